This is an optimization exercise on Yosys and OpenROAD, whose aim is small area, not a production implementation.
The RTL was checked by simulation tests, not by an equivalence proof against the original design.
The runs stand in the order in which they began. Some may have run side by side, so a run need not build on the results above it, and the first need not be the original design.
Some runs may be left out. An edit can pass the tests and still lose a function that they never use.
Power figures rest on the tool's default switching activity, not on a simulated workload.

### design/flow/run.sh
#!/bin/bash
# synth_recipe.tcl (not shown) runs the flow's synth.tcl, then flattens the netlist and writes it again
# the make line also repeats each setting of config.mk as NAME=value (left out here)
make -C /OpenROAD-flow-scripts/flow DESIGN_CONFIG=/design/flow/config.mk WORK_HOME=/design/flow/orfs CLKGATE_MAP_FILE= SYNTH_SCRIPT=/design/flow/synth_recipe.tcl finish
### design/flow/config.mk
export PLATFORM = sky130hd
export DESIGN_NAME = fmap_stream_reader
export DESIGN_NICKNAME = fmap_stream_reader
export VERILOG_FILES = /design/flow/design.v
export SDC_FILE = /design/flow/constraint.sdc
export NUM_CORES = 4
export LEC_CHECK = 0
export CAP_MARGIN = 20
export CORE_AREA = 10 10 440 440
export DIE_AREA = 0 0 450 450
export SLEW_MARGIN = 20
### design/flow/constraint.sdc
create_clock -name core_clock -period 10.0 [get_ports {clk}]
set_input_delay 2.0000 -clock core_clock [delete_from_list [all_inputs] [get_ports {clk}]]
set_output_delay 2.0000 -clock core_clock [all_outputs]
set_load 0.01 [all_outputs]
### design/flow/design.v
package fmap_stream_reader_pkg;
  localparam int unsigned DEF_DATA_W      = 32;
  localparam int unsigned DEF_FMAP_W      = 6;
  localparam int unsigned DEF_FMAP_H      = 6;
  localparam int unsigned DEF_TIMEOUT_CYC = 4096;
  localparam int unsigned POS_W           = 3;
  typedef enum logic [2:0] {
    S_IDLE,
    S_ENG_RST,
    S_ENG_START,
    S_WAIT_DONE,
    S_STREAM
  } state_t;
  function automatic integer idx_w(input integer n);
    if (n <= 2) idx_w = 1;
    else        idx_w = $clog2(n);
  endfunction
endpackage
module max4_signed #(
  parameter int unsigned DATA_W = 32
) (
  input  logic signed [DATA_W-1:0] a,
  input  logic signed [DATA_W-1:0] b,
  input  logic signed [DATA_W-1:0] c,
  input  logic signed [DATA_W-1:0] d,
  output logic signed [DATA_W-1:0] y
);
  logic signed [DATA_W-1:0] ab;
  logic signed [DATA_W-1:0] cd;
  always_comb begin
    ab = (a > b) ? a : b;
    cd = (c > d) ? c : d;
    y  = (ab > cd) ? ab : cd;
  end
endmodule
import fmap_stream_reader_pkg::*;
module fmap_stream_reader #(
  parameter int unsigned DATA_W      = DEF_DATA_W,
  parameter int unsigned FMAP_W      = DEF_FMAP_W,
  parameter int unsigned FMAP_H      = DEF_FMAP_H,
  parameter int unsigned TIMEOUT_CYC = DEF_TIMEOUT_CYC
) (
  input  logic                                   clk,
  input  logic                                   rst,
  input  logic                                   frame_req,
  input  logic                                   pool_en,
  output logic                                   eng_rst,
  output logic                                   eng_start,
  input  logic                                   eng_done,
  input  logic [FMAP_W*FMAP_H*DATA_W-1:0]        fmap,
  output logic                                   m_valid,
  input  logic                                   m_ready,
  output logic signed [DATA_W-1:0]               m_data,
  output logic [POS_W-1:0]                       m_row,
  output logic [POS_W-1:0]                       m_col,
  output logic                                   m_last,
  output logic                                   busy,
  output logic                                   err,
  output logic [15:0]                            frame_cnt
);
  localparam int unsigned N  = FMAP_W * FMAP_H;
  localparam int unsigned AW = (N <= 2) ? 1 : $clog2(N);
  localparam int unsigned TW = (TIMEOUT_CYC <= 2) ? 1 : $clog2(TIMEOUT_CYC);
  fmap_stream_reader_pkg::state_t state;
  fmap_stream_reader_pkg::state_t state_nx;
  logic                     pool_q;
  logic [TW-1:0]            tcnt;
  logic                     tc_hit;
  logic [POS_W-1:0]         row;
  logic [POS_W-1:0]         col;
  logic [POS_W-1:0]         row_last;
  logic [POS_W-1:0]         col_last;
  logic                     v_q;
  logic signed [DATA_W-1:0] d_q;
  logic [POS_W-1:0]         r_q;
  logic [POS_W-1:0]         c_q;
  logic                     l_q;
  logic                     xfer;
  logic                     done_frame;
  logic                     load;
  int unsigned              ri;
  int unsigned              ci;
  logic [AW-1:0]            i_norm;
  logic [AW-1:0]            i00;
  logic [AW-1:0]            i01;
  logic [AW-1:0]            i10;
  logic [AW-1:0]            i11;
  logic signed [DATA_W-1:0] pool_val;
  logic signed [DATA_W-1:0] beat_val;
  assign tc_hit     = (tcnt == TW'(TIMEOUT_CYC - 1));
  assign row_last   = pool_q ? POS_W'(FMAP_H/2 - 1) : POS_W'(FMAP_H - 1);
  assign col_last   = pool_q ? POS_W'(FMAP_W/2 - 1) : POS_W'(FMAP_W - 1);
  assign xfer       = v_q & m_ready;
  assign done_frame = xfer & l_q;
  assign load       = (state == S_STREAM) && (!v_q || (m_ready && !l_q));
  always_comb begin
    ri     = 32'(row);
    ci     = 32'(col);
    i_norm = AW'(ri * FMAP_W + ci);
    i00    = AW'(2 * ri * FMAP_W + 2 * ci);
    i01    = i00 + AW'(1);
    i10    = i00 + AW'(FMAP_W);
    i11    = i10 + AW'(1);
  end
  max4_signed #(
    .DATA_W (DATA_W)
  ) u_max4 (
    .a (fmap[i00*DATA_W +: DATA_W]),
    .b (fmap[i01*DATA_W +: DATA_W]),
    .c (fmap[i10*DATA_W +: DATA_W]),
    .d (fmap[i11*DATA_W +: DATA_W]),
    .y (pool_val)
  );
  assign beat_val = pool_q ? pool_val : $signed(fmap[i_norm*DATA_W +: DATA_W]);
  always_ff @(posedge clk or posedge rst) begin
    if (rst) begin
      state <= S_IDLE;
    end else begin
      state <= state_nx;
    end
  end
  always_comb begin
    state_nx = state;
    case (state)
      S_IDLE:      if (frame_req) state_nx = S_ENG_RST;
      S_ENG_RST:   state_nx = S_ENG_START;
      S_ENG_START: state_nx = S_WAIT_DONE;
      S_WAIT_DONE: begin
        if (eng_done)    state_nx = S_STREAM;
        else if (tc_hit) state_nx = S_IDLE;
      end
      S_STREAM:    if (done_frame) state_nx = S_IDLE;
      default:     state_nx = S_IDLE;
    endcase
  end
  always_ff @(posedge clk or posedge rst) begin
    if (rst) begin
      pool_q    <= 1'b0;
      err       <= 1'b0;
      tcnt      <= '0;
      row       <= '0;
      col       <= '0;
      v_q       <= 1'b0;
      d_q       <= '0;
      r_q       <= '0;
      c_q       <= '0;
      l_q       <= 1'b0;
      frame_cnt <= '0;
    end else begin
      case (state)
        S_IDLE: begin
          if (frame_req) begin
            pool_q <= pool_en;
            err    <= 1'b0;
          end
        end
        S_ENG_START: begin
          tcnt <= '0;
          row  <= '0;
          col  <= '0;
        end
        S_WAIT_DONE: begin
          if (!eng_done) begin
            if (tc_hit) err  <= 1'b1;
            else        tcnt <= tcnt + 1'b1;
          end
        end
        S_STREAM: begin
          if (done_frame) begin
            v_q       <= 1'b0;
            l_q       <= 1'b0;
            frame_cnt <= frame_cnt + 1'b1;
          end else if (load) begin
            v_q <= 1'b1;
            d_q <= beat_val;
            r_q <= row;
            c_q <= col;
            l_q <= (row == row_last) && (col == col_last);
            if (col == col_last) begin
              col <= '0;
              row <= row + 1'b1;
            end else begin
              col <= col + 1'b1;
            end
          end
        end
        default: ;
      endcase
    end
  end
  assign eng_rst   = (state == S_ENG_RST);
  assign eng_start = (state == S_ENG_START);
  assign busy      = (state != S_IDLE);
  assign m_valid = v_q;
  assign m_data  = d_q;
  assign m_row   = r_q;
  assign m_col   = c_q;
  assign m_last  = l_q;
endmodule
==> results of run 1 <==
-- cell type report --
| type | count | share of cell area (%) |
|---|---|---|
| timing repair buffer | 1333 | 26.4 |
| inverter | 87 | 0.653 |
| clock inverter | 7 | 0.134 |
| clock buffer | 9 | 0.447 |
| tap | 2464 | 6.11 |
| sequential | 79 | 3.93 |
| antenna | 157 | 0.779 |
| multi-input combinational | 2746 | 61.5 |
-- through the flow --
| stage | worst slack, ps | std cells |
|---|---|---|
| 3_5_place_dp | 946 | 6709 |
| 6_report | 775 | 6882 |
| 4_1_cts | 930 | 6725 |
| 3_3_place_gp | 1010 | 6709 |
| 2_1_floorplan | 2800 | 3281 |
| 5_1_grt | 554 | 6834 |
-- Yosys cell counts (all sizes together), types with 12 or more instances --
cell	count	share of area [%]
o31ai	43	0.92
nand4	30	0.54
nor3	63	0.90
o221ai	98	2.5
dfrtp	79	5.6
buf	223	3.7
nand2	374	4.0
nor2b	12	0.21
clkbuf	146	1.6
o21ai	74	1.1
and2	27	0.48
nand2b	28	0.50
a32o	64	1.8
ha	105	3.8
inv	85	0.91
mux2	104	3.3
xnor2	16	0.42
o32a	23	0.66
o22ai	86	1.5
nand3	189	2.7
or3	18	0.32
mux4	733	47
nor2	72	0.77
a21oi	111	1.6
a21o	20	0.43
mux2i	334	9.6
-- registers in the layout, summed over array words and instances, names as in the netlist, 3 cells and up --
signal / cells
d_q: 32
frame_cnt: 16
tcnt: 12
c_q: 3
col: 3
r_q: 3
row: 3
state: 3
-- final timing paths --
check / slack, ps / endpoint / cells after the start
max in group asynchronous: 6820 / col[0] / 3
min in group asynchronous: 1950 / err / 2
hold reg to reg: 470 / frame_cnt[15] / 1
setup / recovery: 780 / d_q[5] / 26
hold / removal: 470 / frame_cnt[15] / 1
setup reg to reg: 780 / d_q[5] / 26
-- per-layer routing --
layer  vias up  global-route usage [%]
li1      15925                       -
met1     21405                    36.1
met2      3285                    44.6
met3       671                    9.83
met4       108                    16.3
met5         -                       0
-- power groups by stage --
stage	registers (W)	logic [W]	clock network [W]
4_1_cts	0.000535	0.00767	0.000363
5_1_grt	0.000545	0.00811	0.000372
3_5_place_dp	0.000542	0.00763	0
6_report	0.000539	0.00776	0.000354
3_3_place_gp	0.000544	0.00761	0
2_1_floorplan	0.000479	0.00458	0
-- cells by family (layout without fill, tap and decap cells) --
logic type | Yosys count | in the layout
muxes | 1171 | 1171
and+or+nand+nor | 841 | 841
AOI/OAI and AO/OA | 600 | 600
buffers and inverters | 456 | 1436
adders and majority gates | 107 | 107
DFF | 79 | 79
xor gates and xnor gates | 27 | 27
other | 0 | 157
==> results.yml, run 1 <==
global_route:
  antenna_found_initial: 289
  grt_overflow: 0
  first_global_vias: 39660
  grt_pass1_wl_microns: 404000
  grt_start_max_net_pins: 127
  track_usage_pct: 29.3
synthesis:
  synth_ff_type: "dfrtp_1"
  yosys_register_bits: 79
  muxShareOfSynthArea_pct: 60.1
  synth_edf_count: 0
  synth_nets: 4546
  synth.distinct_cells: 69
  synthAdderAreaFrac_pct: 3.87
  avgSynthCellArea_sq_um: 10.7
  synth_xor_area_share_pct: 0.751
  async_flop_share_pct: 100
  yosys_warnings: 2
  synth_simple_gate_area_share_pct: 11.0
  syn_inst: 3281
  synth_compound_area_share_pct: 12.4
  synth_comb_area_leader: "multiplexers"
  yosysSeqAreaShare_pct: 5.65
  synth_area_sq_um: 35000
cts:
  clk_latency_ps: 380
  htreeDepth: 3
  cts_buffers: 9
  cts_hold_buf: 0
  cts_setup_buffers: 0
  cts_root_buf: "clkbuf_16"
  clock_path_buffers: 2
  cts_tree: "built"
  clock-sinks: 79
  cts_resized: 0
  clk_pin_slew_ps: 80
routing:
  met2_length_microns: 140000
  vias: 41394
  drt-wirelength-per-cell_microns: 45.7
  drt_iter0_drc: 5478
  top_layer: "met5"
  drc_errors: 0
  wl_met1_microns: 121000
  ant_nets: 0
  met3_length_microns: 33100
  drtPass1Iterations: 5
  wl_microns: 314000
  vias_per_cell: 6.01
die:
  start_util_pct: 19.1
  rows: 157
  die_height_microns: 450
  core_sq_um: 183000
  fp.dieW_microns: 450
  floorplan.die_area_sq_um: 203000
  io_pins: 1218
final_layout:
  mostFrequentLayoutCell: "clkdlybuf4s50_1"
  final.fill_count: 19400
  drive_gt1_share_pct: 23.6
  final_area_sq_um: 50400
  areaGrowthSynthToFinish_pct: 44.1
  final_cell_mix: "1217 x clkdlybuf4s50_1, 733 x mux4_2, 371 x nand2_1, 334 x mux2i_1, 188 x nand3_1"
  register_area_sq_um: 1980
  nNetsFinal: 5521
  multi_input_area_sq_um: 31000
  final_core_util_pct: 27.5
setup_path:
  crit_buf_inv: 5
  rr_startpoint: "row[0]"
  slowest_stage: "fa_4"
  cp_data_required_time_ps: 10270
  cp-startpoint: "row[0]"
  crit_path_max_fanout: 39
  crit_family: "simple AND/OR/NAND/NOR gates"
  critPathKind: "reg -> reg"
  crit_arrival_ps: 9490
  critPathLaunchType: "flop"
  max_stage_delay_ps: 1360
  critPathCaptureType: "flop"
pwr:
  peakVddDrop_mv: 0.133
  p_sw_share_pct: 53.9
  p_leak_nw: 15.7
  power.internal_w: 0.00399
  power.total_w: 0.00865
  switchingPower_w: 0.00466
  seqPwrFrac_pct: 6.2
  clockPowerShare_pct: 4.1
  combinationalPowerShare_pct: 89.7
  p_per_area_nw_per_um2: 172
placement:
  dpl_cell_area_sq_um: 49700
  place_congestion: 1.02
  io_buffers: 1217
  dp_hpwl_microns: 270000
timing:
  rsz0062_at_grt: "no"
  finClkSkew_ps: 11.5
  finalCritPeriodShare_pct: 92.2
  min_period_ps: 9220
  finalSetupTns_ps: 0
  fmaxAchievable_ghz: 0.108
  maxSlewViolCount: 0
  timing.hold.ws_ps: 474
  final-hold-violation-count: 0
  slew_headroom_pct: 23.7
  worst_pin_slew_ps: 1130
  setup_viol: 0
outcome:
  outcome: "no timing/DRC/antenna violations"
hold_path:
  min_path_type: "reg -> reg"
  worstHoldStart: "frame_cnt[15]"
flow_run:
  cap_viol_max_count: 0
==> run 2: changes to the inputs <==
==> design/flow/design.v (replaced) <==
package fmap_stream_reader_pkg;
  localparam int unsigned DEF_DATA_W      = 32;
  localparam int unsigned DEF_FMAP_W      = 6;
  localparam int unsigned DEF_FMAP_H      = 6;
  localparam int unsigned DEF_TIMEOUT_CYC = 4096;
  localparam int unsigned POS_W           = 3;
  typedef enum logic [2:0] {
    S_IDLE,
    S_ENG_RST,
    S_ENG_START,
    S_WAIT_DONE,
    S_STREAM
  } state_t;
  function automatic integer idx_w(input integer n);
    if (n <= 2) idx_w = 1;
    else        idx_w = $clog2(n);
  endfunction
endpackage
module max2_sel #(
  parameter int unsigned DATA_W = 32
) (
  input  logic signed [DATA_W-1:0] a,
  input  logic signed [DATA_W-1:0] b,
  input  logic                     pool,
  input  logic                     pick,
  output logic signed [DATA_W-1:0] y
);
  function automatic logic [1:0] cmp(input logic [DATA_W-1:0] x, input logic [DATA_W-1:0] z,
                                     input int lo, input int w);
    logic [1:0] h;
    logic [1:0] l;
    if (w == 1) begin
      cmp = {x[lo] & !z[lo], x[lo] ~^ z[lo]};
    end else begin
      h   = cmp(x, z, lo + w / 2, w - w / 2);
      l   = cmp(x, z, lo, w / 2);
      cmp = {h[1] | (h[0] & l[1]), h[0] & l[0]};
    end
  endfunction
  logic [1:0] c;
  logic       sel;
  always_comb begin
    c   = cmp({!a[DATA_W-1], a[DATA_W-2:0]}, {!b[DATA_W-1], b[DATA_W-2:0]}, 0, DATA_W);
    sel = pool ? c[1] : pick;
    y   = sel ? a : b;
  end
endmodule
import fmap_stream_reader_pkg::*;
module fmap_stream_reader #(
  parameter int unsigned DATA_W      = DEF_DATA_W,
  parameter int unsigned FMAP_W      = DEF_FMAP_W,
  parameter int unsigned FMAP_H      = DEF_FMAP_H,
  parameter int unsigned TIMEOUT_CYC = DEF_TIMEOUT_CYC
) (
  input  logic                                   clk,
  input  logic                                   rst,
  input  logic                                   frame_req,
  input  logic                                   pool_en,
  output logic                                   eng_rst,
  output logic                                   eng_start,
  input  logic                                   eng_done,
  input  logic [FMAP_W*FMAP_H*DATA_W-1:0]        fmap,
  output logic                                   m_valid,
  input  logic                                   m_ready,
  output logic signed [DATA_W-1:0]               m_data,
  output logic [POS_W-1:0]                       m_row,
  output logic [POS_W-1:0]                       m_col,
  output logic                                   m_last,
  output logic                                   busy,
  output logic                                   err,
  output logic [15:0]                            frame_cnt
);
  localparam int unsigned WW = FMAP_W / 2;
  localparam int unsigned WH = FMAP_H / 2;
  logic                     s_rst;
  logic                     s_start;
  logic                     s_wait;
  logic                     s_strm;
  logic                     pool_q;
  logic [11:0]              tcnt;
  logic                     tc_fb;
  logic                     tc_hit;
  logic                     v_q;
  logic signed [DATA_W-1:0] d_q;
  logic [POS_W-1:0]         r_q;
  logic [POS_W-1:0]         c_q;
  logic                     l_q;
  logic                     xfer;
  logic                     done_frame;
  logic                     load;
  logic [POS_W-1:0]         row;
  logic [POS_W-1:0]         col;
  logic [POS_W-1:0]         row_last;
  logic [POS_W-1:0]         col_last;
  logic [POS_W-1:0]         wr;
  logic [POS_W-1:0]         wc;
  logic [WH*WW-1:0]         wsel;
  logic signed [DATA_W-1:0] q00, q01, q10, q11;
  logic signed [DATA_W-1:0] m0, m1, beat_val;
  function automatic logic [15:0] inc16(input logic [15:0] x);
    for (int i = 0; i < 16; i++) inc16[i] = x[i] ^ (&(x | ~((16'd1 << i) - 16'd1)));
  endfunction
  assign tc_fb      = tcnt[11] ^ tcnt[5] ^ tcnt[3] ^ tcnt[0] ^ (tcnt[10:0] == 11'd0);
  assign tc_hit     = (tcnt == 12'h800);
  assign row_last   = pool_q ? POS_W'(WH - 1) : POS_W'(FMAP_H - 1);
  assign col_last   = pool_q ? POS_W'(WW - 1) : POS_W'(FMAP_W - 1);
  assign l_q        = (r_q == row_last) && (c_q == col_last);
  assign xfer       = v_q & m_ready;
  assign done_frame = xfer & l_q;
  assign load       = s_strm & (!v_q | (m_ready & !l_q));
  always_comb begin
    if (!v_q) begin
      row = '0;
      col = '0;
    end else if (c_q == col_last) begin
      row = r_q + 1'b1;
      col = '0;
    end else begin
      row = r_q;
      col = c_q + 1'b1;
    end
    wr = pool_q ? row : (row >> 1);
    wc = pool_q ? col : (col >> 1);
    for (int i = 0; i < WH; i++)
      for (int j = 0; j < WW; j++)
        wsel[i*WW+j] = (wr == POS_W'(i)) && (wc == POS_W'(j));
  end
  always_comb begin
    q00 = '0;
    q01 = '0;
    q10 = '0;
    q11 = '0;
    for (int i = 0; i < WH; i++)
      for (int j = 0; j < WW; j++) begin
        q00 = q00 | ({DATA_W{wsel[i*WW+j]}} & fmap[DATA_W*((2*i)*FMAP_W + 2*j)     +: DATA_W]);
        q01 = q01 | ({DATA_W{wsel[i*WW+j]}} & fmap[DATA_W*((2*i)*FMAP_W + 2*j + 1) +: DATA_W]);
        q10 = q10 | ({DATA_W{wsel[i*WW+j]}} & fmap[DATA_W*((2*i+1)*FMAP_W + 2*j)   +: DATA_W]);
        q11 = q11 | ({DATA_W{wsel[i*WW+j]}} & fmap[DATA_W*((2*i+1)*FMAP_W + 2*j+1) +: DATA_W]);
      end
  end
  max2_sel #(.DATA_W(DATA_W)) u_m0 (.a(q00), .b(q01), .pool(pool_q), .pick(!col[0]), .y(m0));
  max2_sel #(.DATA_W(DATA_W)) u_m1 (.a(q10), .b(q11), .pool(pool_q), .pick(!col[0]), .y(m1));
  max2_sel #(.DATA_W(DATA_W)) u_m2 (.a(m0),  .b(m1),  .pool(pool_q), .pick(!row[0]), .y(beat_val));
  always_ff @(posedge clk or posedge rst) begin
    if (rst) begin
      s_rst     <= 1'b0;
      s_start   <= 1'b0;
      s_wait    <= 1'b0;
      s_strm    <= 1'b0;
      err       <= 1'b0;
      v_q       <= 1'b0;
      frame_cnt <= '0;
    end else begin
      s_rst   <= !busy & frame_req;
      s_start <= s_rst;
      s_wait  <= s_start | (s_wait & !eng_done & !tc_hit);
      s_strm  <= (s_wait & eng_done) | (s_strm & !done_frame);
      if (!busy && frame_req)               err <= 1'b0;
      else if (s_wait && !eng_done && tc_hit) err <= 1'b1;
      if (done_frame) begin
        v_q       <= 1'b0;
        frame_cnt <= inc16(frame_cnt);
      end else if (load) begin
        v_q <= 1'b1;
      end
    end
  end
  always_ff @(posedge clk) begin
    if (!busy && frame_req) pool_q <= pool_en;
  end
  always_ff @(posedge clk) begin
    if (s_start)     tcnt <= '0;
    else if (s_wait) tcnt <= {tcnt[10:0], tc_fb};
  end
  always_ff @(posedge clk) begin
    if (load) begin
      d_q <= beat_val;
      r_q <= row;
      c_q <= col;
    end
  end
  assign eng_rst   = s_rst;
  assign eng_start = s_start;
  assign busy      = s_rst | s_start | s_wait | s_strm;
  assign m_valid = v_q;
  assign m_data  = d_q;
  assign m_row   = r_q;
  assign m_col   = c_q;
  assign m_last  = l_q;
endmodule
==> design/flow/flow/run.sh (new file) <==
#!/bin/bash
# Standard layout with two changes:
#  - synthesis maps the logic with this flow's area-oriented ABC script
#    (flow/abc.script) and without the half/full-adder extraction; the rest of
#    the synthesis script (synth_recipe.tcl) is unchanged, so the registers are
#    the standard synthesis's;
#  - the ports are buffered with the smallest buffer cell.
set -euo pipefail
W=$PWD
export MY_ABC_SCRIPT=$W/flow/abc.script
cat flow/abc_override.tcl synth_recipe.tcl > $W/flow_synth.tcl
bash standard.sh SYNTH_SCRIPT=$W/flow_synth.tcl ADDER_MAP_FILE= \
  "BUFFER_PORTS_ARGS=-buffer_cell sky130_fd_sc_hd__buf_1" finish > standard_flow.log 2>&1
==> design/flow/flow/abc.script (new file) <==
strash
dch
amap
strash
dch
amap
topo
buffer -c
upsize -c -D 7000
dnsize -c -D 7000
==> design/flow/flow/abc_override.tcl (new file) <==
# Technology mapping with this flow's own ABC script (MY_ABC_SCRIPT) in place
# of ORFS's; everything else in the synthesis is the standard one.
proc abc {args} {
  set i [lsearch -exact $args -script]
  if {$i >= 0 && [info exists ::env(MY_ABC_SCRIPT)]} {
    lset args [expr {$i + 1}] $::env(MY_ABC_SCRIPT)
  }
  yosys abc {*}$args
}
==> design/flow/standard.sh (new file) <==
#!/bin/bash
# synth_recipe.tcl (not shown) runs the flow's synth.tcl, then flattens the netlist and writes it again
# the make line also repeats each setting of config.mk as NAME=value (left out here)
make -C /OpenROAD-flow-scripts/flow DESIGN_CONFIG=/design/flow/config.mk WORK_HOME=/design/flow/orfs CLKGATE_MAP_FILE= SYNTH_SCRIPT=/design/flow/synth_recipe.tcl "${@:-finish}"
removed: design/flow/run.sh
==> run 2 against run 1 <==
Still clean. Final area is 61% lower. Final cell count is 24% lower. Register-to-register slack worse by 300 ps. Synthesized area is 71% lower. Worst setup slack worse by 300 ps. Utilization is 17 points lower. Non-clock buffer count is 76 higher. Clock power hardly changed. Combinational power is 9.3% higher. First-iteration DRC count is 0.78% higher. Critical endpoint is now d_q[19].
==> results.yml, run 2 <==
hold_path:
  min_path_type: "reg -> reg"
  min_to: "s_start"
  worstHoldStart: "s_rst"
  hold_path_depth: 0
die:
  die_height_microns: 450
  start_util_pct: 5.62
  io_pins: 1218
  floorplan.die_area_sq_um: 203000
  fp.dieW_microns: 450
  rows: 157
  core_sq_um: 183000
setup_path:
  critPathLaunchType: "flop"
  slowest_stage: "nor2_4"
  path_common_cell: "buf_4"
  crit_arrival_ps: 9720
  cp-startpoint: "c_q[0]"
  r2r.worst_path.cells: 36
  r2r_slack_ps: 480
  cp_data_required_time_ps: 10190
  critPathCaptureType: "flop"
  rr_endpoint: "d_q[19]"
  crit_path_max_fanout: 21
  crit_family: "simple AND/OR/NAND/NOR gates"
  crit_buf_inv: 8
  max_stage_delay_ps: 740
  rr_startpoint: "c_q[0]"
  critPathKind: "reg -> reg"
synthesis:
  yosysSeqAreaShare_pct: 19.0
  synth.top_cells.by_area: "a222oi_1 32%, edfxtp_1 11%, dfrtp_1 5.3%"
  synth_edf_count: 39
  yosys_register_bits: 73
  syn_inst: 1377
  yosysMostFrequentCell: "a222oi_1"
  synth_nets: 2535
  synth_area_sq_um: 10300
  yosys_warnings: 2
  yosysTopAreaCellShare_pct: 32.3
  synth_top_area_cell: "a222oi_1"
  synth.cells.most_frequent: "332 x a222oi_1, 135 x nor2_1, 128 x nand2_1"
  async_flop_share_pct: 30.1
  synth_ff_type: "edfxtp_1"
  avgSynthCellArea_sq_um: 7.48
  synth.distinct_cells: 49
timing:
  fmaxAchievable_ghz: 0.105
  final-hold-violation-count: 0
  timing.hold.ws_ps: 401
  min_period_ps: 9520
  finClkSkew_ps: 11.8
  worst_pin_slew_ps: 1240
  maxSlewViolCount: 0
  setup_viol: 0
  finalSetupTns_ps: 0
  finalCritPeriodShare_pct: 95.2
  slew_headroom_pct: 17.5
  rsz0062_at_grt: "no"
cts:
  cts_hold_buf: 0
  clk_latency_ps: 370
  htreeDepth: 3
  clk_pin_slew_ps: 60
  clock-sinks: 73
  cts_buffers: 9
  cts_root_buf: "clkbuf_16"
  cts_tree: "built"
  clock_path_buffers: 2
placement:
  dp_hpwl_microns: 214000
  io_buffers: 1217
  dp_cells: 5098
  dpl_cell_area_sq_um: 19100
  place_congestion: 0.958
routing:
  ant_nets: 0
  wl_microns: 232000
  drt_iter0_drc: 5521
  drt-wirelength-per-cell_microns: 44.5
  drc_errors: 0
  vias: 22320
  drtPass1Iterations: 14
  vias_per_cell: 4.29
final_layout:
  areaGrowthSynthToFinish_pct: 90.8
  mostFrequentLayoutCell: "buf_1"
  final_area_sq_um: 19700
  largest_reg_flops: 32
  final_cell_mix: "1217 x buf_1, 332 x a222oi_1, 167 x buf_4, 128 x nand2_1, 126 x nor2_1"
  nNetsFinal: 3808
  top_regs: "d_q: 32 flops, frame_cnt: 16 flops, tcnt: 12 flops"
  final_cells: 5205
  drive_gt1_share_pct: 8.70
  top_register: "d_q"
  final.fill_count: 21750
flow_run:
  cap_viol_max_count: 0
global_route:
  track_usage_pct: 21.4
  grt_overflow: 0
  first_global_vias: 20162
  grt_pass1_wl_microns: 274000
  antenna_found_initial: 381
  grt_start_max_net_pins: 75
pwr:
  p_leak_nw: 5.81
  peakVddDrop_mv: 0.257
  p_per_area_nw_per_um2: 482
  power.total_w: 0.00947
outcome:
  outcome: "no timing/DRC/antenna violations"
run 2: cell count changes after synthesis, sizes merged, moves of 104 or more:
cell and delta:
mux4 -733, mux2i -334, mux2 -104, ha -105
nand3 -123, buf -144, a222oi +329, nand2 -246
run 2: metrics by stage:
stage,util [%],setup WS [ps]
2_1_floorplan,-,2760
4_1_cts,10.6,512
3_5_place_dp,10.4,588
5_1_grt,10.6,2.52
6_report,10.7,476
3_3_place_gp,10.3,375
run 2: area by class of cell:
class | count | area, sq um | share of cell area, %
multi-input cells | 1094 | 7640 | 38.8
repair buffers | 1409 | 6210 | 31.6
well taps | 2464 | 3080 | 15.7
flip-flops and latches | 73 | 1960 | 9.98
inverters | 63 | 236 | 1.20
clock buffers | 9 | 225 | 1.15
diodes | 86 | 215 | 1.09
clock inverters | 7 | 85.1 | 0.433
run 2: report_power, final:
part | switching, W | leakage [nW] | total (W) | internal (W)
clock | 0.000137 | 0.151 | 0.000353 | 0.000216
combinational | 0.00551 | 4.88 | 0.00848 | 0.00297
sequential | 0.0000753 | 0.782 | 0.000640 | 0.000565
run 2: logic make-up after synthesis:
| group | count (synthesis) | share of synthesized area, % |
|---|---|---|
| AO/OA/AOI/OAI | 648 | 52.8 |
| flip-flops | 73 | 19.0 |
| buffers and inverters | 210 | 8.21 |
| AND/OR/NAND/NOR | 446 | 20.0 |
run 2: layer usage:
| layer | vias up | wire length, microns | global-route usage [%] |
|---|---|---|---|
| met5 | - | 1520 | 0 |
| met4 | 238 | 6200 | 4.39 |
| met3 | 735 | 31000 | 11.5 |
| met2 | 2136 | 113000 | 37.7 |
| met1 | 10453 | 79400 | 22.5 |
| li1 | 8758 | - | - |
run 2: what timing repair did:
item	CTS	global route
endpoints found under the setup margin	0	31
resized for setup	0	1
setup buffers	0	3
run 2: worst max-delay path by stage:
stage / to / slack (ps) / cells past startpoint
floorplan: d_q[7] / 2760 / 35
detailed placement: d_q[19] / 590 / 43
CTS: d_q[19] / 510 / 43
finish: d_q[19] / 480 / 36
global placement: d_q[31] / 380 / 37
global route: d_q[31] / 3 / 43
==> run 3: changes to the inputs <==
--- a/design/flow/design.v
+++ b/design/flow/design.v
@@ -25,23 +25,9 @@
   input  logic                     pick,
   output logic signed [DATA_W-1:0] y
 );
-  function automatic logic [1:0] cmp(input logic [DATA_W-1:0] x, input logic [DATA_W-1:0] z,
-                                     input int lo, input int w);
-    logic [1:0] h;
-    logic [1:0] l;
-    if (w == 1) begin
-      cmp = {x[lo] & !z[lo], x[lo] ~^ z[lo]};
-    end else begin
-      h   = cmp(x, z, lo + w / 2, w - w / 2);
-      l   = cmp(x, z, lo, w / 2);
-      cmp = {h[1] | (h[0] & l[1]), h[0] & l[0]};
-    end
-  endfunction
-  logic [1:0] c;
-  logic       sel;
+  logic sel;
   always_comb begin
-    c   = cmp({!a[DATA_W-1], a[DATA_W-2:0]}, {!b[DATA_W-1], b[DATA_W-2:0]}, 0, DATA_W);
-    sel = pool ? c[1] : pick;
+    sel = pool ? (a > b) : pick;
     y   = sel ? a : b;
   end
 endmodule
@@ -70,6 +56,7 @@
   output logic                                   err,
   output logic [15:0]                            frame_cnt
 );
+  localparam int unsigned TW = (TIMEOUT_CYC <= 2) ? 1 : $clog2(TIMEOUT_CYC);
   localparam int unsigned WW = FMAP_W / 2;
   localparam int unsigned WH = FMAP_H / 2;
   logic                     s_rst;
@@ -77,8 +64,7 @@
   logic                     s_wait;
   logic                     s_strm;
   logic                     pool_q;
-  logic [11:0]              tcnt;
-  logic                     tc_fb;
+  logic [TW-1:0]            tcnt;
   logic                     tc_hit;
   logic                     v_q;
   logic signed [DATA_W-1:0] d_q;
@@ -100,11 +86,12 @@
   function automatic logic [15:0] inc16(input logic [15:0] x);
     for (int i = 0; i < 16; i++) inc16[i] = x[i] ^ (&(x | ~((16'd1 << i) - 16'd1)));
   endfunction
-  assign tc_fb      = tcnt[11] ^ tcnt[5] ^ tcnt[3] ^ tcnt[0] ^ (tcnt[10:0] == 11'd0);
-  assign tc_hit     = (tcnt == 12'h800);
+  function automatic logic [TW-1:0] inc12(input logic [TW-1:0] x);
+    for (int i = 0; i < TW; i++) inc12[i] = x[i] ^ (&(x | ~((TW'(1) << i) - TW'(1))));
+  endfunction
+  assign tc_hit     = (tcnt == TW'(TIMEOUT_CYC - 1));
   assign row_last   = pool_q ? POS_W'(WH - 1) : POS_W'(FMAP_H - 1);
   assign col_last   = pool_q ? POS_W'(WW - 1) : POS_W'(FMAP_W - 1);
-  assign l_q        = (r_q == row_last) && (c_q == col_last);
   assign xfer       = v_q & m_ready;
   assign done_frame = xfer & l_q;
   assign load       = s_strm & (!v_q | (m_ready & !l_q));
@@ -147,6 +134,7 @@
       s_start   <= 1'b0;
       s_wait    <= 1'b0;
       s_strm    <= 1'b0;
+      pool_q    <= 1'b0;
       err       <= 1'b0;
       v_q       <= 1'b0;
       frame_cnt <= '0;
@@ -155,8 +143,11 @@
       s_start <= s_rst;
       s_wait  <= s_start | (s_wait & !eng_done & !tc_hit);
       s_strm  <= (s_wait & eng_done) | (s_strm & !done_frame);
-      if (!busy && frame_req)               err <= 1'b0;
-      else if (s_wait && !eng_done && tc_hit) err <= 1'b1;
+      if (!busy && frame_req) begin
+        pool_q <= pool_en;
+        err    <= 1'b0;
+      end
+      if (s_wait && !eng_done && tc_hit) err <= 1'b1;
       if (done_frame) begin
         v_q       <= 1'b0;
         frame_cnt <= inc16(frame_cnt);
@@ -166,17 +157,15 @@
     end
   end
   always_ff @(posedge clk) begin
-    if (!busy && frame_req) pool_q <= pool_en;
-  end
-  always_ff @(posedge clk) begin
     if (s_start)     tcnt <= '0;
-    else if (s_wait) tcnt <= {tcnt[10:0], tc_fb};
+    else if (s_wait) tcnt <= inc12(tcnt);
   end
   always_ff @(posedge clk) begin
     if (load) begin
       d_q <= beat_val;
       r_q <= row;
       c_q <= col;
+      l_q <= (row == row_last) && (col == col_last);
     end
   end
   assign eng_rst   = s_rst;
==> design/flow/flow/run.sh (replaced) <==
#!/bin/bash
# Standard synthesis and layout, with the ports buffered by the smallest
# buffer cell instead of the one buffer_ports picks by default.
set -euo pipefail
export BUFFER_PORTS_ARGS="-buffer_cell sky130_fd_sc_hd__buf_1"
bash standard.sh finish > standard_flow.log 2>&1
removed: design/flow/flow/abc.script
removed: design/flow/flow/abc_override.tcl
==> run 3 against run 2 <==
Synthesized cell count increased by 34%. Worst setup slack got worse by 27 ps. Final cell count increased by 8.5%. Register-to-register slack got worse by 30 ps. Sequential share of layout area decreased by 1.5 points. Routed wire length increased by 7.2%. Synthesized area increased by 36%. Critical path depth decreased by 3. Non-clock buffer count increased by 14. Sequential cell count increased by 1. Worst hold slack improved by 8.4 ps.
==> results.yml, run 3 <==
outcome:
  outcome: "no timing/DRC/antenna violations"
global_route:
  grt_pass1_wl_microns: 299000
  antenna_found_initial: 273
  track_usage_pct: 23.1
  grt_start_max_net_pins: 58
  first_global_vias: 23639
  grt_overflow: 0
synthesis:
  synth_compound_area_share_pct: 36.9
  yosys_warnings: 2
  synthAdderAreaFrac_pct: 9.62
  synth_edf_count: 39
  synth.distinct_cells: 78
  syn_inst: 1840
  synth_area_sq_um: 14100
  synth.cells.most_frequent: "263 x nand2_1, 163 x a22oi_1, 114 x mux2i_1"
  yosysSeqAreaShare_pct: 14.1
  synth_ff_type: "edfxtp_1"
  yosysMostFrequentCell: "nand2_1"
  synth_nets: 3106
  synth_xor_area_share_pct: 1.37
  async_flop_share_pct: 31.1
  synth_simple_gate_area_share_pct: 20.6
  synth_comb_area_leader: "compound AO/OA/AOI/OAI gates"
  yosys_register_bits: 74
  synth_top_area_cell: "ha_1"
  yosysTopAreaCellShare_pct: 9.62
  synth.top_cells.by_area: "ha_1 9.6%, a22oi_1 8.7%, edfxtp_1 8.3%"
  muxShareOfSynthArea_pct: 9.48
  avgSynthCellArea_sq_um: 7.64
timing:
  slew_headroom_pct: 19.8
  setup_viol: 0
  min_period_ps: 9550
  rsz0062_at_grt: "no"
  finalCritPeriodShare_pct: 95.5
  final-hold-violation-count: 0
  worst_pin_slew_ps: 1200
  finalSetupTns_ps: 0
  setup_ws_ps: 449
  finClkSkew_ps: 16.7
  maxSlewViolCount: 0
  fmaxAchievable_ghz: 0.105
die:
  io_pins: 1218
  core_sq_um: 183000
  die_height_microns: 450
  rows: 157
  floorplan.die_area_sq_um: 203000
  fp.dieW_microns: 450
  start_util_pct: 7.66
final_layout:
  nNetsFinal: 4379
  areaGrowthSynthToFinish_pct: 66.8
  largest_reg_flops: 32
  final_cell_mix: "1217 x buf_1, 261 x nand2_1, 179 x buf_4, 163 x a22oi_1, 114 x mux2i_1"
  register_area_sq_um: 1990
  drive_gt1_share_pct: 9.11
  final.fill_count: 21654
  multi_input_area_sq_um: 11100
  mostFrequentLayoutCell: "buf_1"
  final_core_util_pct: 12.8
  final_cells: 5648
  top_regs: "d_q: 32 flops, frame_cnt: 16 flops, tcnt: 12 flops"
  top_register: "d_q"
cts:
  cts_root_buf: "clkbuf_16"
  cts_tree: "built"
  clk_pin_slew_ps: 80
  htreeDepth: 3
  clock_path_buffers: 2
  clk_latency_ps: 420
  clock-sinks: 74
  cts_buffers: 9
placement:
  dp_hpwl_microns: 226000
  place_congestion: 1.03
  io_buffers: 1217
  preCtsSetupSlack_ps: -26.1
  dp_cells: 5553
hold_path:
  min_path_type: "reg -> reg"
setup_path:
  slowest_stage: "a2111oi_1"
  critPathLaunchType: "flop"
  crit_arrival_ps: 9730
  cp_data_required_time_ps: 10180
  critPathKind: "reg -> reg"
  max_stage_delay_ps: 940
  critPathCaptureType: "flop"
  crit_path_max_fanout: 39
  path_common_cell: "buf_4"
routing:
  ant_nets: 0
  drc_errors: 0
  wl_microns: 248000
  drt_iter0_drc: 3420
  drt-wirelength-per-cell_microns: 44.0
  vias: 24556
  vias_per_cell: 4.35
  drtPass1Iterations: 10
flow_run:
  cap_viol_max_count: 0
[run 3: changes by cell type after synthesis, moves of 29 or more]
cell | previous run | this run
nand2_1 | 128 | 263
mux2i_1 | 0 | 114
inv_1 | 61 | 95
nor2_1 | 135 | 40
a22o_1 | 6 | 74
ha_1 | 0 | 108
a22oi_1 | 46 | 163
nand4_1 | 22 | 67
o22ai_1 | 47 | 15
a21oi_1 | 54 | 89
a222oi_1 | 332 | 75
buf_2 | 46 | 75
[run 3: cells by family after synthesis]
group	Yosys count
xor+xnor	22
fa+ha+maj	108
compound gates	678
buf+inv	256
simple gates	571
mux	131
flops	74
[run 3: critical path, delay by kind of cell, from the launching register on]
kind / cells / cell delay, ps
AOI/OAI and AO/OA: 11 / 4110
adders and majority gates: 2 / 560
buffers and inverters: 11 / 2200
DFF: 1 / 570
muxes: 2 / 550
and+or+nand+nor: 7 / 1260
[run 3: per-stage QoR]
stage	instance area, sq um	hold WS [ps]
3_5_place_dp	22900	400
6_report	23400	410
5_1_grt	23400	437
3_3_place_gp	22800	394
2_1_floorplan	14100	435
4_1_cts	23200	410
[run 3: layer usage]
metal  vias to the layer above  share of wire (%)  global-route usage, %
met5                         -               0.28                      0
met4                       112                4.1                   7.80
met3                       535                9.1                   7.26
met2                      1900                 48                   39.5
met1                     12037                 39                   27.0
li1                       9972                  -                      -
[run 3: cell type report]
class / instances / share of cell area, %
multi-input combinational: 1510 / 47.4
clock inverter: 7 / 0.299
antenna: 66 / 0.704
timing repair buffer: 1423 / 27.4
inverter: 95 / 1.52
sequential: 74 / 8.48
clock buffer: 9 / 0.961
tap: 2464 / 13.1
[run 3: worst paths after layout]
kind,slack (ps),start,depth (start not counted),to
max,450,pool_q,33,d_q[31]
min,410,s_rst,0,s_start
max reg2reg,450,pool_q,33,d_q[31]
min reg2reg,410,s_rst,0,s_start
max in group asynchronous,7990,rst,3,frame_cnt[1]
min in group asynchronous,1620,rst,3,frame_cnt[15]
[run 3: what timing repair did]
item                                    CTS  global route
setup buffers                             3            10
resized for setup                         0             6
pin swaps                                 1             2
endpoints found under the setup margin   16            32
hold endpoints to repair                  0             0
hold buffers                              0             0
Power of run 3 is not shown: the default activity estimate is doubtful for this run.
==> run 4: changes to the inputs <==
==> design/flow/design.v: back to that of run 2 <==
==> design/flow/flow/run.sh (replaced) <==
#!/bin/bash
# Standard layout with two changes:
#  - synthesis maps the logic with this flow's area-oriented ABC script
#    (flow/abc.script) and without the half/full-adder extraction; the rest of
#    the synthesis script (synth_recipe.tcl) is unchanged, so the registers are
#    the standard synthesis's;
#  - the ports are buffered with the smallest buffer cell;
#  - pins may sit one routing track apart, so that they fit on a smaller die.
set -euo pipefail
W=$PWD
export MY_ABC_SCRIPT=$W/flow/abc.script
cat flow/abc_override.tcl synth_recipe.tcl > $W/flow_synth.tcl
bash standard.sh SYNTH_SCRIPT=$W/flow_synth.tcl ADDER_MAP_FILE= \
  "BUFFER_PORTS_ARGS=-buffer_cell sky130_fd_sc_hd__buf_1" \
  "PLACE_PINS_ARGS=-min_distance 1 -min_distance_in_tracks" finish > standard_flow.log 2>&1
==> design/flow/flow/abc.script (new file) <==
strash
dch
amap
strash
dch
amap
topo
buffer -c
upsize -c -D 7000
dnsize -c -D 7000
==> design/flow/flow/abc_override.tcl (new file) <==
# Technology mapping with this flow's own ABC script (MY_ABC_SCRIPT) in place
# of ORFS's; everything else in the synthesis is the standard one.
proc abc {args} {
  set i [lsearch -exact $args -script]
  if {$i >= 0 && [info exists ::env(MY_ABC_SCRIPT)]} {
    lset args [expr {$i + 1}] $::env(MY_ABC_SCRIPT)
  }
  yosys abc {*}$args
}
--- a/design/flow/config.mk
+++ b/design/flow/config.mk
@@ -6,6 +6,6 @@
 export NUM_CORES = 4
 export LEC_CHECK = 0
 export CAP_MARGIN = 20
-export CORE_AREA = 10 10 440 440
-export DIE_AREA = 0 0 450 450
+export CORE_AREA = 5 5 195 195
+export DIE_AREA = 0 0 200 200
 export SLEW_MARGIN = 20
==> run 4 against run 3 <==
The flow now stops in global routing. Synthesized area decreased by 27%. Synthesized cell count decreased by 25%.
==> results.yml, run 4 <==
synthesis:
  yosysMostFrequentCell: "a222oi_1"
  yosysTopAreaCellShare_pct: 32.3
  synth_top_area_cell: "a222oi_1"
  yosys_warnings: 2
  avgSynthCellArea_sq_um: 7.48
  synth.top_cells.by_area: "a222oi_1 32%, edfxtp_1 11%, dfrtp_1 5.3%"
  async_flop_share_pct: 30.1
  synth_area_sq_um: 10300
  synth_ff_type: "edfxtp_1"
  synth_nets: 2535
  synth.cells.most_frequent: "332 x a222oi_1, 135 x nor2_1, 128 x nand2_1"
  syn_inst: 1377
  synth.distinct_cells: 49
  synth_edf_count: 39
  yosysSeqAreaShare_pct: 19.0
  yosys_register_bits: 73
global_route:
  grt_start_max_net_pins: 77
  first_global_vias: 21607
  track_usage_pct: 53.5
  grt_pass1_wl_microns: 152000
  grt_overflow: 6
outcome:
  lastStage: "global routing"
  stop_error: "[ERROR GRT-0116] Global routing finished with congestion. Check the congestion regions in the DRC Viewer."
  outcome: "stopped before the end"
cts:
  cts_setup_buffers: 0
  clock_path_buffers: 2
  cts_buffers: 9
  clock-sinks: 73
  htreeDepth: 3
  cts_root_buf: "clkbuf_16"
  cts_hold_buf: 0
  cts_resized: 0
die:
  rows: 69
  io_pins: 1218
  fp.dieW_microns: 200
  start_util_pct: 29.0
  die_height_microns: 200
placement:
  dp_hpwl_microns: 97900
  io_buffers: 1217
  place_congestion: 1.23
  dp_cells: 2946
run 4: per-layer routing:
layer / track usage, % / overflow
met4: 42.8 / 1
met5: 10.6 / 0
met3: 34.6 / 0
met1: 59.9 / 0
met2: 69.4 / 5
run 4: worst max-delay path by stage:
stage          endpoint  slack [ps]   start  cells after the start
3_5_place_dp    d_q[17]         380  pool_q                     37
2_1_floorplan    d_q[7]        2760  c_q[0]                     35
4_1_cts         d_q[19]         350  pool_q                     35
3_3_place_gp    d_q[27]         620  c_q[0]                     39
run 4: stage by stage:
| step | instance area, sq um | setup slack [ps] | hold WS (ps) | util (%) |
|---|---|---|---|---|
| after floorplan | 10300 | 2760 | 428 | - |
| after global placement | 15400 | 621 | 389 | 43.3 |
| after detailed placement | 15400 | 382 | 390 | 43.3 |
| after CTS | 15700 | 354 | 402 | 44.0 |
run 4: cells by family after synthesis:
kind of cell	share of synthesized area [%]
AO/OA/AOI/OAI	52.8
AND/OR/NAND/NOR	20.0
buffers and inverters	8.21
flip-flops	19.0
==> run 5: changes to the inputs <==
--- a/design/flow/design.v
+++ b/design/flow/design.v
@@ -104,21 +104,20 @@
   assign tc_hit     = (tcnt == 12'h800);
   assign row_last   = pool_q ? POS_W'(WH - 1) : POS_W'(FMAP_H - 1);
   assign col_last   = pool_q ? POS_W'(WW - 1) : POS_W'(FMAP_W - 1);
-  assign l_q        = (r_q == row_last) && (c_q == col_last);
+  assign l_q        = (row == row_last + 1'b1);
   assign xfer       = v_q & m_ready;
   assign done_frame = xfer & l_q;
   assign load       = s_strm & (!v_q | (m_ready & !l_q));
   always_comb begin
-    if (!v_q) begin
-      row = '0;
-      col = '0;
-    end else if (c_q == col_last) begin
-      row = r_q + 1'b1;
-      col = '0;
+    if (col == '0) begin
+      r_q = row - 1'b1;
+      c_q = col_last;
     end else begin
-      row = r_q;
-      col = c_q + 1'b1;
+      r_q = row;
+      c_q = col - 1'b1;
     end
+  end
+  always_comb begin
     wr = pool_q ? row : (row >> 1);
     wc = pool_q ? col : (col >> 1);
     for (int i = 0; i < WH; i++)
@@ -173,10 +172,19 @@
     else if (s_wait) tcnt <= {tcnt[10:0], tc_fb};
   end
   always_ff @(posedge clk) begin
-    if (load) begin
-      d_q <= beat_val;
-      r_q <= row;
-      c_q <= col;
+    if (load) d_q <= beat_val;
+  end
+  always_ff @(posedge clk) begin
+    if (s_start) begin
+      row <= '0;
+      col <= '0;
+    end else if (load) begin
+      if (col == col_last) begin
+        row <= row + 1'b1;
+        col <= '0;
+      end else begin
+        col <= col + 1'b1;
+      end
     end
   end
   assign eng_rst   = s_rst;
--- a/design/flow/flow/run.sh
+++ b/design/flow/flow/run.sh
@@ -1,5 +1,5 @@
 #!/bin/bash
-# Standard layout with two changes:
+# Standard layout with three changes:
 #  - synthesis maps the logic with this flow's area-oriented ABC script
 #    (flow/abc.script) and without the half/full-adder extraction; the rest of
 #    the synthesis script (synth_recipe.tcl) is unchanged, so the registers are
==> run 5 against run 4 <==
The run again fails in global routing. Synthesized cell count fell by 1.5%. Synthesized area fell by 0.98%.
==> results.yml, run 5 <==
cts:
  cts_setup_buffers: 0
  cts_buffers: 9
  cts_resized: 0
  cts_hold_buf: 0
  clock_path_buffers: 2
  cts_root_buf: "clkbuf_16"
  htreeDepth: 3
  clock-sinks: 73
die:
  die_height_microns: 200
  io_pins: 1218
  fp.dieW_microns: 200
  start_util_pct: 28.7
  rows: 69
placement:
  dp_hpwl_microns: 99500
  place_congestion: 1.16
  io_buffers: 1217
synthesis:
  synth.distinct_cells: 52
  yosysMostFrequentCell: "a222oi_1"
  synth.cells.most_frequent: "367 x a222oi_1, 134 x nor2_1, 97 x nand2_1"
  yosysSeqAreaShare_pct: 18.6
  yosys_warnings: 2
  async_flop_share_pct: 30.1
  synth_edf_count: 33
  synth_top_area_cell: "a222oi_1"
  synth_ff_type: "edfxtp_1"
  syn_inst: 1357
  synth.top_cells.by_area: "a222oi_1 36%, edfxtp_1 9.7%, dfrtp_1 5.4%"
  synth_area_sq_um: 10200
  yosysTopAreaCellShare_pct: 36.0
  synth_nets: 2515
  avgSynthCellArea_sq_um: 7.52
  yosys_register_bits: 73
global_route:
  grt_overflow: 29
  track_usage_pct: 56.3
  first_global_vias: 21405
  grt_start_max_net_pins: 80
  grt_pass1_wl_microns: 160000
outcome:
  stop_error: "[ERROR GRT-0116] Global routing finished with congestion. Check the congestion regions in the DRC Viewer."
  lastStage: "global routing"
  outcome: "stopped before the end"
==> run 5: how the worst max path moves through the flow <==
stage | startpoint | end | slack (ps) | cells after the start
4_1_cts | pool_q | d_q[12] | 690 | 33
3_5_place_dp | fmap[193] | d_q[22] | 680 | 31
3_3_place_gp | fmap[193] | d_q[0] | 1030 | 31
2_1_floorplan | fmap[384] | d_q[22] | 2520 | 35
==> run 5: cells by family after synthesis <==
| group | count (synthesis) | share of synthesized area (%) |
|---|---|---|
| AO/OA/AOI/OAI | 650 | 53.6 |
| buffers and inverters | 205 | 7.92 |
| flip-flops | 73 | 18.6 |
| AND/OR/NAND/NOR | 429 | 19.8 |
==> run 5: through the flow <==
stage / cells / setup WS [ps] / cell area [sq um] / hold WS, ps / utilization, %
after floorplan: 1357 / 2520 / 10200 / 428 / -
after global placement: 2924 / 1030 / 15200 / 385 / 42.9
after detailed placement: 2925 / 682 / 15300 / 390 / 42.9
after CTS: 2941 / 688 / 15600 / 405 / 43.9
==> run 5: layer usage <==
metal,GRT overflow,track usage (%)
met2,21,79.1
met1,0,58.8
met3,0,35.2
met4,8,46.9
met5,0,4.06
==> run 6: changes to the inputs <==
==> design/flow/flow/abc.script (replaced) <==
strash
dch
amap
strash
dch
amap
strash
dch
amap
topo
buffer -c
upsize -c -D 7000
dnsize -c -D 7000
--- a/design/flow/config.mk
+++ b/design/flow/config.mk
@@ -6,6 +6,7 @@
 export NUM_CORES = 4
 export LEC_CHECK = 0
 export CAP_MARGIN = 20
-export CORE_AREA = 5 5 195 195
-export DIE_AREA = 0 0 200 200
+export CORE_AREA = 5 5 235 235
+export CTS_BUF_LIST = sky130_fd_sc_hd__clkbuf_4 sky130_fd_sc_hd__clkbuf_8
+export DIE_AREA = 0 0 240 240
 export SLEW_MARGIN = 20
==> run 6 against run 5 <==
Now clean on timing, DRC and antenna. Synthesized area decreased by 0.74%. Synthesized cell count decreased by 2.2%.
==> results.yml, run 6 <==
global_route:
  grt_pass1_wl_microns: 134000
  first_global_vias: 18733
  grt_start_max_net_pins: 83
  antenna_found_initial: 70
  grt_overflow: 0
  track_usage_pct: 31.5
synthesis:
  yosysSeqAreaShare_pct: 18.8
  yosysMostFrequentCell: "a222oi_1"
  async_flop_share_pct: 30.1
  synth_ff_type: "edfxtp_1"
  yosys_warnings: 2
  yosys_register_bits: 73
  syn_inst: 1327
  yosysTopAreaCellShare_pct: 37.8
  synth_nets: 2485
  synth.cells.most_frequent: "382 x a222oi_1, 146 x nor2_1, 87 x nand2_1"
  synth_top_area_cell: "a222oi_1"
  synth_area_sq_um: 10100
  synth.top_cells.by_area: "a222oi_1 38%, edfxtp_1 9.8%, dfrtp_1 5.4%"
  synth_edf_count: 33
  avgSynthCellArea_sq_um: 7.63
  synth.distinct_cells: 55
routing:
  vias: 19793
  wl_microns: 101000
  ant_nets: 0
  drt-wirelength-per-cell_microns: 31.6
  drt_iter0_drc: 4107
  drtPass1Iterations: 30
  drc_errors: 0
  vias_per_cell: 6.17
hold_path:
  hold_path_depth: 0
  min_path_type: "reg -> reg"
placement:
  place_congestion: 1.06
  dp_cells: 3113
  dp_hpwl_microns: 84000
  io_buffers: 1217
timing:
  min_period_ps: 9200
  setup_viol: 0
  fmaxAchievable_ghz: 0.109
  worst_pin_slew_ps: 912
  maxSlewViolCount: 0
  slew_headroom_pct: 39.2
  final-hold-violation-count: 0
  finalCritPeriodShare_pct: 92.0
  timing.hold.ws_ps: 404
  finalSetupTns_ps: 0
  rsz0062_at_grt: "no"
  finClkSkew_ps: 14.1
final_layout:
  areaGrowthSynthToFinish_pct: 56.1
  nNetsFinal: 3601
  mostFrequentLayoutCell: "buf_1"
  final_cell_mix: "1217 x buf_1, 382 x a222oi_1, 140 x nor2_1, 87 x nand2_1, 82 x nand3_1"
  top_register: "d_q"
  top_regs: "d_q: 32 flops, frame_cnt: 16 flops, tcnt: 12 flops"
  drive_gt1_share_pct: 3.35
  final.fill_count: 6046
  largest_reg_flops: 32
  final_cells: 3208
cts:
  clock_path_buffers: 2
  cts_tree: "built"
  htreeDepth: 3
  clk_pin_slew_ps: 80
  clk_latency_ps: 340
  clock-sinks: 73
  cts_root_buf: "clkbuf_8"
  cts_buffers: 9
setup_path:
  critPathKind: "reg -> reg"
  path_common_cell: "nand2_1"
  crit_family: "compound AO/OA/AOI/OAI gates"
  crit_arrival_ps: 9250
  crit_cells: 49
  slowest_stage: "a222oi_1"
  max_stage_delay_ps: 550
  crit_buf_inv: 6
  cp_data_required_time_ps: 10050
  r2r.worst_path.cells: 49
  critPathCaptureType: "flop"
  crit_path_max_fanout: 41
  critPathLaunchType: "flop"
outcome:
  outcome: "no timing/DRC/antenna violations"
pwr:
  combinationalPowerShare_pct: 85.9
  power.internal_w: 0.00261
  clockPowerShare_pct: 4.4
  p_per_area_nw_per_um2: 413
  switchingPower_w: 0.00392
  peakVddDrop_mv: 0.166
  p_leak_nw: 4.87
  seqPwrFrac_pct: 9.7
  p_sw_share_pct: 60.0
flow_run:
  cap_viol_max_count: 0
die:
  rows: 84
  io_pins: 1218
  floorplan.die_area_sq_um: 57600
  start_util_pct: 19.3
  core_sq_um: 52400
  die_height_microns: 240
  fp.dieW_microns: 240
run 6: final cells by class:
| class | count | area, sq um | share of cell area, % |
|---|---|---|---|
| tap | 688 | 861 | 5.45 |
| sequential | 73 | 1900 | 12.0 |
| antenna | 72 | 180 | 1.14 |
| inverter | 44 | 168 | 1.06 |
| clock buffer | 10 | 131 | 0.831 |
| multi-input combinational | 1062 | 7530 | 47.6 |
| timing repair buffer | 1253 | 4920 | 31.1 |
| clock inverter | 6 | 111 | 0.704 |
run 6: worst paths after layout:
path / from / slack [ps] / end
min in group asynchronous: rst / 1790 / frame_cnt[7]
worst max register to register: pool_q / 800 / d_q[3]
worst min register to register: s_rst / 400 / s_start
max in group asynchronous: rst / 7700 / s_start
worst min-delay path: s_rst / 400 / s_start
worst max-delay path: pool_q / 800 / d_q[3]
run 6: repair_timing:
action | 4_1_cts | 5_1_grt
setup buffers | 0 | 6
gates resized for setup | 0 | 15
hold buffers | 0 | 0
setup endpoints to repair | 0 | 32
run 6: worst register-to-register path: cells and delay by family (launching register included):
family	cells	cell delay, ps
and+or+nand+nor	21	3280
DFF	1	520
buffers and inverters	6	1290
AOI/OAI and AO/OA	22	3870
run 6: metal layers:
layer  up-vias  GRT usage, %  wire (microns)
li1       8298             -               -
met1      9234          35.8           35200
met2      1812          49.7           44200
met3       435          11.2           13800
met4        14          21.2            7850
met5         -         0.758              89
run 6: logic make-up after synthesis:
kind of cell | after synthesis | share of synthesized area [%]
AOI/OAI and AO/OA | 641 | 54.0
and+or+nand+nor | 419 | 19.2
buffers and inverters | 193 | 7.88
DFF | 73 | 18.8
xor gates and xnor gates | 1 | 0.0865
run 6: power by group through the flow:
| stage | combinational (W) | sequential, W | clock (W) |
|---|---|---|---|
| after global placement | 0.00550 | 0.000640 | 0 |
| final | 0.00561 | 0.000634 | 0.000288 |
| after CTS | 0.00553 | 0.000633 | 0.000296 |
| after detailed placement | 0.00551 | 0.000639 | 0 |
| after global routing | 0.00610 | 0.000648 | 0.000310 |
| after floorplan | 0.00359 | 0.000655 | 0 |
run 6: through the flow:
step / cell area, sq um / util, % / total power, W / setup WS [ps]
5_1_grt: 15800 / 30.1 / 0.00706 / 101
4_1_cts: 15500 / 29.6 / 0.00646 / 486
2_1_floorplan: 10100 / - / 0.00425 / 2400
6_report: 15800 / 30.1 / 0.00653 / 799
3_3_place_gp: 15300 / 29.1 / 0.00614 / 573
3_5_place_dp: 15300 / 29.1 / 0.00614 / 504
==> run 7: changes to the inputs <==
--- a/design/flow/design.v
+++ b/design/flow/design.v
@@ -139,7 +139,13 @@
   end
   max2_sel #(.DATA_W(DATA_W)) u_m0 (.a(q00), .b(q01), .pool(pool_q), .pick(!col[0]), .y(m0));
   max2_sel #(.DATA_W(DATA_W)) u_m1 (.a(q10), .b(q11), .pool(pool_q), .pick(!col[0]), .y(m1));
-  max2_sel #(.DATA_W(DATA_W)) u_m2 (.a(m0),  .b(m1),  .pool(pool_q), .pick(!row[0]), .y(beat_val));
+  logic                     gt2;
+  logic                     sel2;
+  assign gt2 = m0 > m1;
+  assign sel2 = pool_q ? gt2 : !row[0];
+  assign beat_val = ({DATA_W{load &  sel2}} & m0)
+                  | ({DATA_W{load & !sel2}} & m1)
+                  | ({DATA_W{!load}}        & d_q);
   always_ff @(posedge clk or posedge rst) begin
     if (rst) begin
       s_rst     <= 1'b0;
@@ -172,7 +178,7 @@
     else if (s_wait) tcnt <= {tcnt[10:0], tc_fb};
   end
   always_ff @(posedge clk) begin
-    if (load) d_q <= beat_val;
+    d_q <= beat_val;
   end
   always_ff @(posedge clk) begin
     if (s_start) begin
==> run 7 against run 6 <==
Still clean on timing, DRC and antenna. Final area up 0.35%. Sequential cell count unchanged. Fmax down 1.5%. Clock power down 7.3%. Sequential power down 17%. Combinational power down 4.3%. Worst hold slack worse by 2.7 ps. Global-route usage up 1.6 points.
==> results.yml, run 7 <==
setup_path:
  max_stage_delay_ps: 530
  critPathCaptureType: "flop"
  crit_path_max_fanout: 52
  crit_arrival_ps: 9640
  rr_endpoint: "d_q[1]"
  crit_buf_inv: 7
  r2r.worst_path.cells: 39
  critPathKind: "reg -> reg"
  slowest_stage: "nand2b_1"
  critPathLaunchType: "flop"
  cp-startpoint: "pool_q"
  rr_startpoint: "pool_q"
  path_common_cell: "inv_1"
  crit_family: "compound AO/OA/AOI/OAI gates"
  cp_data_required_time_ps: 10300
  r2r_slack_ps: 660
cts:
  cts_tree: "built"
  clk_pin_slew_ps: 90
  htreeDepth: 3
  cts_buffers: 9
  clock-sinks: 73
  cts_hold_buf: 0
  clk_latency_ps: 360
  clock_path_buffers: 2
  cts_root_buf: "clkbuf_8"
final_layout:
  largest_reg_flops: 32
  areaGrowthSynthToFinish_pct: 59.0
  final_core_util_pct: 30.2
  final_cells: 3241
  drive_gt1_share_pct: 3.91
  final_cell_mix: "1217 x buf_1, 381 x a222oi_1, 135 x nor2_1, 82 x nand3_1, 74 x o21ai_0"
  nNetsFinal: 3635
  top_regs: "d_q: 32 flops, frame_cnt: 16 flops, tcnt: 12 flops"
  top_register: "d_q"
  final_area_sq_um: 15900
  mostFrequentLayoutCell: "buf_1"
synthesis:
  avgSynthCellArea_sq_um: 7.41
  synth.cells.most_frequent: "381 x a222oi_1, 145 x nor2_1, 82 x nand3_1"
  synth_nets: 2504
  synth_ff_type: "dfxtp_1"
  syn_inst: 1346
  yosysSeqAreaShare_pct: 15.8
  yosys_register_bits: 73
  yosysTopAreaCellShare_pct: 38.2
  synth.top_cells.by_area: "a222oi_1 38%, dfxtp_1 10%, dfrtp_1 5.5%"
  async_flop_share_pct: 30.1
  yosysMostFrequentCell: "a222oi_1"
  synth.distinct_cells: 50
  synth_top_area_cell: "a222oi_1"
  yosys_warnings: 2
  synth_edf_count: 1
  synth_area_sq_um: 9980
die:
  floorplan.die_area_sq_um: 57600
  start_util_pct: 19.0
  fp.dieW_microns: 240
  io_pins: 1218
  core_sq_um: 52400
  rows: 84
  die_height_microns: 240
hold_path:
  min_path_type: "reg -> reg"
  min_to: "s_start"
  worstHoldStart: "s_rst"
  hold_path_depth: 0
routing:
  ant_nets: 0
  wl_microns: 109000
  drc_errors: 0
  drt-wirelength-per-cell_microns: 33.7
  drtPass1Iterations: 28
  drt_iter0_drc: 5006
  vias_per_cell: 6.31
  vias: 20453
placement:
  place_congestion: 1.11
  dp_hpwl_microns: 91600
  dp_cells: 3139
  dpl_cell_area_sq_um: 15300
  io_buffers: 1217
global_route:
  antenna_found_initial: 70
  first_global_vias: 18689
  grt_overflow: 0
  track_usage_pct: 33.2
  grt_pass1_wl_microns: 139000
  grt_start_max_net_pins: 86
timing:
  fmaxAchievable_ghz: 0.107
  finalSetupTns_ps: 0
  slew_headroom_pct: 37.5
  rsz0062_at_grt: "no"
  finalCritPeriodShare_pct: 93.4
  setup_viol: 0
  timing.hold.ws_ps: 401
  min_period_ps: 9340
  final-hold-violation-count: 0
  finClkSkew_ps: 15.3
  worst_pin_slew_ps: 937
  maxSlewViolCount: 0
flow_run:
  cap_viol_max_count: 0
pwr:
  p_leak_nw: 4.98
  peakVddDrop_mv: 0.251
  p_per_area_nw_per_um2: 388
outcome:
  outcome: "no timing/DRC/antenna violations"
## run 7: cell count changes after synthesis, moves of 7 or more
cell | previous run | this run
o221a_2 | 8 | 1
edfxtp_1 | 33 | 1
clkbuf_1 | 60 | 68
o21ai_0 | 63 | 74
buf_2 | 59 | 41
o21ai_1 | 9 | 1
inv_1 | 42 | 52
nand2_1 | 87 | 59
dfxtp_1 | 18 | 50
a21oi_1 | 53 | 42
buf_1 | 30 | 43
a22oi_1 | 19 | 48
## run 7: cell type report
cell class                      instances  area, sq um
Multi-Input combinational cell       1068         7670
Antenna cell                           71          178
Timing Repair Buffer                 1270         5140
Clock buffer                           10          138
Inverter                               55          206
Clock inverter                          6         90.1
Fill cell                            6054        36600
Tap cell                              688          861
Sequential cell                        73         1580
## run 7: report_power, final
part           internal (W)  leakage, nW  total, W  switching [W]
clock network      0.000148        0.113  0.000267       0.000119
registers          0.000414        0.720  0.000527       0.000113
logic               0.00180         4.14   0.00537        0.00357
total               0.00236         4.98   0.00616        0.00380
## run 7: timing repair
action	4_1_cts	5_1_grt
endpoints found under the setup margin	0	23
resized for setup	0	1
setup buffers	0	13
## run 7: worst max-delay path by stage
stage | end | cells past startpoint
3_5_place_dp | d_q[1] | 40
4_1_cts | d_q[1] | 40
3_3_place_gp | d_q[18] | 38
6_report | d_q[1] | 39
2_1_floorplan | d_q[20] | 32
5_1_grt | d_q[29] | 38
## run 7: metal layers
layer / share of wire [%] / up-vias / GRT usage, %
met5: 0.064 / - / 0.337
met4: 9.2 / 10 / 24.8
met3: 14 / 492 / 12.3
met2: 43 / 2126 / 51.2
met1: 34 / 9420 / 37.3
li1: - / 8405 / -
## run 7: metrics by stage
stage / setup slack [ps] / total power [W]
6_report: 660 / 0.00616
5_1_grt: 29.1 / 0.00651
4_1_cts: 382 / 0.00598
3_5_place_dp: 445 / 0.00569
3_3_place_gp: 665 / 0.00567
2_1_floorplan: 2540 / 0.00375
## run 7: logic make-up after synthesis
kind of cell / after synthesis / share of synthesized area [%]
AO/OA/AOI/OAI: 671 / 57.2
AND/OR/NAND/NOR: 394 / 18.6
buffers and inverters: 207 / 8.30
flip-flops: 73 / 15.8
XOR/XNOR: 1 / 0.0878
==> run 8: changes to the inputs <==
--- a/design/flow/design.v
+++ b/design/flow/design.v
@@ -139,13 +139,7 @@
   end
   max2_sel #(.DATA_W(DATA_W)) u_m0 (.a(q00), .b(q01), .pool(pool_q), .pick(!col[0]), .y(m0));
   max2_sel #(.DATA_W(DATA_W)) u_m1 (.a(q10), .b(q11), .pool(pool_q), .pick(!col[0]), .y(m1));
-  logic                     gt2;
-  logic                     sel2;
-  assign gt2 = m0 > m1;
-  assign sel2 = pool_q ? gt2 : !row[0];
-  assign beat_val = ({DATA_W{load &  sel2}} & m0)
-                  | ({DATA_W{load & !sel2}} & m1)
-                  | ({DATA_W{!load}}        & d_q);
+  max2_sel #(.DATA_W(DATA_W)) u_m2 (.a(m0),  .b(m1),  .pool(pool_q), .pick(!row[0]), .y(beat_val));
   always_ff @(posedge clk or posedge rst) begin
     if (rst) begin
       s_rst     <= 1'b0;
@@ -178,7 +172,7 @@
     else if (s_wait) tcnt <= {tcnt[10:0], tc_fb};
   end
   always_ff @(posedge clk) begin
-    d_q <= beat_val;
+    if (load) d_q <= beat_val;
   end
   always_ff @(posedge clk) begin
     if (s_start) begin
--- a/design/flow/config.mk
+++ b/design/flow/config.mk
@@ -9,4 +9,5 @@
 export CORE_AREA = 5 5 235 235
 export CTS_BUF_LIST = sky130_fd_sc_hd__clkbuf_4 sky130_fd_sc_hd__clkbuf_8
 export DIE_AREA = 0 0 240 240
+export PLACE_DENSITY = 0.8
 export SLEW_MARGIN = 20
==> run 8 against run 7 <==
Still clean. Final area down 1.4%. Clock skew down 3.8 ps. Fmax up 2.7%. Sequential share of layout area up 2.2 points. First-iteration DRC count down 15%. Synthesized area up 1.5%. Worst hold slack better by 1.3 ps. Clock power down 5%. Synthesized cell count down 1.4%. Routed wire length down 6.1%. Count of clock-buffer cells in the layout unchanged. Largest power group unchanged.
==> results.yml, run 8 <==
final_layout:
  areaGrowthSynthToFinish_pct: 54.5
  largest_reg_flops: 32
  top_register: "d_q"
  drive_gt1_share_pct: 3.31
  final_cell_mix: "1217 x buf_1, 382 x a222oi_1, 140 x nor2_1, 87 x nand2_1, 82 x nand3_1"
  final.fill_count: 5886
  top_regs: "d_q: 32 flops, frame_cnt: 16 flops, tcnt: 12 flops"
  nNetsFinal: 3601
  mostFrequentLayoutCell: "buf_1"
routing:
  vias_per_cell: 6.27
  wl_microns: 103000
  drt-wirelength-per-cell_microns: 32.1
  drt_iter0_drc: 4231
  drtPass1Iterations: 17
  drc_errors: 0
  ant_nets: 0
  vias: 20015
synthesis:
  muxShareOfSynthArea_pct: 0
  synth_nets: 2485
  yosys_register_bits: 73
  synth.distinct_cells: 55
  avgSynthCellArea_sq_um: 7.63
  synth.cells.most_frequent: "382 x a222oi_1, 146 x nor2_1, 87 x nand2_1"
  yosysMostFrequentCell: "a222oi_1"
  synth.top_cells.by_area: "a222oi_1 38%, edfxtp_1 9.8%, dfrtp_1 5.4%"
  synth_top_area_cell: "a222oi_1"
  synth_comb_area_leader: "compound AO/OA/AOI/OAI gates"
  synth_edf_count: 33
  async_flop_share_pct: 30.1
  yosys_warnings: 2
  synth_compound_area_share_pct: 54.0
  synth_ff_type: "edfxtp_1"
  synth_area_sq_um: 10100
  synth_simple_gate_area_share_pct: 19.2
  yosysSeqAreaShare_pct: 18.8
  synth_xor_area_share_pct: 0.0865
  syn_inst: 1327
  synthAdderAreaFrac_pct: 0
  yosysTopAreaCellShare_pct: 37.8
placement:
  preCtsSetupSlack_ps: 737
  dp_hpwl_microns: 86100
  place_congestion: 1.09
  io_buffers: 1217
pwr:
  peakVddDrop_mv: 0.218
  power.internal_w: 0.00257
  switchingPower_w: 0.00397
  p_leak_nw: 4.84
  p_per_area_nw_per_um2: 418
  clockPowerShare_pct: 3.9
  seqPwrFrac_pct: 9.6
  combinationalPowerShare_pct: 86.5
  p_sw_share_pct: 60.7
timing:
  maxSlewViolCount: 0
  min_period_ps: 9090
  setup_ws_ps: 910
  rsz0062_at_grt: "no"
  setup_viol: 0
  worst_pin_slew_ps: 967
  finClkSkew_ps: 11.5
  timing.hold.ws_ps: 403
  final-hold-violation-count: 0
  fmaxAchievable_ghz: 0.110
  finalCritPeriodShare_pct: 90.9
  finalSetupTns_ps: 0
  slew_headroom_pct: 35.5
setup_path:
  crit_path_max_fanout: 52
  critPathLaunchType: "flop"
  r2r_slack_ps: 910
  cp_data_required_time_ps: 10090
  rr_endpoint: "d_q[29]"
  critPathKind: "reg -> reg"
  max_stage_delay_ps: 590
  r2r.worst_path.cells: 50
  rr_startpoint: "pool_q"
  slowest_stage: "buf_4"
  crit_buf_inv: 5
  crit_arrival_ps: 9180
  critPathCaptureType: "flop"
  crit_family: "compound AO/OA/AOI/OAI gates"
global_route:
  track_usage_pct: 32.0
  grt_pass1_wl_microns: 135000
  antenna_found_initial: 52
  grt_start_max_net_pins: 66
  first_global_vias: 18751
  grt_overflow: 0
hold_path:
  hold_path_depth: 0
  min_path_type: "reg -> reg"
  worstHoldStart: "s_rst"
  min_to: "s_start"
die:
  fp.dieW_microns: 240
  rows: 84
  die_height_microns: 240
  floorplan.die_area_sq_um: 57600
  io_pins: 1218
  start_util_pct: 19.3
  core_sq_um: 52400
cts:
  clock-sinks: 73
  cts_resized: 0
  cts_hold_buf: 0
  clk_pin_slew_ps: 90
  htreeDepth: 3
  clock_path_buffers: 2
  cts_tree: "built"
  cts_buffers: 9
  cts_setup_buffers: 0
  clk_latency_ps: 360
  cts_root_buf: "clkbuf_8"
outcome:
  outcome: "no timing/DRC/antenna violations"
flow_run:
  cap_viol_max_count: 0
## run 8: power by group through the flow
stage / registers (W) / clock network (W) / logic [W]
floorplan: 0.000655 / 0 / 0.00359
detailed placement: 0.000634 / 0 / 0.00556
global placement: 0.000630 / 0 / 0.00550
CTS: 0.000628 / 0.000264 / 0.00559
finish: 0.000629 / 0.000254 / 0.00566
global route: 0.000646 / 0.000277 / 0.00614
## run 8: per-stage QoR
step | cells | instance area [sq um] | util, % | total power (W)
final | 3190 | 15600 | 29.8 | 0.00655
after global routing | 3173 | 15600 | 29.8 | 0.00707
after CTS | 3136 | 15500 | 29.5 | 0.00648
after detailed placement | 3120 | 15300 | 29.1 | 0.00620
after global placement | 3120 | 15300 | 29.1 | 0.00613
after floorplan | 1327 | 10100 | - | 0.00425
## run 8: metal layers
metal,global-route usage [%],part of all wire [%],vias to the layer above
li1,-,-,8264
met1,35.5,34,9180
met2,50.9,44,2080
met3,12.0,14,473
met4,21.6,8.0,18
met5,0,0.13,-
## run 8: worst max-delay path by stage
| stage | startpoint | to | depth (start not counted) |
|---|---|---|---|
| CTS | pool_q | d_q[29] | 49 |
| floorplan | fmap[386] | d_q[1] | 45 |
| global placement | pool_q | d_q[26] | 49 |
| detailed placement | pool_q | d_q[11] | 47 |
| finish | pool_q | d_q[29] | 50 |
| global route | pool_q | d_q[29] | 50 |
## run 8: cell families after synthesis
logic type,after synthesis
and+or+nand+nor,419
xor gates and xnor gates,1
DFF,73
AOI/OAI and AO/OA,641
buffers and inverters,193
## run 8: layout make-up
cell class | count | area (sq um) | share of cell area [%]
clock buffer | 10 | 138 | 0.880
sequential | 73 | 1900 | 12.2
timing repair buffer | 1254 | 4860 | 31.1
inverter | 44 | 165 | 1.06
clock inverter | 6 | 71.3 | 0.456
multi-input combinational | 1061 | 7510 | 48.0
tap | 688 | 861 | 5.50
antenna | 54 | 135 | 0.864
==> run 9: changes to the inputs <==
--- a/design/flow/design.v
+++ b/design/flow/design.v
@@ -139,7 +139,13 @@
   end
   max2_sel #(.DATA_W(DATA_W)) u_m0 (.a(q00), .b(q01), .pool(pool_q), .pick(!col[0]), .y(m0));
   max2_sel #(.DATA_W(DATA_W)) u_m1 (.a(q10), .b(q11), .pool(pool_q), .pick(!col[0]), .y(m1));
-  max2_sel #(.DATA_W(DATA_W)) u_m2 (.a(m0),  .b(m1),  .pool(pool_q), .pick(!row[0]), .y(beat_val));
+  logic                     gt2;
+  logic                     sel2;
+  assign gt2 = m0 > m1;
+  assign sel2 = pool_q ? gt2 : !row[0];
+  assign beat_val = ({DATA_W{load &  sel2}} & m0)
+                  | ({DATA_W{load & !sel2}} & m1)
+                  | ({DATA_W{!load}}        & d_q);
   always_ff @(posedge clk or posedge rst) begin
     if (rst) begin
       s_rst     <= 1'b0;
@@ -172,7 +178,7 @@
     else if (s_wait) tcnt <= {tcnt[10:0], tc_fb};
   end
   always_ff @(posedge clk) begin
-    if (load) d_q <= beat_val;
+    d_q <= beat_val;
   end
   always_ff @(posedge clk) begin
     if (s_start) begin
==> run 9 against run 8 <==
Still clean on timing, DRC and antenna. Sequential cell count unchanged. Critical path depth decreased by 16. Register-to-register slack got worse by 370 ps. Clock power decreased by 3%. Fmax decreased by 3.9%. Count of clock-buffer cells in the layout unchanged. Total power decreased by 6.1%. Critical endpoint is now d_q[31]. Largest power group unchanged.
==> results.yml, run 9 <==
outcome:
  outcome: "no timing/DRC/antenna violations"
cts:
  cts_buffers: 9
  clk_pin_slew_ps: 90
  clock_path_buffers: 2
  cts_root_buf: "clkbuf_8"
  clock-sinks: 73
  cts_tree: "built"
  htreeDepth: 3
  clk_latency_ps: 360
final_layout:
  nNetsFinal: 3626
  register_area_sq_um: 1580
  largest_reg_flops: 32
  top_regs: "d_q: 32 flops, frame_cnt: 16 flops, tcnt: 12 flops"
  final_cell_mix: "1217 x buf_1, 381 x a222oi_1, 135 x nor2_1, 82 x nand3_1, 74 x o21ai_0"
  top_register: "d_q"
  final.fill_count: 5859
  mostFrequentLayoutCell: "buf_1"
  final_cells: 3232
  areaGrowthSynthToFinish_pct: 56.9
  multi_input_area_sq_um: 7680
  drive_gt1_share_pct: 3.64
placement:
  dp_hpwl_microns: 91700
  dp_cells: 3134
  preCtsSetupSlack_ps: 196
  io_buffers: 1217
  place_congestion: 1.13
setup_path:
  cp-startpoint: "pool_q"
  crit_path_max_fanout: 57
  path_common_cell: "o21ai_0"
  crit_end: "d_q[31]"
  critPathKind: "reg -> reg"
  max_stage_delay_ps: 690
  slowest_stage: "a222oi_1"
  cp_data_required_time_ps: 10250
  critPathLaunchType: "flop"
  r2r_slack_ps: 540
  crit_arrival_ps: 9710
  rr_endpoint: "d_q[31]"
  critPathCaptureType: "flop"
  rr_startpoint: "pool_q"
  r2r.worst_path.cells: 34
global_route:
  grt_overflow: 0
  track_usage_pct: 33.9
  antenna_found_initial: 89
  grt_start_max_net_pins: 91
  first_global_vias: 19051
  grt_pass1_wl_microns: 140000
timing:
  worst_pin_slew_ps: 1000
  setup_ws_ps: 542
  fmaxAchievable_ghz: 0.106
  maxSlewViolCount: 0
  slew_headroom_pct: 33.1
  min_period_ps: 9460
  setup_viol: 0
  finClkSkew_ps: 15.0
  finalSetupTns_ps: 0
  finalCritPeriodShare_pct: 94.6
  final-hold-violation-count: 0
die:
  die_height_microns: 240
  rows: 84
  fp.dieW_microns: 240
  core_sq_um: 52400
  floorplan.die_area_sq_um: 57600
  start_util_pct: 19.0
  io_pins: 1218
synthesis:
  synth.top_cells.by_area: "a222oi_1 38%, dfxtp_1 10%, dfrtp_1 5.5%"
  synth_top_area_cell: "a222oi_1"
  synth_ff_type: "dfxtp_1"
  yosys_register_bits: 73
  yosys_warnings: 2
  synth_edf_count: 1
  synth.cells.most_frequent: "381 x a222oi_1, 145 x nor2_1, 82 x nand3_1"
  syn_inst: 1346
  synth_nets: 2504
  yosysMostFrequentCell: "a222oi_1"
  synth.distinct_cells: 50
  avgSynthCellArea_sq_um: 7.41
  async_flop_share_pct: 30.1
  yosysSeqAreaShare_pct: 15.8
  yosysTopAreaCellShare_pct: 38.2
  synth_area_sq_um: 9980
pwr:
  peakVddDrop_mv: 0.168
  p_leak_nw: 4.87
  p_per_area_nw_per_um2: 392
hold_path:
  min_path_type: "reg -> reg"
routing:
  ant_nets: 0
  drtPass1Iterations: 22
  wl_microns: 111000
  drt-wirelength-per-cell_microns: 34.2
  vias: 20960
  drc_errors: 0
  drt_iter0_drc: 5525
  vias_per_cell: 6.49
flow_run:
  cap_viol_max_count: 0
run 9: cell types whose count changed after synthesis, moves of 13 or more:
cell      previous run  this run
buf_1               30        43
dfxtp_1             18        50
buf_2               59        41
nand2_1             87        59
a22oi_1             19        48
edfxtp_1            33         1
run 9: cells by family after synthesis:
logic type,synth area share (%)
and+or+nand+nor,18.6
AOI/OAI and AO/OA,57.2
buffers and inverters,8.30
xor gates and xnor gates,0.0878
DFF,15.8
run 9: layer usage:
layer / GRT usage [%] / share of wire, %
met1: 36.0 / 32
met2: 54.0 / 43
met3: 14.0 / 15
met4: 24.2 / 9.5
met5: 2.61 / 0.18
run 9: power by group:
part | leakage, nW | internal, W | switching, W
Combinational | 4.05 | 0.00177 | 0.00362
Clock | 0.0997 | 0.000123 | 0.000124
Sequential | 0.720 | 0.000414 | 0.000100
run 9: final cells by class:
cell class	instances	share of cell area [%]
timing repair inverter	1	0.0479
inverter	55	1.38
clock buffer	10	0.879
clock inverter	6	0.415
sequential	73	10.1
multi-input combinational	1068	49.0
tap	688	5.50
timing repair buffer	1260	31.5
antenna	71	1.13
run 9: worst min path at each step:
stage | startpoint | endpoint | depth (start not counted)
after floorplan | s_rst | s_start | 0
after global placement | s_rst | s_start | 0
after detailed placement | s_rst | s_start | 0
after CTS | s_rst | s_start | 0
after global routing | s_rst | s_start | 0
final | s_rst | s_start | 0
run 9: stage by stage:
| stage | utilization (%) | area (sq um) | hold WS, ps | power, W |
|---|---|---|---|---|
| 6_report | 29.9 | 15700 | 413 | 0.00614 |
| 5_1_grt | 29.7 | 15600 | 417 | 0.00651 |
| 4_1_cts | 29.3 | 15400 | 409 | 0.00595 |
| 3_5_place_dp | 28.9 | 15200 | 388 | 0.00569 |
| 3_3_place_gp | 28.9 | 15200 | 385 | 0.00565 |
| 2_1_floorplan | - | 9980 | 428 | 0.00375 |
run 9: what timing repair did:
item	4_1_cts	5_1_grt
setup buffers	0	8
resized for setup	0	8
hold buffers	0	0
endpoints found under the hold margin	0	0
endpoints found under the setup margin	0	32
run 9: worst max-delay path: cells and delay by family (launching register included):
kind | cells | cell delay [ps]
AOI/OAI and AO/OA | 17 | 4550
and+or+nand+nor | 11 | 2510
buffers and inverters | 6 | 1680
DFF | 1 | 550
==> run 10: changes to the inputs <==
--- a/design/flow/design.v
+++ b/design/flow/design.v
@@ -139,13 +139,7 @@
   end
   max2_sel #(.DATA_W(DATA_W)) u_m0 (.a(q00), .b(q01), .pool(pool_q), .pick(!col[0]), .y(m0));
   max2_sel #(.DATA_W(DATA_W)) u_m1 (.a(q10), .b(q11), .pool(pool_q), .pick(!col[0]), .y(m1));
-  logic                     gt2;
-  logic                     sel2;
-  assign gt2 = m0 > m1;
-  assign sel2 = pool_q ? gt2 : !row[0];
-  assign beat_val = ({DATA_W{load &  sel2}} & m0)
-                  | ({DATA_W{load & !sel2}} & m1)
-                  | ({DATA_W{!load}}        & d_q);
+  max2_sel #(.DATA_W(DATA_W)) u_m2 (.a(m0),  .b(m1),  .pool(pool_q), .pick(!row[0]), .y(beat_val));
   always_ff @(posedge clk or posedge rst) begin
     if (rst) begin
       s_rst     <= 1'b0;
@@ -178,7 +172,7 @@
     else if (s_wait) tcnt <= {tcnt[10:0], tc_fb};
   end
   always_ff @(posedge clk) begin
-    d_q <= beat_val;
+    if (load) d_q <= beat_val;
   end
   always_ff @(posedge clk) begin
     if (s_start) begin
--- a/design/flow/config.mk
+++ b/design/flow/config.mk
@@ -9,5 +9,5 @@
 export CORE_AREA = 5 5 235 235
 export CTS_BUF_LIST = sky130_fd_sc_hd__clkbuf_4 sky130_fd_sc_hd__clkbuf_8
 export DIE_AREA = 0 0 240 240
-export PLACE_DENSITY = 0.8
+export PLACE_DENSITY = 0.9
 export SLEW_MARGIN = 20
==> run 10 against run 9 <==
Non-clock buffer count fell by 4. First-iteration DRC count shrank 5.8%. Highest routed layer unchanged. Sequential cell count did not move. Largest power group unchanged. Fmax grew 2.0%. Worst hold slack improved by 5.7 ps. Synthesized cell count is 1.4% lower. Still clean on timing, DRC and antenna. Final cell count is 1.1% lower.
==> results.yml, run 10 <==
placement:
  place_congestion: 1.15
  io_buffers: 1217
  dpl_cell_area_sq_um: 15300
  preCtsSetupSlack_ps: 371
  dp_hpwl_microns: 87700
outcome:
  outcome: "no timing/DRC/antenna violations"
cts:
  cts_root_buf: "clkbuf_8"
  clk_pin_slew_ps: 100
  htreeDepth: 3
  clock-sinks: 73
  clk_latency_ps: 370
  cts_buffers: 9
  cts_tree: "built"
  clock_path_buffers: 2
  cts_hold_buf: 0
setup_path:
  path_common_cell: "nor2_1"
  critPathCaptureType: "flop"
  crit_family: "compound AO/OA/AOI/OAI gates"
  crit_arrival_ps: 9360
  critPathLaunchType: "flop"
  slowest_stage: "edfxtp_1"
  crit_path_max_fanout: 41
  crit_buf_inv: 5
  max_stage_delay_ps: 550
  critPathKind: "reg -> reg"
  cp_data_required_time_ps: 10080
pwr:
  peakVddDrop_mv: 0.354
  switchingPower_w: 0.00401
  power.internal_w: 0.00256
  clockPowerShare_pct: 3.9
  seqPwrFrac_pct: 9.7
  p_sw_share_pct: 61.1
  p_per_area_nw_per_um2: 418
  combinationalPowerShare_pct: 86.4
  p_leak_nw: 4.85
synthesis:
  muxShareOfSynthArea_pct: 0
  synthAdderAreaFrac_pct: 0
  yosysTopAreaCellShare_pct: 37.8
  synth_edf_count: 33
  synth.distinct_cells: 55
  synth_comb_area_leader: "compound AO/OA/AOI/OAI gates"
  synth_area_sq_um: 10100
  synth_xor_area_share_pct: 0.0865
  synth_nets: 2485
  synth_simple_gate_area_share_pct: 19.2
  synth.top_cells.by_area: "a222oi_1 38%, edfxtp_1 9.8%, dfrtp_1 5.4%"
  synth_compound_area_share_pct: 54.0
  async_flop_share_pct: 30.1
  yosysSeqAreaShare_pct: 18.8
  avgSynthCellArea_sq_um: 7.63
  synth.cells.most_frequent: "382 x a222oi_1, 146 x nor2_1, 87 x nand2_1"
  yosysMostFrequentCell: "a222oi_1"
  synth_ff_type: "edfxtp_1"
  synth_top_area_cell: "a222oi_1"
  yosys_warnings: 2
  yosys_register_bits: 73
  syn_inst: 1327
timing:
  maxSlewViolCount: 0
  worst_pin_slew_ps: 967
  finalCritPeriodShare_pct: 92.8
  slew_headroom_pct: 35.5
  final-hold-violation-count: 0
  fmaxAchievable_ghz: 0.108
  setup_ws_ps: 723
  finClkSkew_ps: 18.4
  min_period_ps: 9280
  setup_viol: 0
  finalSetupTns_ps: 0
  rsz0062_at_grt: "no"
final_layout:
  final_area_sq_um: 15700
  top_regs: "d_q: 32 flops, frame_cnt: 16 flops, tcnt: 12 flops"
  final_core_util_pct: 30.0
  mostFrequentLayoutCell: "buf_1"
  top_register: "d_q"
  largest_reg_flops: 32
  nNetsFinal: 3604
  drive_gt1_share_pct: 3.51
  final_cell_mix: "1217 x buf_1, 382 x a222oi_1, 140 x nor2_1, 87 x nand2_1, 82 x nand3_1"
  final.fill_count: 5813
  areaGrowthSynthToFinish_pct: 55.2
routing:
  drc_errors: 0
  drt_iter0_drc: 5204
  vias_per_cell: 6.38
  drtPass1Iterations: 22
  vias: 20369
  drt-wirelength-per-cell_microns: 32.6
  ant_nets: 0
  wl_microns: 104000
die:
  start_util_pct: 19.3
  core_sq_um: 52400
  io_pins: 1218
  die_height_microns: 240
  floorplan.die_area_sq_um: 57600
  rows: 84
  fp.dieW_microns: 240
hold_path:
  min_path_type: "reg -> reg"
global_route:
  met1_usage_pct: 36.1
  first_global_vias: 19489
  grt_start_max_net_pins: 68
  met3_usage_pct: 12.5
  antenna_found_initial: 63
  gr-usage-met2_pct: 50.6
  grt_pass1_wl_microns: 137000
  grt_busiest_layer: "met2"
  track_usage_pct: 32.4
  grt_overflow: 0
flow_run:
  cap_viol_max_count: 0
==> run 10: changes by cell type after synthesis, sizes merged, moves of 4 or more <==
cell | before | now
edfxtp | 1 | 33
o221ai | 13 | 7
a21oi | 42 | 53
o22ai | 47 | 41
clkbuf | 68 | 60
buf | 84 | 89
dfxtp | 50 | 18
nand2 | 59 | 87
a211oi | 12 | 16
o211ai | 8 | 4
o221a | 1 | 8
inv | 55 | 43
a22oi | 48 | 19
==> run 10: worst paths after layout <==
path                             start  depth (start not counted)      endpoint  slack (ps)
worst max-delay path            pool_q                         46       d_q[28]         720
worst max register to register  pool_q                         46       d_q[28]         720
worst min register to register   s_rst                          0       s_start         420
max in group asynchronous          rst                          2  frame_cnt[6]        7660
worst min-delay path             s_rst                          0       s_start         420
min in group asynchronous          rst                          2  frame_cnt[1]        1770
==> run 10: metrics by stage <==
stage,hold slack (ps),std cells,power (W)
6_report,418,3195,0.00657
5_1_grt,459,3177,0.00704
4_1_cts,423,3134,0.00644
3_5_place_dp,408,3118,0.00616
3_3_place_gp,371,3118,0.00607
2_1_floorplan,428,1327,0.00425
==> run 10: cells by family after synthesis <==
logic type / after synthesis
flops: 73
simple gates: 419
compound gates: 641
buf+inv: 193
xor+xnor: 1
==> run 10: power by group through the flow <==
stage          Sequential (W)  Combinational [W]  Clock, W
2_1_floorplan        0.000655            0.00359         0
3_3_place_gp         0.000635            0.00543         0
3_5_place_dp         0.000642            0.00552         0
4_1_cts              0.000635            0.00554  0.000262
5_1_grt              0.000654            0.00612  0.000272
6_report             0.000640            0.00568  0.000254
==> run 10: area by class of cell <==
cell class / count / area [sq um] / area share, %
multi-input cells: 1062 / 7540 / 47.9
repair buffers: 1256 / 4900 / 31.2
flip-flops and latches: 73 / 1900 / 12.1
well taps: 688 / 861 / 5.48
inverters: 44 / 173 / 1.10
diodes: 56 / 140 / 0.891
clock buffers: 9 / 124 / 0.788
clock inverters: 7 / 82.6 / 0.525
==> run 10: timing repair <==
| item | in CTS | in global routing |
|---|---|---|
| endpoints found under the setup margin | 0 | 32 |
| setup buffers | 0 | 4 |
| gates resized for setup | 0 | 15 |
==> run 10: routing by layer <==
layer | share of wire, % | routed length [microns]
met5 | 0.20 | 212
met4 | 8.7 | 9080
met3 | 15 | 15200
met2 | 43 | 44500
met1 | 34 | 35200
==> run 10: worst reg2reg max path, delay by kind of cell (launching register included) <==
| family | cells | cell delay [ps] |
|---|---|---|
| AO/OA/AOI/OAI | 22 | 3760 |
| buffers and inverters | 5 | 1740 |
| flip-flops | 1 | 550 |
| AND/OR/NAND/NOR | 19 | 2930 |

static timing again, ports no longer ideal:
Ports are ideal in the flow. The routed layouts listed here were re-timed in OpenROAD.
Step 1 sets driving cells, clkbuf_16 on the clock port and buf_2 on the other inputs (assumed; they add their load-dependent delay and slew).
Step 2 times the ports against the registers' clock, not the clock port: input delays grow and output delays shrink by t, the midpoint of the rising clock arrivals with the driver on.
Slacks: no drivers / after step 1 / after step 2; pairs: no drivers / after step 1.
run | t (ns) | slack for setup (ns) | latest minus earliest clock arrival (ns) | worst data-port slew with drivers (ns) | pins driven straight from the clock port
run 1 | 0.440 | 0.775 / 0.775 / 0.775 | 0.014 / 0.013 | 0.31 | 1
run 2 | 0.429 | 0.476 / 0.476 / 0.476 | 0.012 / 0.013 | 0.43 | 1
run 3 | 0.464 | 0.449 / 0.449 / 0.449 | 0.019 / 0.019 | 0.33 | 1
run 6 | 0.365 | 0.799 / 0.799 / 0.613 | 0.014 / 0.014 | 0.16 | 1
run 7 | 0.380 | 0.660 / 0.660 / 0.656 | 0.016 / 0.015 | 0.20 | 1
run 8 | 0.383 | 0.910 / 0.910 / 0.750 | 0.016 / 0.015 | 0.17 | 1
run 9 | 0.391 | 0.542 / 0.542 / 0.542 | 0.017 / 0.017 | 0.19 | 1
run 10 | 0.396 | 0.723 / 0.723 / 0.432 | 0.019 / 0.019 | 0.19 | 1
After both steps setup and hold are still met in every run listed. The setup slack of run 10, which loses most, moves by 0.000 ns with the drivers and by -0.291 ns with both steps.
